Context: an optimization exercise on an open-source flow, tuned for small area, a short achievable clock period and few clock cycles per item. The choices shown serve that exercise and are no tape-out recipe. Where RTL was checked, it was by simulation tests only, not by an equivalence proof against the original. Order is by start time. A run may have started before the one above it ended, and the first run may already hold edits. The series may have gaps, and a smaller design here may also do less where the tests do not look. The RTL of run 2 was laid out without a check of its function.

[design/flow/run.sh]
#!/bin/bash
# synth_recipe.tcl (not shown) runs the flow's synth.tcl, then flattens the netlist and writes it again
# the make line also repeats each setting of config.mk as NAME=value (left out here)
make -C /OpenROAD-flow-scripts/flow DESIGN_CONFIG=/design/flow/config.mk WORK_HOME=/design/flow/orfs CLKGATE_MAP_FILE= SYNTH_SCRIPT=/design/flow/synth_recipe.tcl finish
[design/flow/config.mk]
export PLATFORM = sky130hd
export DESIGN_NAME = integer_alu_floored_division
export DESIGN_NICKNAME = integer_alu_floored_division
export VERILOG_FILES = /design/flow/design.v
export SDC_FILE = /design/flow/constraint.sdc
export NUM_CORES = 4
export LEC_CHECK = 0
export CAP_MARGIN = 20
export CORE_MARGIN = 2
export CORE_UTILIZATION = 40
export SLEW_MARGIN = 20
[design/flow/constraint.sdc]
create_clock -name core_clock -period 14.0 [get_ports {clk}]
set_input_delay 2.8000 -clock core_clock [delete_from_list [all_inputs] [get_ports {clk}]]
set_output_delay 2.8000 -clock core_clock [all_outputs]
set_load 0.01 [all_outputs]
[design/flow/design.v]
package ialu_pkg;
	localparam int unsigned XLEN = 32;
	localparam int unsigned CMDW = 4;
	localparam int unsigned DIV_BITS_PER_STAGE = 4;
	localparam int unsigned DIV_STAGES = XLEN / DIV_BITS_PER_STAGE;
	localparam logic [XLEN-1:0] HIGH_HALF_MASK = 32'hFFFF_0000;
	localparam logic [XLEN-1:0] LOW_HALF_MASK  = 32'h0000_FFFF;
	typedef enum logic [CMDW-1:0] {
		CMD_ADD = 4'd0,
		CMD_SUB = 4'd1,
		CMD_MUL = 4'd2,
		CMD_DIV = 4'd3,
		CMD_CMP = 4'd4,
		CMD_SHL = 4'd5,
		CMD_SHR = 4'd6,
		CMD_SAR = 4'd7,
		CMD_AND = 4'd8,
		CMD_OR  = 4'd9,
		CMD_XOR = 4'd10,
		CMD_NOT = 4'd11,
		CMD_LDL = 4'd12,
		CMD_LDH = 4'd13
	} cmd_t;
	typedef struct packed {
		logic [XLEN-1:0] quo;    
		logic [XLEN-1:0] rem;
		logic [XLEN-1:0] den;    
		logic [XLEN-1:0] b;      
		logic            neg_a;
		logic            neg_b;
	} div_data_t;
	typedef struct packed {
		logic [XLEN-1:0] res;
		logic            is_div;
		logic            div_zero;
		logic            fw;
		logic            rw;
	} res_info_t;
endpackage
module ialu_div_stage (
	input  ialu_pkg::div_data_t din,
	output ialu_pkg::div_data_t dout
);
	localparam int unsigned XLEN = ialu_pkg::XLEN;
	localparam int unsigned DIV_BITS_PER_STAGE = ialu_pkg::DIV_BITS_PER_STAGE;
	logic [XLEN:0]   trial;
	logic [XLEN-1:0] r;
	logic [XLEN-1:0] q;
	always_comb begin
		r = din.rem;
		q = din.quo;
		for (int i = 0; i < DIV_BITS_PER_STAGE; i++) begin
			trial = {r, q[XLEN-1]} - {1'b0, din.den};
			q = {q[XLEN-2:0], 1'b0};
			if (!trial[XLEN]) begin
				r = trial[XLEN-1:0];
				q[0] = 1'b1;
			end else begin
				r = {r[XLEN-2:0], din.quo[XLEN-1-i]};
			end
		end
		dout = din;
		dout.rem = r;
		dout.quo = q;
	end
endmodule
module ialu_front (
	input  logic [ialu_pkg::CMDW-1:0] command,
	input  logic [ialu_pkg::XLEN-1:0] operand_a,
	input  logic [ialu_pkg::XLEN-1:0] operand_b,
	output ialu_pkg::res_info_t       info,
	output ialu_pkg::div_data_t       dinit
);
	localparam int unsigned XLEN = ialu_pkg::XLEN;
	logic            big_shift;
	logic [4:0]      sh;
	logic [XLEN-1:0] fill;
	always_comb begin
		big_shift = |operand_b[XLEN-1:5];
		sh = operand_b[4:0];
		fill = {XLEN{operand_a[XLEN-1]}};
		info.res = operand_a;
		info.is_div = 1'b0;
		info.div_zero = 1'b0;
		info.fw = 1'b1;
		info.rw = 1'b1;
		case (command)
			ialu_pkg::CMD_ADD: info.res = operand_a + operand_b;
			ialu_pkg::CMD_SUB: info.res = operand_a - operand_b;
			ialu_pkg::CMD_MUL: info.res = '0;
			ialu_pkg::CMD_DIV: begin
				info.is_div = 1'b1;
				info.res = '0;
				if (operand_b == '0) begin
					info.div_zero = 1'b1;
					info.fw = 1'b0;
					info.rw = 1'b0;
				end
			end
			ialu_pkg::CMD_CMP: begin
				info.res = operand_a - operand_b;
				info.rw = 1'b0;
			end
			ialu_pkg::CMD_SHL: info.res = big_shift ? '0 : operand_a << sh;
			ialu_pkg::CMD_SHR: info.res = big_shift ? '0 : operand_a >> sh;
			ialu_pkg::CMD_SAR: info.res = big_shift ? fill : $unsigned($signed(operand_a) >>> sh);
			ialu_pkg::CMD_AND: info.res = operand_a & operand_b;
			ialu_pkg::CMD_OR:  info.res = operand_a | operand_b;
			ialu_pkg::CMD_XOR: info.res = operand_a ^ operand_b;
			ialu_pkg::CMD_NOT: info.res = ~operand_a;
			ialu_pkg::CMD_LDL: begin
				info.res = (operand_a & ialu_pkg::HIGH_HALF_MASK) | (operand_b & ialu_pkg::LOW_HALF_MASK);
				info.fw = 1'b0;
			end
			ialu_pkg::CMD_LDH: begin
				info.res = (operand_a & ialu_pkg::LOW_HALF_MASK) | {operand_b[15:0], 16'h0000};
				info.fw = 1'b0;
			end
			default: begin
				info.fw = 1'b0;
				info.rw = 1'b0;
			end
		endcase
		dinit.neg_a = operand_a[XLEN-1];
		dinit.neg_b = operand_b[XLEN-1];
		dinit.quo = operand_a[XLEN-1] ? (32'd0 - operand_a) : operand_a;
		dinit.den = operand_b[XLEN-1] ? (32'd0 - operand_b) : operand_b;
		dinit.rem = '0;
		dinit.b = operand_b;
	end
endmodule
module integer_alu_floored_division (
	input  logic                        clk,
	input  logic                        arst_n,
	input  logic                        in_valid,
	output logic                        in_ready,
	input  logic [ialu_pkg::CMDW-1:0]   command,
	input  logic [ialu_pkg::XLEN-1:0]   operand_a,
	input  logic [ialu_pkg::XLEN-1:0]   operand_b,
	output logic                        out_valid,
	input  logic                        out_ready,
	output logic [ialu_pkg::XLEN-1:0]   result_value,
	output logic [ialu_pkg::XLEN-1:0]   remainder_value,
	output logic                        negative_flag,
	output logic                        zero_flag,
	output logic                        flags_written,
	output logic                        result_written,
	output logic                        error_code
);
	localparam int unsigned XLEN = ialu_pkg::XLEN;
	localparam int unsigned DIV_STAGES = ialu_pkg::DIV_STAGES;
	localparam int unsigned NS = DIV_STAGES + 1;
	localparam int unsigned IW = 36;  
	localparam int unsigned DW = 130;  
	ialu_pkg::res_info_t info_c;
	ialu_pkg::div_data_t dinit_c;
	ialu_pkg::res_info_t mul_info;
	ialu_pkg::res_info_t i_last;
	ialu_pkg::div_data_t d_last;
	logic      is_mul_c;
	logic      adv;
	logic [NS:1]        v_s;
	logic [NS*IW-1:0]   i_s;         
	logic [NS*DW-1:0]   d_s;         
	logic [DIV_STAGES*DW-1:0] dn_c;  
	logic [XLEN-1:0] prod_s1;
	logic            mul_s1;
	logic [XLEN-1:0] qm, rm, qt, rt, fres, frem;
	ialu_front u_front (
		.command  (command),
		.operand_a(operand_a),
		.operand_b(operand_b),
		.info     (info_c),
		.dinit    (dinit_c)
	);
	assign is_mul_c = (command == ialu_pkg::CMD_MUL);
	assign adv      = !out_valid || out_ready;
	assign in_ready = adv;
	always_comb begin
		mul_info.res      = prod_s1;
		mul_info.is_div   = 1'b0;
		mul_info.div_zero = 1'b0;
		mul_info.fw       = 1'b1;
		mul_info.rw       = 1'b1;
	end
	always_ff @(posedge clk or negedge arst_n) begin
		if (!arst_n) begin
			v_s <= '0;
		end else if (adv) begin
			v_s <= {v_s[NS-1:1], in_valid};
		end
	end
	always_ff @(posedge clk) begin
		if (adv) begin
			i_s[0 +: IW] <= info_c;
			d_s[0 +: DW] <= dinit_c;
			prod_s1 <= operand_a * operand_b;
			mul_s1  <= is_mul_c;
			i_s[IW +: IW] <= mul_s1 ? mul_info : i_s[0 +: IW];
			i_s[NS*IW-1:2*IW] <= i_s[(NS-1)*IW-1:IW];
			d_s[NS*DW-1:DW] <= dn_c;
		end
	end
	for (genvar g = 0; g < DIV_STAGES; g++) begin : g_div
		ialu_div_stage u_stage (.din(d_s[g*DW +: DW]), .dout(dn_c[g*DW +: DW]));
	end
	assign i_last = i_s[(NS-1)*IW +: IW];
	assign d_last = d_s[(NS-1)*DW +: DW];
	always_comb begin
		qm = d_last.quo;
		rm = d_last.rem;
		qt = (d_last.neg_a != d_last.neg_b) ? (32'd0 - qm) : qm;
		rt = d_last.neg_a ? (32'd0 - rm) : rm;
		if (rm != '0 && d_last.neg_a != d_last.neg_b) begin
			qt = qt - 32'd1;
			rt = rt + d_last.b;
		end
		fres = i_last.res;
		frem = '0;
		if (i_last.is_div && !i_last.div_zero) begin
			fres = qt;
			frem = rt;
		end
	end
	always_ff @(posedge clk or negedge arst_n) begin
		if (!arst_n) begin
			out_valid <= 1'b0;
		end else if (adv) begin
			out_valid <= v_s[NS];
		end
	end
	always_ff @(posedge clk) begin
		if (adv) begin
			result_value    <= fres;
			remainder_value <= frem;
			negative_flag   <= fres[XLEN-1];
			zero_flag       <= (fres == '0);
			flags_written   <= i_last.fw;
			result_written  <= i_last.rw;
			error_code      <= i_last.div_zero;
		end
	end
endmodule
==> results by group, run 1 <==
Outcome
  – Status: no timing/DRC/antenna violations

STA
  – Worst slew pin tran: 1156 ps
  – F_max: 73.94 MHz
  – Part of the cycle the worst path needs: 0.9661
  – Final setup violation count: 0
  – Final Max Tran Viols: 0
  – Slew HR: 0.2272
  – Final Hold Viols: 0
  – RSZ-0062 raised after global routing: yes
  – Clock skew: 77.99 ps
  – Final Critical Period: 13530 ps

Synthesis
  – Yosys cell types: 115
  – Synth top area share: 0.3348
  – Synth Area per Inst: 9.342 sq um
  – Cell Area, Synth: 0.1358 sq mm
  – Sequential-to-total area share from yosys stat: 0.3367
  – EDFF count, synth: 1514
  – Main synth FF type: edfxtp_1
  – Post-Syn Instances: 14534
  – Ys async rst share: 0.006562
  – Register bit total from synthesis: 1524
  – Post-synth top area cell: edfxtp_1
  – Synth area leaders: edfxtp_1 33%, ha_1 12%, fa_1 6.5%
  – YS warnings: 3

Global routing
  – Grt met2 use: 0.3973
  – Largest net degree at the start of global routing: 175
  – Initial antenna violation count: 20
  – GR Util All Layers: 0.2508
  – GR Util met3: 0.03530
  – Met1 GRT Util: 0.3358
  – Vias in the first global route: 112335
  – GR peak layer: met2
  – Global-route wire length before repair: 672.9 mm
  – GRT overflow: 0

Floorplanning
  – Die area: 0.3441 sq mm
  – Core area: 0.3371 sq mm
  – Die Wd: 586.6 um
  – Initial Util: 0.4028
  – # rows: 213
  – I/O pins: 143
  – Die Y: 586.6 um

Critical path
  – CP top delay family: compound AO/OA/AOI/OAI gates
  – Crit Reg-Reg Startpoint: d_s[909]
  – CP max stage cell: o221ai_4
  – Critical Path RT: 14570 ps
  – Register-to-Register Path Depth: 69
  – Critical Path Sink: d_s[977]
  – Kind of critical path: register to register
  – CP endpoint kind: register
  – Worst Setup Start Kind: register
  – Reg2reg end: d_s[977]
  – Slowest stage delay, CP: 420 ps
  – Bufs and invs on worst path: 11
  – CP arrival: 14100 ps
  – Crit. Startpoint: d_s[909]
  – Crit-path max FO: 7
  – R2R Setup Slk: 470 ps
  – WP depth: 69

Placement
  – PortBufs: 142
  – Final Wtd Congestion: 1.065
  – Dpl hpwl: 351.0 mm
  – DP Area: 0.1574 sq mm

Route
  – Routed via count: 116818
  – Wire per inst: 21.15 um
  – Via density: 5.508
  – DRT antenna net count: 0
  – DR iter-0 viols: 9997
  – Routed WL: 448.7 mm
  – TritonRoute pass-1 iters: 9
  – # DRC: 0

Finish
  – Layout cell share with drive strength beyond 1: 0.1903
  – Finished Cell Area: 0.1662 sq mm
  – Nets: 18316
  – P&R area growth vs syn: 22.43%

Flow run
  – Max cap viols: 0

CTS
  – Clock Sinks: 1524
  – Max Root-Sink Buffers: 4
  – Clk pin slew, worst setup/hold paths: 80 ps
  – Root Driver: clkbuf_16
  – TritonCTS Buffers: 166
  – TritonCTS clock tree: built
  – Clock Latency Late Sink: 890 ps
  – Max H-tree Level: 4

Min path
  – Hold Crit Class: register to register
==> per-stage QoR <==
stage	util	worst slack, ps	hold WS (ps)	TNS (ps)	cells
floorplan	-	-762.2	400.3	-51710	14548
global route	0.4931	-280.3	398.1	-12000	21204
finish	0.4931	474.7	391.1	0	21210
CTS	0.4852	0.6004	394.3	0	21120
global placement	0.4669	-963.4	400.2	-95300	20795
detailed placement	0.4669	-1089	404.5	-116990	20795
==> cells by family (layout without fill, tap and decap cells) <==
logic type | count (synthesis) | count (layout) | synth area share
AOI/OAI and AO/OA | 3955 | 3955 | 0.1881
and+or+nand+nor | 3941 | 3941 | 0.1319
buffers and inverters | 1798 | 3937 | 0.05039
adders and majority gates | 1692 | 1692 | 0.1802
DFF | 1524 | 1524 | 0.3367
xor gates and xnor gates | 1161 | 1162 | 0.07511
muxes | 462 | 462 | 0.03756
other | 1 | 22 | 0.00002762
==> how the worst min path moves through the flow <==
stage	start	to	slack (ps)	depth (start not counted)
floorplan	d_s[878]	d_s[1012]	400	0
global placement	d_s[398]	d_s[528]	400	0
detailed placement	d_s[914]	d_s[1044]	400	0
CTS	d_s[760]	d_s[894]	390	0
global route	d_s[238]	d_s[372]	400	0
finish	d_s[292]	d_s[422]	390	0
==> placed cells by master, fill, tap and decap left out, types with 111 or more instances in the layout <==
cell                n
mux2_2            221
mux2i_1           183
buf_4            2100
a31oi_1           111
fa_1              432
a21o_1            436
clkdlybuf4s50_1   132
edfxtp_1         1514
nand2_1          1394
a21oi_1          1053
nand2b_1          200
clkbuf_16         180
o21a_1            174
o21ai_0           803
a211oi_1          140
nand3_1           241
nor2b_1           164
inv_1            1259
xor2_1            364
nor3_1            185
xnor2_1           769
ha_1             1232
nor2_1           1164
==> layer usage <==
layer,routed length [um],part of all wire
met3,29230,0.065
met4,26070,0.058
met1,193900,0.43
met2,199400,0.44
met5,90,0.00020
==> registers in the layout, summed over array words and instances (netlist names) <==
| name | count |
|---|---|
| out_valid | 1 |
| mul_s1 | 1 |
| d_s | 1089 |
| zero_flag | 1 |
| result_written | 1 |
| prod_s1 | 32 |
| remainder_value | 32 |
| error_code | 1 |
| result_value | 32 |
| flags_written | 1 |
| v_s | 9 |
| i_s | 324 |
==> what timing repair did <==
item / in CTS / in global routing
cloned: 6 / 16
endpoints found under the setup margin: 198 / 231
hold buffers: 0 / 0
setup buffers: 18 / 70
pin swaps: 45 / 162
resized for setup: 110 / 382
==> cell type report <==
cell class,count,area (sq um)
diodes,7,17.52
clock buffers,195,4284
clock inverters,106,1081
fillers,31432,170900
inverters,1288,4850
multi-input cells,11227,85600
flip-flops and latches,1524,45710
well taps,4515,5649
repair buffers,2346,19030
repair inverters,2,12.51
==> cell usage after synthesis, drive strengths merged (45+ instances only) <==
master	instances
a221o	45
buf	149
o21ai	897
xor2	381
nand3	251
a31oi	129
or2	57
mux2	260
fa	441
nor2	1177
a21boi	58
ha	1248
o21a	178
nand2b	203
nor3	196
nand4	79
o221ai	102
nor2b	172
a21o	436
nor4	52
nand2	1397
o31ai	129
inv	1277
mux2i	192
xnor2	780
o211ai	100
or3	77
and2	72
a21oi	1113
and3	91
clkbuf	361
a221oi	71
o21bai	102
edfxtp	1514
a211oi	169
Testbench counts, summed over its fixed seeds: cycles 16,080, items 16,000.
Power of run 1 is left out: the tool's default activity adds up to more than one toggle a clock period on the data nets, which glitch-free logic cannot reach.
==> inputs of run 2 (changes only) <==
==> design/flow/design.v (replaced) <==
package ialu_pkg;
	localparam int unsigned XLEN = 32;
	localparam int unsigned CMDW = 4;
	localparam int unsigned DIV_BITS_PER_STAGE = 4;
	localparam int unsigned DIV_STAGES = XLEN / DIV_BITS_PER_STAGE;
	localparam logic [XLEN-1:0] HIGH_HALF_MASK = 32'hFFFF_0000;
	localparam logic [XLEN-1:0] LOW_HALF_MASK  = 32'h0000_FFFF;
	typedef enum logic [CMDW-1:0] {
		CMD_ADD = 4'd0,
		CMD_SUB = 4'd1,
		CMD_MUL = 4'd2,
		CMD_DIV = 4'd3,
		CMD_CMP = 4'd4,
		CMD_SHL = 4'd5,
		CMD_SHR = 4'd6,
		CMD_SAR = 4'd7,
		CMD_AND = 4'd8,
		CMD_OR  = 4'd9,
		CMD_XOR = 4'd10,
		CMD_NOT = 4'd11,
		CMD_LDL = 4'd12,
		CMD_LDH = 4'd13
	} cmd_t;
	typedef struct packed {
		logic [XLEN-1:0] quo;    
		logic [XLEN-1:0] rem;
		logic [XLEN-1:0] den;    
		logic [XLEN-1:0] b;      
		logic            neg_a;
		logic            neg_b;
	} div_data_t;
	typedef struct packed {
		logic [XLEN-1:0] res;
		logic            is_div;
		logic            div_zero;
		logic            fw;
		logic            rw;
	} res_info_t;
endpackage
module integer_alu_floored_division (
	input  logic        clk,
	input  logic        arst_n,
	input  logic        in_valid,
	output logic        in_ready,
	input  logic [3:0]  command,
	input  logic [31:0] operand_a,
	input  logic [31:0] operand_b,
	output logic        out_valid,
	input  logic        out_ready,
	output logic [31:0] result_value,
	output logic [31:0] remainder_value,
	output logic        negative_flag,
	output logic        zero_flag,
	output logic        flags_written,
	output logic        result_written,
	output logic        error_code
);
	localparam logic [3:0] C_ADD = 4'd0, C_SUB = 4'd1, C_MUL = 4'd2, C_DIV = 4'd3,
		C_CMP = 4'd4, C_SHL = 4'd5, C_SHR = 4'd6, C_SAR = 4'd7, C_AND = 4'd8,
		C_OR = 4'd9, C_XOR = 4'd10, C_NOT = 4'd11, C_LDL = 4'd12, C_LDH = 4'd13;
	localparam logic [2:0] S_EX = 3'd0, S_MUL = 3'd1, S_D0 = 3'd2, S_D1 = 3'd3,
		S_D2 = 3'd4, S_IT = 3'd5, S_F1 = 3'd6, S_F2 = 3'd7;
	logic        xv;
	logic [31:0] xa, xb;
	logic [3:0]  xc;
	logic [2:0]  st;
	logic [4:0]  cnt;
	logic        sa, sb, rz, bp, first;
	logic        wv;
	logic [31:0] w;
	logic        wz, wfw, wrw, werr;
	logic        ov;
	logic [31:0] ores, orem;
	logic        oz, ofw, orw, oerr;
	logic        rdy;
	function automatic logic [31:0] rev32(input logic [31:0] v);
		for (int i = 0; i < 32; i++) rev32[i] = v[31-i];
	endfunction
	function automatic logic [5:0] clz32(input logic [31:0] v);
		clz32 = 6'd32;
		for (int i = 0; i < 32; i++) if (v[i]) clz32 = 31 - i;
	endfunction
	wire st_ex  = (st == S_EX);
	wire st_mul = (st == S_MUL);
	wire st_d0  = (st == S_D0);
	wire st_d1  = (st == S_D1);
	wire st_d2  = (st == S_D2);
	wire st_it  = (st == S_IT);
	wire st_f1  = (st == S_F1);
	wire st_f2  = (st == S_F2);
	wire xb_zero  = (xb == 32'd0);
	wire mul_last = (xb[31:1] == {31{xb[31]}});
	wire eq31_3   = (xb[31:3] == {29{xb[31]}});
	wire sd       = sa ^ sb;
	wire bneg  = xb[1] & ~(xb[0] & bp);
	wire btwo  = (xb[1] & ~xb[0] & ~bp) | (~xb[1] & xb[0] & bp);
	wire bzero = (xb[1] == xb[0]) & (xb[0] == bp);
	wire [31:0] bpp = btwo ? {xa[30:0], 1'b0} : xa;
	logic        a_w, a_inv, a_en, b_pp, b_inv, b_en, cin;
	always_comb begin
		a_w = 1'b0; a_inv = 1'b0; a_en = 1'b1;
		b_pp = 1'b0; b_inv = 1'b0; b_en = 1'b1; cin = 1'b0;
		case (st)
			S_EX: begin
				b_inv = (xc == C_SUB) || (xc == C_CMP);
				cin = b_inv;
			end
			S_MUL: begin
				a_w = 1'b1; a_en = ~first;
				b_pp = 1'b1; b_inv = bneg; b_en = ~bzero; cin = bneg;
			end
			S_D0: begin
				a_en = 1'b0; b_inv = xb[31]; cin = xb[31];
			end
			S_D1: begin
				a_inv = xa[31]; b_en = 1'b0; cin = xa[31];
			end
			S_IT: begin
				b_inv = 1'b1; cin = 1'b1;
			end
			S_F1: begin
				a_inv = sa; b_inv = ~sa; b_en = sd; cin = sa | sd;
			end
			default: begin  
				a_w = 1'b1; a_inv = sd; b_en = 1'b0; cin = sd & rz;
			end
		endcase
	end
	wire [31:0] aop = ((a_w ? w : xa) ^ {32{a_inv}}) & {32{a_en}};
	wire [31:0] bop = ((b_pp ? bpp : xb) ^ {32{b_inv}}) & {32{b_en}};
	wire [32:0] sum = {1'b0, aop} + {1'b0, bop} + {32'd0, cin};
	wire        qbit = sum[32];  
	wire [5:0]  za = clz32(xa);
	wire [5:0]  zb = clz32(xb);
	wire [6:0]  sdiff = {1'b0, zb} - {1'b0, za};
	wire        q_zero = sdiff[6];  
	wire [31:0] sh_in  = st_d2 ? xb : xa;
	wire [4:0]  sh_amt = st_d2 ? sdiff[4:0] : xb[4:0];
	wire        sh_left = st_d2 | (xc == C_SHL);
	wire        sh_fill = ~st_d2 & (xc == C_SAR) & xa[31];
	wire [31:0] sh_r_in = sh_left ? rev32(sh_in) : sh_in;
	wire [32:0] sh_ext  = $signed({sh_fill, sh_r_in}) >>> sh_amt;
	wire [31:0] sh_out  = sh_left ? rev32(sh_ext[31:0]) : sh_ext[31:0];
	wire        big_shift = |xb[31:5];
	logic [31:0] res;
	logic        rfw, rrw, rerr;
	always_comb begin
		rfw = 1'b1; rrw = 1'b1; rerr = 1'b0;
		case (xc)
			C_ADD, C_SUB, C_MUL: res = sum[31:0];
			C_CMP: begin res = sum[31:0]; rrw = 1'b0; end
			C_DIV: begin
				res = st_f2 ? sum[31:0] : 32'd0;
				if (!st_f2) begin rfw = 1'b0; rrw = 1'b0; rerr = 1'b1; end
			end
			C_SHL, C_SHR: res = big_shift ? 32'd0 : sh_out;
			C_SAR: res = big_shift ? {32{xa[31]}} : sh_out;
			C_AND: res = xa & xb;
			C_OR:  res = xa | xb;
			C_XOR: res = xa ^ xb;
			C_NOT: res = ~xa;
			C_LDL: begin res = {xa[31:16], xb[15:0]}; rfw = 1'b0; end
			C_LDH: begin res = {xb[15:0], xa[15:0]}; rfw = 1'b0; end
			default: begin res = xa; rfw = 1'b0; rrw = 1'b0; end
		endcase
	end
	wire rz_res = (res == 32'd0);
	wire ofree  = ~ov | out_ready;
	wire xs     = xv & (st_ex | (st_d0 & xb_zero) | (st_mul & mul_last));
	wire xf2    = xv & st_f2 & ~ov & ~wv;
	wire x_to_o = (xs & ~wv & ofree) | xf2;
	wire x_to_w = xs & (wv ? ofree : ~ofree);
	wire x_leave = x_to_o | x_to_w;
	wire mul_it = xv & st_mul & ~mul_last & ~wv;
	wire xv_n = rdy ? in_valid : (xv & ~x_leave);
	wire wv_n = x_to_w | (wv & ~ofree);
	wire ov_n = ofree ? (wv | x_to_o) : 1'b1;
	wire new_simple = (command != C_MUL) && (command != C_DIV);
	wire xsimple_n = rdy ? new_simple :
		(st_ex | (st_d0 & xb_zero) | (st_mul & (mul_it ? eq31_3 : mul_last)));
	wire f2_n = ~rdy & xv & (st_f1 | (st_f2 & ~xf2));
	wire rdy_n = ~xv_n | (xsimple_n & ~wv_n) | (f2_n & ~ov_n & ~wv_n);
	always_ff @(posedge clk or negedge arst_n) begin
		if (!arst_n) begin
			xv  <= 1'b0;
			wv  <= 1'b0;
			ov  <= 1'b0;
			rdy <= 1'b1;
		end else begin
			xv  <= xv_n;
			wv  <= wv_n;
			ov  <= ov_n;
			rdy <= rdy_n;
		end
	end
	always_ff @(posedge clk) begin
		if (rdy) begin
			xa <= operand_a;
			xb <= operand_b;
			xc <= command;
			st <= (command == C_MUL) ? S_MUL : (command == C_DIV) ? S_D0 : S_EX;
			bp <= 1'b0;
			first <= 1'b1;
		end else if (xv) begin
			case (st)
				S_MUL: if (mul_it) begin
					xa <= {xa[29:0], 2'b00};
					xb <= {{2{xb[31]}}, xb[31:2]};
					bp <= xb[1];
					first <= 1'b0;
				end
				S_D0: if (!xb_zero) begin
					xb <= sum[31:0];
					sa <= xa[31];
					sb <= xb[31];
					st <= S_D1;
				end
				S_D1: begin
					xa <= sum[31:0];
					st <= S_D2;
				end
				S_D2: if (!wv) begin
					if (q_zero) begin
						st <= S_F1;
					end else begin
						xb <= sh_out;
						cnt <= sdiff[4:0];
						st <= S_IT;
					end
				end
				S_IT: begin
					if (qbit) xa <= sum[31:0];
					if (cnt != 5'd0) begin
						xb <= {1'b0, xb[31:1]};
						cnt <= cnt - 5'd1;
					end else begin
						st <= S_F1;
					end
				end
				S_F1: begin
					xb <= (xa == 32'd0) ? 32'd0 : sum[31:0];
					rz <= (xa == 32'd0);
					st <= S_F2;
				end
				default: ;
			endcase
		end
	end
	always_ff @(posedge clk) begin
		if (x_to_w) begin
			w    <= res;
			wz   <= rz_res;
			wfw  <= rfw;
			wrw  <= rrw;
			werr <= rerr;
		end else if (xv && !wv) begin
			if (st_d2) w <= 32'd0;
			else if (st_it) w <= {w[30:0], qbit};
			else if (mul_it) w <= sum[31:0];
		end
	end
	always_ff @(posedge clk) begin
		if (ofree) begin
			if (wv) begin
				ores <= w;
				orem <= 32'd0;
				oz   <= wz;
				ofw  <= wfw;
				orw  <= wrw;
				oerr <= werr;
			end else begin
				ores <= res;
				orem <= st_f2 ? xb : 32'd0;
				oz   <= rz_res;
				ofw  <= rfw;
				orw  <= rrw;
				oerr <= rerr;
			end
		end
	end
	assign in_ready        = rdy;
	assign out_valid       = ov;
	assign result_value    = ores;
	assign remainder_value = orem;
	assign negative_flag   = ores[31];
	assign zero_flag       = oz;
	assign flags_written   = ofw;
	assign result_written  = orw;
	assign error_code      = oerr;
endmodule
==> run 2 against run 1 <==
  * Cell count shrank 83%
  * Via count shrank 76%
  * Non-clock buffer count shrank 2051
  * Flip-flop and latch count shrank 1335
  * Maximum frequency grew 51%
  * Critical path depth shrank 44
  * Routed wire length shrank 66%
  * Count of clock-buffer cells in the layout shrank 178
  * Worst setup slack gained 4600 ps
  * Sequential share of layout area shrank 5.6 points
  * Clock skew shrank 64 ps
  * First-iteration DRC count shrank 46%
  * Critical path type unchanged
  * Largest cell class unchanged
==> results by group, run 2 <==
Outcome
  – Status: no timing/DRC/antenna violations

Critical path
  – CP arrival: 9310 ps
  – Most used cell, CP: nor3_1
  – Critical Path RT: 14350 ps
  – CP max stage cell: nor4b_1
  – CP endpoint kind: register
  – Slowest stage delay, CP: 940 ps
  – Crit-path max FO: 42
  – Worst Setup Start Kind: register
  – Kind of critical path: register to register
  – Bufs and invs on worst path: 3
  – CP top delay family: compound AO/OA/AOI/OAI gates

CTS
  – Resized Gates After CTS: 0
  – Max Root-Sink Buffers: 2
  – Max H-tree Level: 4
  – Clk pin slew, worst setup/hold paths: 90 ps
  – Postcts setup bufs: 0
  – Clock Latency Late Sink: 520 ps
  – Clock Sinks: 189
  – Root Driver: clkbuf_16
  – CTS Hold Bufs: 0
  – TritonCTS clock tree: built
  – TritonCTS Buffers: 17

Floorplanning
  – Die Y: 240.5 um
  – I/O pins: 143
  – # rows: 86
  – Die Wd: 240.5 um
  – Initial Util: 0.4054
  – Core area: 0.05520 sq mm
  – Die area: 0.05785 sq mm

Finish
  – Commonest non-fill, non-tap cell in the layout: nand2_1
  – Layout cell share with drive strength beyond 1: 0.1079
  – P&R area growth vs syn: 15.00%
  – Nets: 3110
  – Commonest non-fill, non-tap cells in the layout: 307 x nand2_1, 255 x o21ai_0, 253 x nor2_1

Synthesis
  – Register bit total from synthesis: 189
  – Top cells by count, synth: 307 x nand2_1, 257 x nor2_1, 256 x o21ai_0, 228 x a21oi_1, 214 x clkbuf_1
  – Top-count cell post-synth: nand2_1
  – Main synth FF type: edfxtp_1
  – Sequential-to-total area share from yosys stat: 0.2519
  – Ys async rst share: 0.02116
  – Post-Syn Instances: 2893
  – Yosys cell types: 104
  – EDFF count, synth: 183
  – Synth Area per Inst: 7.735 sq um
  – Synth top area share: 0.2456
  – Post-synth top area cell: edfxtp_1
  – Cell Area, Synth: 0.02238 sq mm
  – YS warnings: 1
  – Synth area leaders: edfxtp_1 25%, ha_1 6.2%, mux2i_1 5.9%

Min path
  – Hold Crit Class: register to register

Global routing
  – GRT overflow: 0
  – Initial antenna violation count: 21
  – Vias in the first global route: 25281
  – Global-route wire length before repair: 206.5 mm
  – GR Util All Layers: 0.5221
  – Largest net degree at the start of global routing: 111

Route
  – Wire per inst: 41.41 um
  – Routed via count: 27960
  – Routed WL: 153.6 mm
  – DR iter-0 viols: 5405
  – DRT antenna net count: 0
  – # DRC: 0
  – Via density: 7.538
  – TritonRoute pass-1 iters: 10

STA
  – Worst slew pin tran: 1340 ps
  – F_max: 111.6 MHz
  – Final setup violation count: 0
  – Clock skew: 13.77 ps
  – RSZ-0062 raised after global routing: no
  – Slew HR: 0.1064
  – Final setup TNS: 0 ps
  – Final Max Tran Viols: 0
  – Part of the cycle the worst path needs: 0.6403
  – Final Critical Period: 8964 ps
  – Final Hold Viols: 0

Placement
  – Dpl hpwl: 110.7 mm
  – Final Wtd Congestion: 1.150
  – PortBufs: 142

Flow run
  – Max cap viols: 0
## run 2: changes by cell type after synthesis, moves of 725 or more
| cell | delta |
|---|---|
| edfxtp_1 | -1331 |
| nor2_1 | -918 |
| a21oi_1 | -882 |
| xnor2_1 | -725 |
| nand2_1 | -1090 |
| inv_1 | -1178 |
| ha_1 | -1138 |
## run 2: path summary, 6_finish.rpt
path	startpoint	end	slack (ps)	depth (start not counted)
setup / recovery	xb[0]	oz	5040	25
hold / removal	first	first	480	2
setup reg to reg	xb[0]	oz	5040	25
hold reg to reg	first	first	480	2
max in group asynchronous	arst_n	rdy	11290	1
min in group asynchronous	arst_n	wv	2480	1
## run 2: logic make-up (layout without fill, tap and decap cells)
| group | count (synthesis) | count (layout) | share of synthesized area |
|---|---|---|---|
| AOI/OAI and AO/OA | 1032 | 1032 | 0.3046 |
| DFF | 189 | 189 | 0.2519 |
| other | 0 | 23 | 0 |
| muxes | 168 | 168 | 0.08365 |
| xor gates and xnor gates | 95 | 95 | 0.03785 |
| adders and majority gates | 113 | 113 | 0.06419 |
| and+or+nand+nor | 922 | 922 | 0.1907 |
| buffers and inverters | 374 | 419 | 0.06710 |
## run 2: cell type report
type                            instances  area (sq um)
Timing Repair Buffer                  295          2570
Multi-Input combinational cell       2330         15570
Tap cell                              748         935.9
Clock inverter                         15         190.2
Clock buffer                           17         425.4
Antenna cell                           23         57.56
Sequential cell                       189          5644
Fill cell                            5428         29470
Inverter                               92         345.3
## run 2: per-layer routing
metal  wire length, um  GRT usage
met1             54040     0.6157
met2             58600     0.6882
met3             25770     0.2898
met4             14240     0.4002
met5               923    0.06987
## run 2: worst min-delay path, cell delays in order, from the launching register on
cell and delay (ps):
dfxtp_1 320, inv_1 50, o21bai_1 70
## run 2: metrics by stage
stage                     hold WS, ps  cell area (sq um)  setup slack, ps  utilization  cells
after floorplan                 439.5              22380             7950            -   2893
after global placement          453.1              25020             5518       0.4533   3654
after detailed placement        474.7              25060             5504       0.4539   3654
after CTS                       486.2              25670             5489       0.4651   3686
after global routing            499.7              25680             4834       0.4653   3689
final                           482.4              25730             5036       0.4662   3709
Power of run 2 is left out for the same reason.
==> inputs of run 3 (changes only) <==
==> design/flow/design.v (replaced) <==
package ialu_pkg;
	localparam int unsigned XLEN = 32;
	localparam int unsigned CMDW = 4;
	localparam int unsigned DIV_BITS_PER_STAGE = 4;
	localparam int unsigned DIV_STAGES = XLEN / DIV_BITS_PER_STAGE;
	localparam logic [XLEN-1:0] HIGH_HALF_MASK = 32'hFFFF_0000;
	localparam logic [XLEN-1:0] LOW_HALF_MASK  = 32'h0000_FFFF;
	typedef enum logic [CMDW-1:0] {
		CMD_ADD = 4'd0,
		CMD_SUB = 4'd1,
		CMD_MUL = 4'd2,
		CMD_DIV = 4'd3,
		CMD_CMP = 4'd4,
		CMD_SHL = 4'd5,
		CMD_SHR = 4'd6,
		CMD_SAR = 4'd7,
		CMD_AND = 4'd8,
		CMD_OR  = 4'd9,
		CMD_XOR = 4'd10,
		CMD_NOT = 4'd11,
		CMD_LDL = 4'd12,
		CMD_LDH = 4'd13
	} cmd_t;
	typedef struct packed {
		logic [XLEN-1:0] quo;    
		logic [XLEN-1:0] rem;
		logic [XLEN-1:0] den;    
		logic [XLEN-1:0] b;      
		logic            neg_a;
		logic            neg_b;
	} div_data_t;
	typedef struct packed {
		logic [XLEN-1:0] res;
		logic            is_div;
		logic            div_zero;
		logic            fw;
		logic            rw;
	} res_info_t;
endpackage
module integer_alu_floored_division (
	input  logic        clk,
	input  logic        arst_n,
	input  logic        in_valid,
	output logic        in_ready,
	input  logic [3:0]  command,
	input  logic [31:0] operand_a,
	input  logic [31:0] operand_b,
	output logic        out_valid,
	input  logic        out_ready,
	output logic [31:0] result_value,
	output logic [31:0] remainder_value,
	output logic        negative_flag,
	output logic        zero_flag,
	output logic        flags_written,
	output logic        result_written,
	output logic        error_code
);
	localparam logic [3:0] C_ADD = 4'd0, C_SUB = 4'd1, C_MUL = 4'd2, C_DIV = 4'd3,
		C_CMP = 4'd4, C_SHL = 4'd5, C_SHR = 4'd6, C_SAR = 4'd7, C_AND = 4'd8,
		C_OR = 4'd9, C_XOR = 4'd10, C_NOT = 4'd11, C_LDL = 4'd12, C_LDH = 4'd13;
	localparam int EX = 0, MU = 1, D0 = 2, D1 = 3, D2 = 4, D3 = 5, IT = 6, F1 = 7, F2 = 8;
	logic        xv;
	logic [31:0] xa, xb;
	logic [8:0]  st;
	logic [4:0]  cnt;
	logic        o_add, o_sub, o_mul, o_div, o_shl, o_shr, o_sar, o_and, o_or,
	             o_xor, o_not, o_ldl, o_ldh, o_pass;
	logic        xfw, xrw, xerr, bigsh, bz;
	logic        sa, sb, rz, first, mlast;
	logic        bneg, btwo, bzero, qz;  
	logic        a_w, a_inv, a_en, b_inv, b_en, cin;
	logic        wv;
	logic [31:0] w;
	logic        wz, wfw, wrw, werr;
	logic        ov;
	logic [31:0] ores, orem;
	logic        oz, ofw, orw, oerr;
	logic        rdy;
	function automatic logic [31:0] rev32(input logic [31:0] v);
		for (int i = 0; i < 32; i++) rev32[i] = v[31-i];
	endfunction
	function automatic logic [5:0] clz32(input logic [31:0] v);
		clz32 = 6'd32;
		for (int i = 0; i < 32; i++) if (v[i]) clz32 = 31 - i;
	endfunction
	wire sd = sa ^ sb;
	function automatic logic [2:0] booth(input logic d1, input logic d0, input logic p);
		booth[2] = d1 & ~(d0 & p);                          
		booth[1] = (d1 & ~d0 & ~p) | (~d1 & d0 & p);        
		booth[0] = (d1 == d0) & (d0 == p);                  
	endfunction
	wire mul_b = st[MU];
	wire [31:0] bsrc = mul_b ? (btwo ? {xa[30:0], 1'b0} : xa) : xb;
	wire        binv = mul_b ? bneg : b_inv;
	wire        ben  = mul_b ? ~bzero : b_en;
	wire        c_in = mul_b ? bneg : cin;
	wire [31:0] aop = ((a_w ? w : xa) ^ {32{a_inv}}) & {32{a_en}};
	wire [31:0] bop = (bsrc ^ {32{binv}}) & {32{ben}};
	wire [33:0] sum_x = {1'b0, aop, 1'b1} + {1'b0, bop, c_in};
	wire [31:0] sum = sum_x[32:1];
	wire        qbit = sum_x[33];  
	wire [31:0] s_p = aop ^ bop;
	wire [31:0] s_k = {aop[30:0] | bop[30:0], c_in};
	wire        sum_zero = &(s_p ~^ s_k);
	wire [31:0] sh_in   = st[D3] ? xb : xa;
	wire        sh_left = st[D3] | o_shl;
	wire        sh_fill = o_sar & xa[31];
	wire [31:0] sh_r_in = sh_left ? rev32(sh_in) : sh_in;
	wire [32:0] sh_ext  = $signed({sh_fill, sh_r_in}) >>> cnt;
	wire [31:0] sh_out  = sh_left ? rev32(sh_ext[31:0]) : sh_ext[31:0];
	wire sel_sum = o_add | o_sub | o_mul | (o_div & st[F2]);
	logic [31:0] oth;
	always_comb begin
		oth = 32'd0;
		if (o_shl | o_shr) oth = oth | (bigsh ? 32'd0 : sh_out);
		if (o_sar) oth = oth | (bigsh ? {32{xa[31]}} : sh_out);
		if (o_and) oth = oth | (xa & xb);
		if (o_or)  oth = oth | (xa | xb);
		if (o_xor) oth = oth | (xa ^ xb);
		if (o_not) oth = oth | ~xa;
		if (o_ldl) oth = oth | {xa[31:16], xb[15:0]};
		if (o_ldh) oth = oth | {xb[15:0], xa[15:0]};
		if (o_pass) oth = oth | xa;
	end
	wire [31:0] res = sel_sum ? sum : oth;
	wire        rzero = sel_sum ? sum_zero : ~|oth;
	wire        rfw  = xfw;
	wire        rrw  = xrw;
	wire        rerr = xerr;
	wire ofree  = ~ov | out_ready;
	wire xs     = xv & (st[EX] | (st[D2] & bz) | (st[MU] & mlast));
	wire xf2    = xv & st[F2] & ~ov & ~wv;
	wire x_to_o = (xs & ~wv & ofree) | xf2;
	wire x_to_w = xs & (wv ? ofree : ~ofree);
	wire x_leave = x_to_o | x_to_w;
	wire mul_it = xv & st[MU] & ~mlast & ~wv;
	wire accept = rdy;    
	wire xv_n = rdy ? in_valid : (xv & ~x_leave);
	wire wv_n = x_to_w | (wv & ~ofree);
	wire ov_n = ofree ? (wv | x_to_o) : 1'b1;
	wire [5:0] za = clz32(xa);
	wire [5:0] zb = clz32(xb);
	wire [6:0] sdiff = {1'b0, zb} - {1'b0, za};
	wire       q_zero = sdiff[6];
	wire n_mul = (command == C_MUL);
	wire n_div = (command == C_DIV);
	logic [8:0] st_n;
	always_comb begin
		st_n = st;
		if (accept) begin
			st_n = '0;
			if (n_mul) st_n[MU] = 1'b1;
			else if (n_div) begin
				if (operand_a[31] | operand_b[31]) st_n[D0] = 1'b1;
				else st_n[D2] = 1'b1;
			end else st_n[EX] = 1'b1;
		end else if (xv) begin
			if (st[D0]) st_n = (sb & sa) ? 9'b1 << D1 : 9'b1 << D2;
			if (st[D1]) st_n = 9'b1 << D2;
			if (st[D2] & ~bz & ~wv) st_n = 9'b1 << D3;
			if (st[D3]) st_n = qz ? 9'b1 << F1 : 9'b1 << IT;
			if (st[IT] & (cnt == 5'd0)) st_n = 9'b1 << F1;
			if (st[F1]) st_n = 9'b1 << F2;
		end
	end
	logic a_w_n, a_inv_n, a_en_n, b_inv_n, b_en_n, cin_n;
	wire sub_n = accept ? ((command == C_SUB) | (command == C_CMP)) : o_sub;
	wire sa_n  = accept ? operand_a[31] : sa;
	wire sb_n  = accept ? operand_b[31] : sb;
	always_comb begin
		a_w_n = 1'b0; a_inv_n = 1'b0; a_en_n = 1'b1;
		b_inv_n = 1'b0; b_en_n = 1'b1; cin_n = 1'b0;
		if (st_n[EX]) begin
			b_inv_n = sub_n; cin_n = sub_n;
		end
		if (st_n[MU]) begin
			a_w_n = 1'b1; a_en_n = ~(accept | first & ~mul_it);
		end
		if (st_n[D0]) begin
			if (sb_n) begin a_en_n = 1'b0; b_inv_n = 1'b1; cin_n = 1'b1; end
			else begin a_inv_n = 1'b1; b_en_n = 1'b0; cin_n = 1'b1; end
		end
		if (st_n[D1]) begin
			a_inv_n = 1'b1; b_en_n = 1'b0; cin_n = 1'b1;
		end
		if (st_n[IT]) begin
			b_inv_n = 1'b1; cin_n = 1'b1;
		end
		if (st_n[F1]) begin
			a_inv_n = sa; b_inv_n = ~sa; b_en_n = sd; cin_n = sa | sd;
		end
		if (st_n[F2]) begin
			a_w_n = 1'b1; a_inv_n = sd; b_en_n = 1'b0; cin_n = sd & (xa == 32'd0);
		end
	end
	wire new_simple = ~n_mul & ~n_div;
	wire mlast_port = (operand_b[31:1] == {31{operand_b[31]}});
	wire eq31_3     = (xb[31:3] == {29{xb[31]}});
	wire mlast_n    = accept ? mlast_port : (mul_it ? eq31_3 : mlast);
	wire bz_port    = (operand_b == 32'd0);
	wire xsimple_n  = accept ? (new_simple | (n_mul & mlast_port)) :
		(st[EX] | (st[D2] & bz) | (st[MU] & mlast_n));
	wire f2_n = ~accept & xv & (st[F1] | (st[F2] & ~xf2));
	wire rdy_n = ~xv_n | (xsimple_n & ~wv_n) | (f2_n & ~ov_n & ~wv_n);
	always_ff @(posedge clk or negedge arst_n) begin
		if (!arst_n) begin
			xv  <= 1'b0;
			wv  <= 1'b0;
			ov  <= 1'b0;
			rdy <= 1'b1;
		end else begin
			xv  <= xv_n;
			wv  <= wv_n;
			ov  <= ov_n;
			rdy <= rdy_n;
		end
	end
	always_ff @(posedge clk) begin
		st <= st_n;
		a_w <= a_w_n; a_inv <= a_inv_n; a_en <= a_en_n;
		b_inv <= b_inv_n; b_en <= b_en_n; cin <= cin_n;
		mlast <= mlast_n;
	end
	always_ff @(posedge clk) begin
		if (accept) begin
			xa <= operand_a;
			xb <= operand_b;
			cnt <= operand_b[4:0];
			o_add <= (command == C_ADD);
			o_sub <= (command == C_SUB) | (command == C_CMP);
			o_mul <= n_mul;
			o_div <= n_div;
			o_shl <= (command == C_SHL);
			o_shr <= (command == C_SHR);
			o_sar <= (command == C_SAR);
			o_and <= (command == C_AND);
			o_or  <= (command == C_OR);
			o_xor <= (command == C_XOR);
			o_not <= (command == C_NOT);
			o_ldl <= (command == C_LDL);
			o_ldh <= (command == C_LDH);
			o_pass <= (command == 4'd14) | (command == 4'd15);
			xfw  <= ~((command == C_LDL) | (command == C_LDH) | (command[3:1] == 3'b111) |
				(n_div & bz_port));
			xrw  <= ~((command == C_CMP) | (command[3:1] == 3'b111) | (n_div & bz_port));
			xerr <= n_div & bz_port;
			bigsh <= |operand_b[31:5];
			bz <= bz_port;
			sa <= operand_a[31];
			sb <= operand_b[31];
			first <= 1'b1;
			{bneg, btwo, bzero} <= booth(operand_b[1], operand_b[0], 1'b0);
		end else if (xv) begin
			if (mul_it) begin
				xa <= {xa[29:0], 2'b00};
				xb <= {{2{xb[31]}}, xb[31:2]};
				{bneg, btwo, bzero} <= booth(xb[3], xb[2], xb[1]);
				first <= 1'b0;
			end
			if (st[D0]) begin
				if (sb) xb <= sum;
				else xa <= sum;
			end
			if (st[D1]) xa <= sum;
			if (st[D2]) begin
				cnt <= sdiff[4:0];
				qz <= q_zero;
			end
			if (st[D3] & ~qz) xb <= sh_out;
			if (st[IT]) begin
				if (qbit) xa <= sum;
				if (cnt != 5'd0) begin
					xb <= {1'b0, xb[31:1]};
					cnt <= cnt - 5'd1;
				end
			end
			if (st[F1]) begin
				xb <= (xa == 32'd0) ? 32'd0 : sum;
				rz <= (xa == 32'd0);
			end
		end
	end
	always_ff @(posedge clk) begin
		if (x_to_w) begin
			w    <= res;
			wz   <= rzero;
			wfw  <= rfw;
			wrw  <= rrw;
			werr <= rerr;
		end else if (xv && !wv) begin
			if (st[D2] | st[D3]) w <= 32'd0;
			else if (st[IT]) w <= {w[30:0], qbit};
			else if (mul_it) w <= sum;
		end
	end
	always_ff @(posedge clk) begin
		if (ofree) begin
			if (wv) begin
				ores <= w;
				orem <= 32'd0;
				oz   <= wz;
				ofw  <= wfw;
				orw  <= wrw;
				oerr <= werr;
			end else begin
				ores <= res;
				orem <= st[F2] ? xb : 32'd0;
				oz   <= rzero;
				ofw  <= rfw;
				orw  <= rrw;
				oerr <= rerr;
			end
		end
	end
	assign in_ready        = rdy;
	assign out_valid       = ov;
	assign result_value    = ores;
	assign remainder_value = orem;
	assign negative_flag   = ores[31];
	assign zero_flag       = oz;
	assign flags_written   = ofw;
	assign result_written  = orw;
	assign error_code      = oerr;
endmodule
==> design/flow/flow/run.sh (new file) <==
#!/bin/bash
set -o pipefail
export SETUP_SLACK_MARGIN=10
bash standard.sh 2>&1 | tee run_standard.log
==> design/flow/standard.sh (new file) <==
#!/bin/bash
# synth_recipe.tcl (not shown) runs the flow's synth.tcl, then flattens the netlist and writes it again
# the make line also repeats each setting of config.mk as NAME=value (left out here)
make -C /OpenROAD-flow-scripts/flow DESIGN_CONFIG=/design/flow/config.mk WORK_HOME=/design/flow/orfs CLKGATE_MAP_FILE= SYNTH_SCRIPT=/design/flow/synth_recipe.tcl "${@:-finish}"
removed: design/flow/run.sh
==> run 3 against run 2 <==
  * Cell area grew 25%
  * Count of clock-buffer cells in the layout up 10
  * Hold slack got worse by 28 ps
  * Clock skew increased by 5.3 ps
  * Highest routed layer unchanged
  * Via count is 1.9% lower
  * Flip-flop and latch count up 30
  * Largest cell class unchanged
  * Still clean
  * Worst setup slack better by 4600 ps
  * First-iteration DRC count fell by 21%
  * Routed wire length is 8.9% lower
  * Die area increased by 3.9%
==> results by group, run 3 <==
STA
  – Worst slew pin tran: 1259 ps
  – Clock skew: 19.05 ps
  – Part of the cycle the worst path needs: 0.3104
  – Slew HR: 0.1531
  – Final setup violation count: 0
  – Final Max Tran Viols: 0
  – F_max: 230.1 MHz
  – Final Critical Period: 4345 ps
  – Final setup TNS: 0 ps
  – RSZ-0062 raised after global routing: yes
  – Final Hold Viols: 0

Synthesis
  – Ys async rst share: 0.01826
  – Post-synth top area cell: edfxtp_1
  – Adder-cell share of the synthesized area: 0.07757
  – Synth area leaders: edfxtp_1 25%, ha_1 7.6%, mux4_2 5.3%
  – YS warnings: 1
  – Top cells by count, synth: 317 x nand2_1, 231 x o21ai_0, 224 x clkbuf_1, 223 x nor2_1, 212 x a21oi_1
  – Top-count cell post-synth: nand2_1
  – Main synth FF type: edfxtp_1
  – Synth top area share: 0.2543
  – Compound-Gate Fraction of Synth Area: 0.2457
  – Register bit total from synthesis: 219
  – XOR/XNOR Fraction of Synth Area: 0.04782
  – Cell Area, Synth: 0.02326 sq mm
  – Sequential-to-total area share from yosys stat: 0.2742
  – Post-Syn Instances: 2863
  – EDFF count, synth: 197
  – Largest family of logic cells by synthesized area: compound AO/OA/AOI/OAI gates
  – Post-synthesis mux area share: 0.1101
  – Synth Area per Inst: 8.124 sq um
  – Yosys cell types: 88
  – Simple-gate area share of the yosys netlist: 0.1714

Flow run
  – Max cap viols: 0

Route
  – Routed via count: 27415
  – # DRC: 0
  – DR iter-0 viols: 4296
  – Routed WL: 139.8 mm
  – DRT antenna net count: 0
  – Wire per inst: 35.47 um
  – Via density: 6.955
  – TritonRoute pass-1 iters: 9

Critical path
  – Crit. Startpoint: xa[1]
  – CP max stage cell: edfxtp_1
  – Critical Path RT: 14310 ps
  – Crit-path max FO: 3
  – Slowest stage delay, CP: 350 ps
  – CP endpoint kind: register
  – Kind of critical path: register to register
  – Most used cell, CP: buf_4
  – Worst Setup Start Kind: register
  – CP arrival: 4650 ps
  – Worst path cell trace: buf_6, clkinvlp_4, o211ai_1, o21ai_2, xor2_1, nand2_1, ha_4, buf_4, nor2b_4, o31a_1, buf_4, buf_4, o21ai_2, o21ai_1, a21oi_2, xor2_2, buf_4, a211oi_1, a211oi_1, o32a_1, o21ai_0
  – Crit Reg-Reg Startpoint: xa[1]

Placement
  – PortBufs: 142
  – Final Wtd Congestion: 1.064
  – Dpl hpwl: 95.01 mm

Finish
  – Nets: 3363
  – Layout cell share with drive strength beyond 1: 0.3110
  – Commonest non-fill, non-tap cells in the layout: 295 x nand2_1, 267 x buf_4, 199 x nor2_1
  – Commonest non-fill, non-tap cell in the layout: nand2_1
  – P&R area growth vs syn: 37.98%

Global routing
  – GRT overflow: 0
  – Initial antenna violation count: 18
  – GR Util All Layers: 0.4487
  – Vias in the first global route: 25235
  – Largest net degree at the start of global routing: 71
  – Global-route wire length before repair: 191.7 mm

CTS
  – Max Root-Sink Buffers: 3
  – TritonCTS Buffers: 27
  – TritonCTS clock tree: built
  – Root Driver: clkbuf_16
  – Clock Sinks: 219
  – CTS Hold Bufs: 0
  – Clk pin slew, worst setup/hold paths: 60 ps
  – Clock Latency Late Sink: 580 ps
  – Max H-tree Level: 1

Floorplanning
  – Die area: 0.06009 sq mm
  – Initial Util: 0.4039
  – # rows: 88
  – I/O pins: 143
  – Core area: 0.05759 sq mm
  – Die Wd: 245.1 um
  – Die Y: 245.1 um

Outcome
  – Status: no timing/DRC/antenna violations

Min path
  – Hold Path Origin: xerr
  – Hold Crit Class: register to register
==> run 3: cell types whose count changed after synthesis, moves of 21 or more <==
cell	change
inv_1	+91
and2_1	+64
mux2i_1	-62
mux4_2	+42
nor3_1	-40
buf_2	-34
nor2_1	-34
ha_1	+31
o21ai_0	-25
xor2_1	+22
a22oi_1	-21
==> run 3: layer usage <==
layer  GRT usage  vias up  routed length, um
met5           0        -                244
met2      0.6440     2391              56440
li1            -    11139                  -
met3      0.1697      610              21070
met4      0.2649       12              11220
met1      0.5709    13263              50850
==> run 3: worst max-delay path, delay by kind of cell (launching register included) <==
| family | cells | cell delay [ps] |
|---|---|---|
| flip-flops | 1 | 350 |
| buffers and inverters | 6 | 910 |
| AO/OA/AOI/OAI | 10 | 2040 |
| AND/OR/NAND/NOR | 2 | 250 |
| XOR/XNOR | 2 | 280 |
| adder cells (fa/ha/maj) | 1 | 250 |
==> run 3: final timing paths <==
check / depth (start not counted) / slack, ps / endpoint
worst max register to register: 21 / 9650 / xb[9]
worst min-delay path: 0 / 450 / werr
worst max-delay path: 21 / 9650 / xb[9]
min in group asynchronous: 1 / 2450 / xv
worst min register to register: 0 / 450 / werr
max in group asynchronous: 1 / 11290 / rdy
==> run 3: logic make-up (layout without fill, tap and decap cells) <==
kind of cell               Yosys count  count (layout)
AOI/OAI and AO/OA                  880             885
and+or+nand+nor                    867             871
adders and majority gates          143             143
xor gates and xnor gates           127             127
DFF                                219             219
muxes                              180             180
other                                0              10
buffers and inverters              447             742
==> run 3: area by class of cell <==
class	count	area, sq um
Antenna cell	10	25.02
Clock buffer	27	675.6
Clock inverter	21	257.7
Fill cell	5132	25490
Inverter	181	716.9
Multi-Input combinational cell	2206	18110
Sequential cell	219	6396
Tap cell	765	957.2
Timing Repair Buffer	513	4951
==> run 3: timing repair <==
| item | in CTS | in global routing |
|---|---|---|
| hold endpoints to repair | 0 | 0 |
| endpoints found under the setup margin | 323 | 148 |
| pin swaps | 129 | 161 |
| setup buffers | 203 | 54 |
| resized for setup | 718 | 338 |
| gates cloned | 20 | 1 |
==> run 3: stage by stage <==
stage,instance area [sq um],worst slack [ps],util,hold WS [ps],std cells
floorplan,23420,9398,-,419.8,2863
detailed placement,25540,8310,0.4435,440.9,3606
global placement,25530,8350,0.4433,439.4,3606
finish,32090,9655,0.5573,454.2,3942
global route,32070,9490,0.5570,472.0,3934
CTS,30540,9809,0.5304,458.3,3877
Testbench counts for the RTL of run 3, summed over its fixed seeds: cycles 35,384, items 16,000.
Power of run 3 is left out for the same reason.
==> inputs of run 4 (changes only) <==
--- a/design/flow/design.v
+++ b/design/flow/design.v
@@ -67,3 +67,3 @@
 	             o_xor, o_not, o_ldl, o_ldh, o_pass;
-	logic        xfw, xrw, xerr, bigsh, bz;
+	logic        xfw, xrw, bigsh, bz;
 	logic        sa, sb, rz, first, mlast;
@@ -126,5 +126,5 @@
 	wire        rzero = sel_sum ? sum_zero : ~|oth;
-	wire        rfw  = xfw;
-	wire        rrw  = xrw;
-	wire        rerr = xerr;
+	wire        rfw  = o_div ? st[F2] : xfw;
+	wire        rrw  = o_div ? st[F2] : xrw;
+	wire        rerr = o_div & ~st[F2];
 	wire ofree  = ~ov | out_ready;
@@ -196,7 +196,6 @@
 	wire new_simple = ~n_mul & ~n_div;
-	wire mlast_port = (operand_b[31:1] == {31{operand_b[31]}});
 	wire eq31_3     = (xb[31:3] == {29{xb[31]}});
-	wire mlast_n    = accept ? mlast_port : (mul_it ? eq31_3 : mlast);
+	wire mlast_n    = accept ? 1'b0 : (mul_it ? eq31_3 : mlast);
 	wire bz_port    = (operand_b == 32'd0);
-	wire xsimple_n  = accept ? (new_simple | (n_mul & mlast_port)) :
+	wire xsimple_n  = accept ? new_simple :
 		(st[EX] | (st[D2] & bz) | (st[MU] & mlast_n));
@@ -242,6 +241,4 @@
 			o_pass <= (command == 4'd14) | (command == 4'd15);
-			xfw  <= ~((command == C_LDL) | (command == C_LDH) | (command[3:1] == 3'b111) |
-				(n_div & bz_port));
-			xrw  <= ~((command == C_CMP) | (command[3:1] == 3'b111) | (n_div & bz_port));
-			xerr <= n_div & bz_port;
+			xfw  <= ~((command == C_LDL) | (command == C_LDH) | (command[3:1] == 3'b111));
+			xrw  <= ~((command == C_CMP) | (command[3:1] == 3'b111));
 			bigsh <= |operand_b[31:5];
==> design/flow/flow/run.sh (replaced) <==
#!/bin/bash
set -o pipefail
DONT_USE="sky130_fd_sc_hd__probe_p_8 sky130_fd_sc_hd__probec_p_8 sky130_fd_sc_hd__lpflow_bleeder_1 sky130_fd_sc_hd__lpflow_clkbufkapwr_1 sky130_fd_sc_hd__lpflow_clkbufkapwr_16 sky130_fd_sc_hd__lpflow_clkbufkapwr_2 sky130_fd_sc_hd__lpflow_clkbufkapwr_4 sky130_fd_sc_hd__lpflow_clkbufkapwr_8 sky130_fd_sc_hd__lpflow_clkinvkapwr_1 sky130_fd_sc_hd__lpflow_clkinvkapwr_16 sky130_fd_sc_hd__lpflow_clkinvkapwr_2 sky130_fd_sc_hd__lpflow_clkinvkapwr_4 sky130_fd_sc_hd__lpflow_clkinvkapwr_8 sky130_fd_sc_hd__lpflow_decapkapwr_12 sky130_fd_sc_hd__lpflow_decapkapwr_3 sky130_fd_sc_hd__lpflow_decapkapwr_4 sky130_fd_sc_hd__lpflow_decapkapwr_6 sky130_fd_sc_hd__lpflow_decapkapwr_8 sky130_fd_sc_hd__lpflow_inputiso0n_1 sky130_fd_sc_hd__lpflow_inputiso0p_1 sky130_fd_sc_hd__lpflow_inputiso1n_1 sky130_fd_sc_hd__lpflow_inputiso1p_1 sky130_fd_sc_hd__lpflow_inputisolatch_1 sky130_fd_sc_hd__lpflow_isobufsrc_1 sky130_fd_sc_hd__lpflow_isobufsrc_16 sky130_fd_sc_hd__lpflow_isobufsrc_2 sky130_fd_sc_hd__lpflow_isobufsrc_4 sky130_fd_sc_hd__lpflow_isobufsrc_8 sky130_fd_sc_hd__lpflow_isobufsrckapwr_16 sky130_fd_sc_hd__lpflow_lsbuf_lh_hl_isowell_tap_1 sky130_fd_sc_hd__lpflow_lsbuf_lh_hl_isowell_tap_2 sky130_fd_sc_hd__lpflow_lsbuf_lh_hl_isowell_tap_4 sky130_fd_sc_hd__lpflow_lsbuf_lh_isowell_4 sky130_fd_sc_hd__lpflow_lsbuf_lh_isowell_tap_1 sky130_fd_sc_hd__lpflow_lsbuf_lh_isowell_tap_2 sky130_fd_sc_hd__lpflow_lsbuf_lh_isowell_tap_4  sky130_fd_sc_hd__clkdlybuf4s15_1 sky130_fd_sc_hd__clkdlybuf4s15_2 sky130_fd_sc_hd__clkdlybuf4s18_1 sky130_fd_sc_hd__clkdlybuf4s18_2 sky130_fd_sc_hd__clkdlybuf4s25_1 sky130_fd_sc_hd__clkdlybuf4s25_2 sky130_fd_sc_hd__clkdlybuf4s50_1 sky130_fd_sc_hd__clkdlybuf4s50_2 sky130_fd_sc_hd__dlygate4sd1_1 sky130_fd_sc_hd__dlygate4sd2_1 sky130_fd_sc_hd__dlygate4sd3_1 sky130_fd_sc_hd__dlymetal6s2s_1 sky130_fd_sc_hd__dlymetal6s4s_1 sky130_fd_sc_hd__dlymetal6s6s_1 "
bash standard.sh "DONT_USE_CELLS=$DONT_USE" SETUP_SLACK_MARGIN=10 finish 2>&1 | tee run_standard.log
--- a/design/flow/config.mk
+++ b/design/flow/config.mk
@@ -7,5 +7,6 @@
 export LEC_CHECK = 0
+export ABC_AREA = 1
 export CAP_MARGIN = 20
 export CORE_MARGIN = 2
-export CORE_UTILIZATION = 40
+export CORE_UTILIZATION = 60
 export SLEW_MARGIN = 20
==> run 4 against run 3 <==
  * The run now fails in global routing
  * Area after synthesis fell by 2.1%
  * Synthesized cell count is 23% higher
==> results by group, run 4 <==
Outcome
  – Status: aborted with a tool error
  – Halt Stage: global routing
  – Log Error: [ERROR GRT-0232] Routing congestion too high. Check the congestion heatmap in the GUI.

Global routing
  – GR Util All Layers: 0.7340
  – GRT overflow: 5
  – Largest net degree at the start of global routing: 59

Synthesis
  – Sequential-to-total area share from yosys stat: 0.2786
  – Ys async rst share: 0.01835
  – EDFF count, synth: 196
  – Register bit total from synthesis: 218
  – Cell Area, Synth: 0.02278 sq mm
  – Top cells by count, synth: 899 x nand2_1, 394 x nand3_1, 356 x o21ai_0, 351 x nor2_1, 293 x inv_1
  – Post-Syn Instances: 3530
  – YS warnings: 1
  – Main synth FF type: edfxtp_1
  – Synth area leaders: edfxtp_1 26%, nand2_1 15%, nand3_1 8.7%
  – Post-synth top area cell: edfxtp_1
  – Top-count cell post-synth: nand2_1
  – Yosys cell types: 66
  – Synth Area per Inst: 6.454 sq um
  – Synth top area share: 0.2583

Floorplanning
  – # rows: 71
  – Initial Util: 0.6077
  – Die Wd: 198.9 um
  – Die Y: 198.9 um
  – I/O pins: 143

Placement
  – Final Wtd Congestion: 1.224
  – Placed cells: 4018
  – Dpl hpwl: 86.23 mm
  – PortBufs: 142
  – DP Area: 0.02333 sq mm

CTS
  – Max H-tree Level: 1
  – Clock Sinks: 218
  – TritonCTS Buffers: 26
  – Root Driver: clkbuf_16
  – CTS Hold Bufs: 0
  – Max Root-Sink Buffers: 3
[run 4: cell types whose count changed after synthesis, sizes merged, moves of 52 or more]
cell    delta
mux4      -55
and2      -71
xnor2     -52
nor2     +130
inv      +127
nand3    +353
nand2    +588
mux2i     -69
mux2      -54
o21ai    +181
clkbuf    -81
[run 4: worst max-delay path by stage]
stage	endpoint	slack, ps	depth (start not counted)
floorplan	oerr	9710	2
global placement	xa[0]	8060	24
detailed placement	xa[0]	7730	24
CTS	xb[17]	9840	5
[run 4: cells by family after synthesis]
| family | count (synthesis) | synth area share |
|---|---|---|
| AO/OA/AOI/OAI | 850 | 0.2157 |
| XOR/XNOR | 40 | 0.01538 |
| adder cells (fa/ha/maj) | 142 | 0.07865 |
| buffers and inverters | 547 | 0.09496 |
| flip-flops | 218 | 0.2786 |
| multiplexers | 2 | 0.0008788 |
| AND/OR/NAND/NOR | 1731 | 0.3159 |
[run 4: repair_timing]
item	CTS
cloned	20
endpoints found under the setup margin	242
setup buffers	144
pin swaps	52
gates resized for setup	313
[run 4: routing by layer]
layer	track usage	GRT overflow
met4	0.6390	1
met2	0.8743	3
met3	0.5921	1
met5	0.3755	0
met1	0.7746	0
[run 4: through the flow]
step,worst slack (ps),hold slack (ps),utilization
floorplan,9711,416.1,-
global placement,8059,424.4,0.6222
detailed placement,7732,436.4,0.6223
CTS,9837,451.5,0.7022
Testbench counts for the RTL of run 4, summed over its fixed seeds: cycles 35,513, items 16,000.
==> inputs of run 5 (changes only) <==
--- a/design/flow/config.mk
+++ b/design/flow/config.mk
@@ -10,3 +10,3 @@
 export CORE_MARGIN = 2
-export CORE_UTILIZATION = 60
+export CORE_UTILIZATION = 40
 export SLEW_MARGIN = 20
==> run 5 against run 4 <==
  * Now clean on timing, DRC and antenna
  * Synthesized cell count unchanged
  * Area after synthesis unchanged
==> results by group, run 5 <==
Outcome
  – Status: no timing/DRC/antenna violations

Global routing
  – GR peak layer: met2
  – Initial antenna violation count: 7
  – Grt met2 use: 0.6004
  – GR Util met3: 0.1776
  – Global-route wire length before repair: 184.6 mm
  – Largest net degree at the start of global routing: 75
  – GR Util All Layers: 0.4309
  – GRT overflow: 0
  – Met1 GRT Util: 0.5514
  – Vias in the first global route: 25633

Critical path
  – Critical Path Sink: cnt[2]
  – CP arrival: 4520 ps
  – Register-to-Register Path Depth: 28
  – Kind of critical path: register to register
  – Crit Reg-Reg Startpoint: xb[14]
  – CP top delay family: simple AND/OR/NAND/NOR gates
  – Most used cell, CP: nand2_1
  – Worst Setup Start Kind: register
  – Slowest stage delay, CP: 620 ps
  – CP max stage cell: edfxtp_1
  – R2R Setup Slk: 9790 ps
  – Crit-path max FO: 6
  – CP endpoint kind: register
  – Bufs and invs on worst path: 3
  – WP depth: 28
  – Critical Path RT: 14310 ps
  – Crit. Startpoint: xb[14]
  – Reg2reg end: cnt[2]

Finish
  – Layout cell share with drive strength beyond 1: 0.1656
  – Commonest non-fill, non-tap cells in the layout: 838 x nand2_1, 333 x nand3_1, 325 x nor2_1
  – Commonest non-fill, non-tap cell in the layout: nand2_1
  – Nets: 3998
  – P&R area growth vs syn: 25.14%
  – Cell Count, Final, Fillers Out: 4568
  – Finished Cell Area: 0.02851 sq mm

STA
  – Clock skew: 44.67 ps
  – Slew HR: 0.04803
  – Final setup TNS: 0 ps
  – F_max: 237.5 MHz
  – Final Critical Period: 4210 ps
  – Final Hold Viols: 0
  – RSZ-0062 raised after global routing: yes
  – Worst slew pin tran: 1428 ps
  – Part of the cycle the worst path needs: 0.3007
  – Final Max Tran Viols: 0
  – Final setup violation count: 0
  – PnR worst setup slack: 9790 ps

CTS
  – Clk pin slew, worst setup/hold paths: 60 ps
  – Clock Sinks: 218
  – Root Driver: clkbuf_16
  – TritonCTS Buffers: 27
  – CTS Hold Bufs: 0
  – TritonCTS clock tree: built
  – Max Root-Sink Buffers: 3
  – Max H-tree Level: 1
  – Clock Latency Late Sink: 600 ps

Placement
  – Dpl hpwl: 93.96 mm
  – Placed cells: 4283
  – PortBufs: 142
  – DP Area: 0.02375 sq mm
  – Pre-CTS setup slack: 8128 ps
  – Final Wtd Congestion: 1.072

Route
  – Routed WL: 134.2 mm
  – Wire per inst: 29.39 um
  – DR iter-0 viols: 5091
  – Routed via count: 29299
  – TritonRoute pass-1 iters: 10
  – Via density: 6.414
  – # DRC: 0
  – DRT antenna net count: 0

Floorplanning
  – Initial Util: 0.4040
  – # rows: 87
  – Core area: 0.05639 sq mm
  – Die Y: 242.7 um
  – Die area: 0.05888 sq mm
  – Die Wd: 242.7 um
  – I/O pins: 143

Synthesis
  – Synth top area share: 0.2583
  – Top-count cell post-synth: nand2_1
  – Main synth FF type: edfxtp_1
  – Ys async rst share: 0.01835
  – Yosys cell types: 66
  – Sequential-to-total area share from yosys stat: 0.2786
  – Register bit total from synthesis: 218
  – Post-synth top area cell: edfxtp_1
  – Synth area leaders: edfxtp_1 26%, nand2_1 15%, nand3_1 8.7%
  – Top cells by count, synth: 899 x nand2_1, 394 x nand3_1, 356 x o21ai_0, 351 x nor2_1, 293 x inv_1
  – Synth Area per Inst: 6.454 sq um
  – Cell Area, Synth: 0.02278 sq mm
  – YS warnings: 1
  – Post-Syn Instances: 3530
  – EDFF count, synth: 196

Min path
  – Hold Crit Class: register to register

Flow run
  – Max cap viols: 0
## run 5: cell counts after synthesis
Identical to the previous run, type by type.
## run 5: worst min-delay path by stage
stage / start / end / cells after the start
3_3_place_gp: first / first / 2
6_report: first / first / 2
2_1_floorplan: first / first / 2
4_1_cts: first / first / 2
3_5_place_dp: first / first / 2
5_1_grt: st[0] / st[0] / 1
## run 5: area by class of cell
cell class	instances	area [sq um]
Multi-Input combinational cell	2778	16490
Timing Repair Buffer	427	2380
Fill cell	5775	27880
Sequential cell	218	6361
Inverter	328	1359
Clock buffer	34	721.9
Tap cell	756	945.9
Antenna cell	7	17.52
Timing Repair inverter	4	31.28
Clock inverter	16	198.9
## run 5: what timing repair did
action                     in CTS  in global routing
setup endpoints to repair     185                168
setup buffers                 128                 81
gates resized for setup       257                404
cloned                         11                  7
pin swaps                      30                 92
## run 5: per-layer routing
metal,vias to the layer above,share of wire
met1,13565,0.37
met4,8,0.089
met2,2445,0.38
li1,12602,-
met3,679,0.16
met5,-,0.0012
## run 5: stage by stage
| step | hold WS [ps] | utilization |
|---|---|---|
| floorplan | 416.1 | - |
| global placement | 467.4 | 0.4206 |
| detailed placement | 470.0 | 0.4212 |
| CTS | 481.9 | 0.4672 |
| global route | 509.1 | 0.5053 |
| finish | 486.2 | 0.5056 |
## run 5: logic make-up after synthesis
logic type / synth area share
buf+inv: 0.09496
simple gates: 0.3159
mux: 0.0008788
flops: 0.2786
compound gates: 0.2157
fa+ha+maj: 0.07865
xor+xnor: 0.01538
## run 5: worst min-delay path, cell delays in order, from the launching register on
cell and delay, ps:
dfxtp_1 310, nand2_1 50, nand2_1 90
Power of run 5 is left out for the same reason.
==> inputs of run 6 (changes only) <==
--- a/design/flow/design.v
+++ b/design/flow/design.v
@@ -60,6 +60,6 @@
 		C_OR = 4'd9, C_XOR = 4'd10, C_NOT = 4'd11, C_LDL = 4'd12, C_LDH = 4'd13;
-	localparam int EX = 0, MU = 1, D0 = 2, D1 = 3, D2 = 4, D3 = 5, IT = 6, F1 = 7, F2 = 8;
+	localparam int EX = 0, MU = 1, D0 = 2, D1 = 3, D2 = 4, D3 = 5, IT = 6, F1 = 7, F2 = 8, SW = 9;
 	logic        xv;
 	logic [31:0] xa, xb;
-	logic [8:0]  st;
+	logic [9:0]  st;
 	logic [4:0]  cnt;
@@ -78,2 +78,3 @@
 	logic        rdy;
+	logic        ld;        
 	function automatic logic [31:0] rev32(input logic [31:0] v);
@@ -136,3 +137,3 @@
 	wire mul_it = xv & st[MU] & ~mlast & ~wv;
-	wire accept = rdy;    
+	wire accept = ld;
 	wire xv_n = rdy ? in_valid : (xv & ~x_leave);
@@ -145,4 +146,7 @@
 	wire n_mul = (command == C_MUL);
+	wire a_short = (operand_a[31:15] == {17{operand_a[31]}});
+	wire b_short = (operand_b[31:15] == {17{operand_b[31]}});
+	wire mswap = a_short & ~b_short;
 	wire n_div = (command == C_DIV);
-	logic [8:0] st_n;
+	logic [9:0] st_n;
 	always_comb begin
@@ -151,3 +155,6 @@
 			st_n = '0;
-			if (n_mul) st_n[MU] = 1'b1;
+			if (n_mul) begin
+				if (mswap) st_n[SW] = 1'b1;
+				else st_n[MU] = 1'b1;
+			end
 			else if (n_div) begin
@@ -157,8 +164,9 @@
 		end else if (xv) begin
-			if (st[D0]) st_n = (sb & sa) ? 9'b1 << D1 : 9'b1 << D2;
-			if (st[D1]) st_n = 9'b1 << D2;
-			if (st[D2] & ~bz & ~wv) st_n = 9'b1 << D3;
-			if (st[D3]) st_n = qz ? 9'b1 << F1 : 9'b1 << IT;
-			if (st[IT] & (cnt == 5'd0)) st_n = 9'b1 << F1;
-			if (st[F1]) st_n = 9'b1 << F2;
+			if (st[SW]) st_n = 10'b1 << MU;
+			if (st[D0]) st_n = (sb & sa) ? 10'b1 << D1 : 10'b1 << D2;
+			if (st[D1]) st_n = 10'b1 << D2;
+			if (st[D2] & ~bz & ~wv) st_n = 10'b1 << D3;
+			if (st[D3]) st_n = qz ? 10'b1 << F1 : 10'b1 << IT;
+			if (st[IT] & (cnt == 5'd0)) st_n = 10'b1 << F1;
+			if (st[F1]) st_n = 10'b1 << F2;
 		end
@@ -182,2 +190,5 @@
 		end
+		if (st_n[SW]) begin
+			a_en_n = 1'b0;    
+		end
 		if (st_n[D1]) begin
@@ -208,3 +219,4 @@
 			ov  <= 1'b0;
-			rdy <= 1'b1;
+			rdy <= 1'b0;
+			ld  <= 1'b1;
 		end else begin
@@ -214,2 +226,3 @@
 			rdy <= rdy_n;
+			ld  <= rdy_n;
 		end
@@ -226,3 +239,3 @@
 			xb <= operand_b;
-			cnt <= operand_b[4:0];
+			cnt <= n_mul ? 5'd0 : operand_b[4:0];
 			o_add <= (command == C_ADD);
@@ -256,2 +269,7 @@
 			end
+			if (st[SW]) begin
+				xa <= sum;        
+				xb <= sh_out;     
+				{bneg, btwo, bzero} <= booth(xa[1], xa[0], 1'b0);
+			end
 			if (st[D0]) begin
@@ -279,5 +297,8 @@
 	end
+	wire w_work = xv & ~wv & ((st[D2] & ~bz) | st[D3] | st[IT] | (st[MU] & ~mlast));
+	wire [31:0] w_d = ~w_work ? res :
+		(st[D2] | st[D3]) ? 32'd0 : st[IT] ? {w[30:0], qbit} : sum;
 	always_ff @(posedge clk) begin
+		if (x_to_w | w_work) w <= w_d;
 		if (x_to_w) begin
-			w    <= res;
 			wz   <= rzero;
@@ -286,6 +307,2 @@
 			werr <= rerr;
-		end else if (xv && !wv) begin
-			if (st[D2] | st[D3]) w <= 32'd0;
-			else if (st[IT]) w <= {w[30:0], qbit};
-			else if (mul_it) w <= sum;
 		end
==> run 6 against run 5 <==
  * Utilization fell by 0.83 points
  * Maximum frequency fell by 1.1%
  * Routed wire length fell by 1.4%
  * Worst setup slack got worse by 48 ps
  * Global-route usage fell by 2.5 points
  * Count of clock-buffer cells in the layout rose by 4
  * Via count rose by 3.6%
  * Critical path type unchanged
==> results by group, run 6 <==
Outcome
  – Status: no timing/DRC/antenna violations

CTS
  – TritonCTS clock tree: built
  – Clock Latency Late Sink: 610 ps
  – Max Root-Sink Buffers: 3
  – Clock Sinks: 220
  – Max H-tree Level: 1
  – TritonCTS Buffers: 29
  – Clk pin slew, worst setup/hold paths: 70 ps
  – Root Driver: clkbuf_16

Global routing
  – GR Util All Layers: 0.4064
  – Global-route wire length before repair: 181.6 mm
  – Initial antenna violation count: 12
  – Vias in the first global route: 26206
  – GRT overflow: 0
  – Largest net degree at the start of global routing: 61

Synthesis
  – Ys async rst share: 0.02273
  – Yosys cell types: 69
  – YS warnings: 1
  – Sequential-to-total area share from yosys stat: 0.2688
  – Register bit total from synthesis: 220
  – Synth Area per Inst: 6.492 sq um
  – Top cells by count, synth: 889 x nand2_1, 412 x o21ai_0, 351 x nor2_1, 305 x nand3_1, 288 x inv_1
  – Post-Syn Instances: 3663
  – Synth area leaders: edfxtp_1 25%, nand2_1 14%, o21ai_0 8.7%
  – Top-count cell post-synth: nand2_1
  – EDFF count, synth: 196
  – Main synth FF type: edfxtp_1
  – Cell Area, Synth: 0.02378 sq mm
  – Post-synth top area cell: edfxtp_1
  – Synth top area share: 0.2475

Route
  – # DRC: 0
  – Met1 WL: 49.04 mm
  – Wire length on met3: 19.77 mm
  – TritonRoute pass-1 iters: 8
  – Top Metal Used: met5
  – DRT antenna net count: 0
  – Via density: 6.405
  – DR WL met2: 51.84 mm
  – DR iter-0 viols: 4929
  – Wire per inst: 27.92 um
  – Routed via count: 30351
  – Routed WL: 132.3 mm

Critical path
  – Crit-path max FO: 12
  – Worst Setup Start Kind: register
  – Kind of critical path: register to register
  – Worst path cell trace: buf_2, nor4_1, nand2_1, nor2_1, nand4_1, nand2_2, inv_1, clkbuf_2, nand2_1, nand2_1, a21oi_2, nor2_1
  – CP max stage cell: nor4_1
  – Most used cell, CP: nand2_1
  – CP top delay family: simple AND/OR/NAND/NOR gates
  – CP endpoint kind: register
  – Slowest stage delay, CP: 680 ps
  – CP arrival: 4600 ps
  – Critical Path RT: 14340 ps
  – Bufs and invs on worst path: 3

STA
  – RSZ-0062 raised after global routing: yes
  – Final setup TNS: 0 ps
  – Worst slew pin tran: 1266 ps
  – Final setup violation count: 0
  – Part of the cycle the worst path needs: 0.3042
  – F_max: 234.8 MHz
  – Clock skew: 35.85 ps
  – Final Critical Period: 4259 ps
  – Final Max Tran Viols: 0
  – Final Hold Viols: 0
  – Slew HR: 0.1532

Placement
  – Dpl hpwl: 93.13 mm
  – Final Wtd Congestion: 1.113
  – PortBufs: 142

Min path
  – Hold Crit Class: register to register

Flow run
  – Max cap viols: 0

Finish
  – Nets: 4153
  – Commonest non-fill, non-tap cell in the layout: nand2_1
  – Commonest non-fill, non-tap cells in the layout: 837 x nand2_1, 327 x o21ai_0, 320 x nor2_1
  – Layout cell share with drive strength beyond 1: 0.1739
  – P&R area growth vs syn: 23.20%

Floorplanning
  – # rows: 89
  – Initial Util: 0.4037
  – Die area: 0.06141 sq mm
  – Core area: 0.05891 sq mm
  – Die Wd: 247.8 um
  – Die Y: 247.8 um
  – I/O pins: 143
-- run 6: cell count changes in the layout (fill, tap and decap cells not counted), sizes merged, moves of 8 or more --
cell / change
o41ai: +8
a21oi: +70
nand4: +8
buf: +41
and2: +11
o2111ai: -10
o22ai: +20
a22oi: +19
nand3: -80
o21ai: +59
clkbuf: +12
nand2: -11
-- run 6: area by class of cell --
| class | instances | area, sq um |
|---|---|---|
| Clock buffer | 38 | 780.7 |
| Sequential cell | 220 | 6417 |
| Clock inverter | 16 | 130.1 |
| Tap cell | 773 | 967.2 |
| Multi-Input combinational cell | 2879 | 16990 |
| Timing Repair inverter | 4 | 40.04 |
| Fill cell | 6041 | 29610 |
| Timing Repair Buffer | 476 | 2551 |
| Antenna cell | 5 | 12.51 |
| Inverter | 328 | 1408 |
-- run 6: layer usage --
metal	vias up	global-route usage
li1	13144	-
met1	13947	0.5204
met2	2553	0.5721
met3	697	0.1481
met4	10	0.2622
met5	-	0
-- run 6: final timing paths --
check                             from  endpoint  slack (ps)  depth (start not counted)
worst max-delay path            xa[16]    xb[19]        9740                         12
worst min-delay path             first     first         480                          2
worst max register to register  xa[16]    xb[19]        9740                         12
worst min register to register   first     first         480                          2
max in group asynchronous       arst_n        ld       11710                          1
min in group asynchronous       arst_n       rdy        2030                          1
-- run 6: what timing repair did --
action | in CTS | in global routing
setup endpoints to repair | 186 | 131
pin swaps | 31 | 94
gates resized for setup | 244 | 413
cloned | 9 | 10
setup buffers | 124 | 133
hold buffers | 0 | 0
-- run 6: stage by stage --
| step | instances | setup slack [ps] | area [sq um] | hold slack (ps) | util |
|---|---|---|---|---|---|
| finish | 4739 | 9741 | 29300 | 477.3 | 0.4973 |
| global route | 4735 | 9657 | 29290 | 532.4 | 0.4972 |
| CTS | 4591 | 9978 | 27070 | 452.0 | 0.4596 |
| detailed placement | 4404 | 8069 | 24570 | 436.2 | 0.4170 |
| global placement | 4404 | 8161 | 24570 | 434.0 | 0.4170 |
| floorplan | 3663 | 9528 | 23800 | 416.5 | - |
-- run 6: cell families after synthesis --
logic type / Yosys count / synth area share
flip-flops: 220 / 0.2688
buffers and inverters: 573 / 0.09771
adder cells (fa/ha/maj): 143 / 0.07587
AND/OR/NAND/NOR: 1674 / 0.2952
AO/OA/AOI/OAI: 1017 / 0.2491
XOR/XNOR: 36 / 0.01326
-- run 6: worst register-to-register path, cell delays in order, from the launching register on --
cell	delay [ps]
edfxtp_1	450
buf_2	240
nor4_1	680
nand2_1	200
nor2_1	190
nand4_1	400
nand2_2	530
inv_1	430
clkbuf_2	440
nand2_1	160
nand2_1	70
a21oi_2	170
nor2_1	70
Testbench counts for the RTL of run 6, summed over its fixed seeds: cycles 33,470, items 16,000.
Power of run 6 is left out for the same reason.
==> inputs of run 7 (changes only) <==
==> design/flow/flow/run.sh (replaced) <==
#!/bin/bash
set -o pipefail
DONT_USE="sky130_fd_sc_hd__probe_p_8 sky130_fd_sc_hd__probec_p_8 sky130_fd_sc_hd__lpflow_bleeder_1 sky130_fd_sc_hd__lpflow_clkbufkapwr_1 sky130_fd_sc_hd__lpflow_clkbufkapwr_16 sky130_fd_sc_hd__lpflow_clkbufkapwr_2 sky130_fd_sc_hd__lpflow_clkbufkapwr_4 sky130_fd_sc_hd__lpflow_clkbufkapwr_8 sky130_fd_sc_hd__lpflow_clkinvkapwr_1 sky130_fd_sc_hd__lpflow_clkinvkapwr_16 sky130_fd_sc_hd__lpflow_clkinvkapwr_2 sky130_fd_sc_hd__lpflow_clkinvkapwr_4 sky130_fd_sc_hd__lpflow_clkinvkapwr_8 sky130_fd_sc_hd__lpflow_decapkapwr_12 sky130_fd_sc_hd__lpflow_decapkapwr_3 sky130_fd_sc_hd__lpflow_decapkapwr_4 sky130_fd_sc_hd__lpflow_decapkapwr_6 sky130_fd_sc_hd__lpflow_decapkapwr_8 sky130_fd_sc_hd__lpflow_inputiso0n_1 sky130_fd_sc_hd__lpflow_inputiso0p_1 sky130_fd_sc_hd__lpflow_inputiso1n_1 sky130_fd_sc_hd__lpflow_inputiso1p_1 sky130_fd_sc_hd__lpflow_inputisolatch_1 sky130_fd_sc_hd__lpflow_isobufsrc_1 sky130_fd_sc_hd__lpflow_isobufsrc_16 sky130_fd_sc_hd__lpflow_isobufsrc_2 sky130_fd_sc_hd__lpflow_isobufsrc_4 sky130_fd_sc_hd__lpflow_isobufsrc_8 sky130_fd_sc_hd__lpflow_isobufsrckapwr_16 sky130_fd_sc_hd__lpflow_lsbuf_lh_hl_isowell_tap_1 sky130_fd_sc_hd__lpflow_lsbuf_lh_hl_isowell_tap_2 sky130_fd_sc_hd__lpflow_lsbuf_lh_hl_isowell_tap_4 sky130_fd_sc_hd__lpflow_lsbuf_lh_isowell_4 sky130_fd_sc_hd__lpflow_lsbuf_lh_isowell_tap_1 sky130_fd_sc_hd__lpflow_lsbuf_lh_isowell_tap_2 sky130_fd_sc_hd__lpflow_lsbuf_lh_isowell_tap_4  sky130_fd_sc_hd__clkdlybuf4s15_1 sky130_fd_sc_hd__clkdlybuf4s15_2 sky130_fd_sc_hd__clkdlybuf4s18_1 sky130_fd_sc_hd__clkdlybuf4s18_2 sky130_fd_sc_hd__clkdlybuf4s25_1 sky130_fd_sc_hd__clkdlybuf4s25_2 sky130_fd_sc_hd__clkdlybuf4s50_1 sky130_fd_sc_hd__clkdlybuf4s50_2 sky130_fd_sc_hd__dlygate4sd1_1 sky130_fd_sc_hd__dlygate4sd2_1 sky130_fd_sc_hd__dlygate4sd3_1 sky130_fd_sc_hd__dlymetal6s2s_1 sky130_fd_sc_hd__dlymetal6s4s_1 sky130_fd_sc_hd__dlymetal6s6s_1 "
bash standard.sh "DONT_USE_CELLS=$DONT_USE" SETUP_SLACK_MARGIN=10 cts 2>&1 | tee run_standard_cts.log || exit 1
bash standard.sh "DONT_USE_CELLS=$DONT_USE" SETUP_SLACK_MARGIN=0 finish 2>&1 | tee run_standard_finish.log
==> run 7 against run 6 <==
  * Still clean on timing, DRC and antenna
  * Non-clock buffer count fell by 139
  * Count of clock-buffer cells in the layout unchanged
  * First-iteration DRC count fell by 6.4%
  * Cell count down 3.0%
  * Maximum frequency shrank 4.1%
  * Global-route usage unchanged
  * Die area did not move
  * Flip-flop and latch count is the same
  * Utilization fell by 3.7 points
  * Hold slack worse by 22 ps
  * Largest cell class unchanged
==> results by group, run 7 <==
Outcome
  – Status: no timing/DRC/antenna violations

Floorplanning
  – I/O pins: 143
  – Core area: 0.05891 sq mm
  – Die Wd: 247.8 um
  – Initial Util: 0.4037
  – Die Y: 247.8 um
  – # rows: 89
  – Die area: 0.06141 sq mm

STA
  – Final Critical Period: 4441 ps
  – Clock skew: 31.81 ps
  – F_max: 225.2 MHz
  – Final setup TNS: 0 ps
  – Part of the cycle the worst path needs: 0.3172
  – RSZ-0062 raised after global routing: no
  – Final Max Tran Viols: 0
  – Slew HR: 0.2410
  – PnR worst setup slack: 9559 ps
  – Final Hold Viols: 0
  – Final setup violation count: 0
  – Worst slew pin tran: 1138 ps

CTS
  – Clk pin slew, worst setup/hold paths: 70 ps
  – Max Root-Sink Buffers: 3
  – Clock Sinks: 220
  – Root Driver: clkbuf_16
  – Max H-tree Level: 1
  – TritonCTS Buffers: 29
  – Clock Latency Late Sink: 610 ps
  – TritonCTS clock tree: built

Route
  – Via density: 6.354
  – Routed WL: 127.7 mm
  – # DRC: 0
  – Routed via count: 29204
  – DRT antenna net count: 0
  – DR iter-0 viols: 4612
  – TritonRoute pass-1 iters: 9
  – Wire per inst: 27.79 um

Synthesis
  – YS warnings: 1
  – Register bit total from synthesis: 220
  – Top-count cell post-synth: nand2_1
  – Ys async rst share: 0.02273
  – EDFF count, synth: 196
  – Yosys cell types: 69
  – Synth top area share: 0.2475
  – Post-synth top area cell: edfxtp_1
  – Sequential-to-total area share from yosys stat: 0.2688
  – Main synth FF type: edfxtp_1
  – Synth area leaders: edfxtp_1 25%, nand2_1 14%, o21ai_0 8.7%
  – Cell Area, Synth: 0.02378 sq mm
  – Synth Area per Inst: 6.492 sq um
  – Top cells by count, synth: 889 x nand2_1, 412 x o21ai_0, 351 x nor2_1, 305 x nand3_1, 288 x inv_1
  – Post-Syn Instances: 3663

Global routing
  – Vias in the first global route: 26206
  – Largest net degree at the start of global routing: 61
  – GRT overflow: 0
  – GR Util All Layers: 0.4064
  – Global-route wire length before repair: 181.6 mm
  – Initial antenna violation count: 11

Placement
  – Placed cells: 4404
  – Final Wtd Congestion: 1.113
  – PortBufs: 142
  – Dpl hpwl: 93.13 mm
  – Pre-CTS setup slack: 8069 ps

Finish
  – Cell Count, Final, Fillers Out: 4596
  – P&R area growth vs syn: 13.96%
  – Commonest non-fill, non-tap cell in the layout: nand2_1
  – Fillers: 6250
  – Nets: 4010
  – Fin util: 0.4600
  – Layout cell share with drive strength beyond 1: 0.1040
  – Commonest non-fill, non-tap cells in the layout: 874 x nand2_1, 379 x o21ai_0, 345 x nor2_1

Critical path
  – Kind of critical path: register to register
  – CP endpoint kind: register
  – Worst Setup Start Kind: register
  – Critical Path RT: 14330 ps
  – CP arrival: 4770 ps
  – Crit-path max FO: 48

Min path
  – Hold Crit Class: register to register

Flow run
  – Max cap viols: 0
[run 7: cell types whose count changed in the layout (fill, tap and decap cells not counted), moves of 28 or more]
cell,delta
buf_1,-61
a21oi_1,+60
o21ai_0,+52
a21oi_2,-49
nand2_1,+37
buf_2,-28
[run 7: metrics by stage]
stage | hold WS, ps | area [sq um]
floorplan | 416.5 | 23800
global placement | 434.0 | 24570
detailed placement | 436.2 | 24570
CTS | 452.0 | 27070
global route | 510.9 | 27090
finish | 455.5 | 27100
[run 7: timing repair]
item / 4_1_cts / 5_1_grt
hold buffers: 0 / 0
resized for setup: 244 / 0
setup buffers: 124 / 0
endpoints found under the setup margin: 186 / 0
[run 7: metal layers]
layer,vias up,share of wire,global-route usage
met3,615,0.14,0.1481
met1,13401,0.38,0.5204
met4,6,0.084,0.2622
met2,2352,0.39,0.5721
li1,12830,-,-
met5,-,0.00032,0
[run 7: cell type report]
class                   count  area (sq um)  share of cell area
clock buffers              38         780.7             0.02881
repair buffers            337          1600             0.05905
multi-input cells        2877         15820              0.5838
clock inverters            16         130.1            0.004802
inverters                 328          1359             0.05014
repair inverters            2         16.27           0.0006002
flip-flops and latches    220          6411              0.2366
well taps                 773         967.2             0.03569
diodes                      5         12.51           0.0004617
[run 7: path summary, 6_finish.rpt]
path	from	endpoint	slack, ps	cells past startpoint
max in group asynchronous	arst_n	ld	11710	1
min	first	first	460	2
max reg2reg	st[5]	xb[2]	9560	9
max	st[5]	xb[2]	9560	9
min reg2reg	first	first	460	2
min in group asynchronous	arst_n	rdy	2030	1
[run 7: kinds of logic (layout without fill, tap and decap cells)]
| kind of cell | Yosys count | after routing | synth area share |
|---|---|---|---|
| AO/OA/AOI/OAI | 1017 | 1018 | 0.2491 |
| XOR/XNOR | 36 | 36 | 0.01326 |
| adder cells (fa/ha/maj) | 143 | 143 | 0.07587 |
| buffers and inverters | 573 | 721 | 0.09771 |
| flip-flops | 220 | 220 | 0.2688 |
| other | 0 | 5 | 0 |
| AND/OR/NAND/NOR | 1674 | 1680 | 0.2952 |
[run 7: critical path, cell delays in order, from the launching register on]
cell      delay [ps]
dfxtp_1          350
buf_8            330
inv_8            190
nor2_4           810
clkinv_1         770
buf_2            560
a21oi_1          240
a221oi_1          90
o21ai_0          680
nand2_1           90
Power of run 7 is left out for the same reason.
==> inputs of run 8 (changes only) <==
--- a/design/flow/design.v
+++ b/design/flow/design.v
@@ -102,5 +102,2 @@
 	wire        qbit = sum_x[33];  
-	wire [31:0] s_p = aop ^ bop;
-	wire [31:0] s_k = {aop[30:0] | bop[30:0], c_in};
-	wire        sum_zero = &(s_p ~^ s_k);
 	wire [31:0] sh_in   = st[D3] ? xb : xa;
@@ -126,3 +123,3 @@
 	wire [31:0] res = sel_sum ? sum : oth;
-	wire        rzero = sel_sum ? sum_zero : ~|oth;
+	wire        rzero = ~|res;
 	wire        rfw  = o_div ? st[F2] : xfw;
==> run 8 against run 7 <==
  * First-iteration DRC count is 9.5% lower
  * Sequential share of layout area grew 1.7 points
  * Critical path depth up 13
  * Via count shrank 7.4%
  * Utilization grew 0.053 points
  * Maximum frequency down 0.32%
  * Cell area decreased by 6.6%
  * Highest routed layer is now met4
  * Hold slack improved by 41 ps
  * Still clean
==> results by group, run 8 <==
CTS
  – Clock Latency Late Sink: 600 ps
  – Max Root-Sink Buffers: 3
  – Max H-tree Level: 1
  – Clock Sinks: 220
  – CTS Hold Bufs: 0
  – Root Driver: clkbuf_16
  – TritonCTS clock tree: built
  – Clk pin slew, worst setup/hold paths: 70 ps
  – TritonCTS Buffers: 28

Min path
  – Hold path cells: 2
  – Hold Crit Endpoint: first
  – Hold Crit Class: register to register
  – Hold Path Origin: first

Finish
  – Cell Count, Final, Fillers Out: 4305
  – Commonest non-fill, non-tap cells in the layout: 809 x nand2_1, 435 x o21ai_0, 310 x nand3_1
  – Fin util: 0.4605
  – Commonest non-fill, non-tap cell in the layout: nand2_1
  – Layout cell share with drive strength beyond 1: 0.09175
  – Nets: 3716
  – Fillers: 5833
  – P&R area growth vs syn: 14.11%

Critical path
  – Kind of critical path: register to register
  – Critical Path RT: 14460 ps
  – R2R Setup Slk: 9540 ps
  – Worst Setup Start Kind: register
  – Reg2reg end: oz
  – CP arrival: 4920 ps
  – Crit-path max FO: 12
  – Register-to-Register Path Depth: 22
  – CP endpoint kind: register
  – Crit Reg-Reg Startpoint: o_shl

Placement
  – PortBufs: 142
  – Placed cells: 4124
  – Pre-CTS setup slack: 8197 ps
  – Final Wtd Congestion: 1.055
  – Dpl hpwl: 86.26 mm

STA
  – Final setup violation count: 0
  – Final Hold Viols: 0
  – Final Max Tran Viols: 0
  – RSZ-0062 raised after global routing: no
  – Final Critical Period: 4455 ps
  – Final setup TNS: 0 ps
  – Worst slew pin tran: 1179 ps
  – Part of the cycle the worst path needs: 0.3182
  – PnR worst setup slack: 9545 ps
  – Slew HR: 0.2137
  – Clock skew: 24.74 ps
  – F_max: 224.5 MHz

Route
  – Wire per inst: 27.29 um
  – Via density: 6.280
  – # DRC: 0
  – DR iter-0 viols: 4172
  – TritonRoute pass-1 iters: 9
  – Routed WL: 117.5 mm
  – DRT antenna net count: 0
  – Routed via count: 27037

Synthesis
  – Synth top area share: 0.2652
  – Top-count cell post-synth: nand2_1
  – Post-Syn Instances: 3389
  – Yosys cell types: 63
  – Post-synth top area cell: edfxtp_1
  – Register bit total from synthesis: 220
  – YS warnings: 1
  – Synth area leaders: edfxtp_1 27%, nand2_1 14%, o21ai_0 10%
  – EDFF count, synth: 196
  – Sequential-to-total area share from yosys stat: 0.2880
  – Cell Area, Synth: 0.02219 sq mm
  – Top cells by count, synth: 831 x nand2_1, 450 x o21ai_0, 310 x nand3_1, 288 x a21oi_1, 280 x nor2_1
  – Synth Area per Inst: 6.548 sq um
  – Ys async rst share: 0.02273
  – Main synth FF type: edfxtp_1

Floorplanning
  – Initial Util: 0.4036
  – I/O pins: 143
  – Die area: 0.05738 sq mm
  – Die Wd: 239.5 um
  – # rows: 86
  – Core area: 0.05499 sq mm
  – Die Y: 239.5 um

Global routing
  – Largest net degree at the start of global routing: 78
  – GR Util All Layers: 0.4020
  – Initial antenna violation count: 3
  – Vias in the first global route: 24484
  – GRT overflow: 0
  – Global-route wire length before repair: 168.8 mm

Outcome
  – Status: no timing/DRC/antenna violations

Flow run
  – Max cap viols: 0
==> run 8: cell types whose count changed after synthesis, sizes merged, moves of 8 or more <==
cell	previous run	this run
inv	303	228
nor2	353	283
nand2	899	833
ha	141	110
buf	90	61
o22ai	46	21
o21ai	477	496
xor2	24	41
a2111oi	2	11
o2111ai	16	8
==> run 8: final cells by class <==
class                   count  area [sq um]  area share
inverters                 259          1089     0.04299
well taps                 748         935.9     0.03696
multi-input cells        2691         14390      0.5683
flip-flops and latches    220          6411      0.2532
clock buffers              35         768.2     0.03034
repair buffers            330          1603     0.06329
diodes                      4         10.01   0.0003953
clock inverters            16         105.1    0.004150
repair inverters            2         10.01   0.0003953
==> run 8: metal layers <==
metal | part of all wire | GRT usage | up-vias
met2 | 0.40 | 0.5674 | 2039
li1 | - | - | 12075
met3 | 0.13 | 0.1244 | 445
met5 | 0 | 0 | -
met4 | 0.087 | 0.2814 | 0
met1 | 0.39 | 0.5191 | 12478
==> run 8: per-stage QoR <==
stage | hold WS [ps] | cell area (sq um)
floorplan | 416.5 | 22210
global placement | 430.0 | 23040
detailed placement | 466.5 | 23060
CTS | 497.9 | 25310
global route | 537.3 | 25310
finish | 497.0 | 25320
==> run 8: repair_timing <==
item,in CTS,in global routing
gates resized for setup,226,0
setup endpoints to repair,189,0
setup buffers,120,0
==> run 8: critical path, cell delays in order (launching register included) <==
cell and delay (ps):
edfxtp_1 380, buf_6 170, nor2_4 420, a21oi_1 90, a22oi_1 560, o21ai_0 220, nand2_1 130, nand2_1 60
nand2_1 90, nand3_1 100, nand3_1 140, nand3_1 210, nand3_1 150, nand2_1 80, nand2_1 200, nand2_1 120
o21ai_1 200, nand2_1 120, nor2_2 300, nand2_1 160, nor2_2 230, nand3_1 110, nand2_1 70
==> run 8: worst max path at each step <==
stage	startpoint	endpoint	slack, ps	cells after the start
2_1_floorplan	out_ready	rdy	9520	6
3_3_place_gp	st[1]	xa[3]	8040	19
3_5_place_dp	st[1]	xa[3]	8200	20
4_1_cts	st[1]	xa[31]	9980	23
5_1_grt	xa[1]	cnt[3]	9470	38
6_report	o_shl	oz	9540	22
==> run 8: kinds of logic after synthesis <==
| group | synth area share |
|---|---|
| xor+xnor | 0.01973 |
| flops | 0.2880 |
| buf+inv | 0.08632 |
| compound gates | 0.2573 |
| mux | 0.001015 |
| fa+ha+maj | 0.06382 |
| simple gates | 0.2838 |
Testbench counts for the RTL of run 8, summed over its fixed seeds: cycles 33,470, items 16,000.
Power of run 8 is left out for the same reason.
==> inputs of run 9 (changes only) <==
--- a/design/flow/design.v
+++ b/design/flow/design.v
@@ -289,3 +289,3 @@
 			if (st[F1]) begin
-				xb <= (xa == 32'd0) ? 32'd0 : sum;
+				xb <= sum;        
 				rz <= (xa == 32'd0);
@@ -317,3 +317,3 @@
 				ores <= res;
-				orem <= st[F2] ? xb : 32'd0;
+				orem <= (st[F2] & ~rz) ? xb : 32'd0;
 				oz   <= rzero;
--- a/design/flow/flow/run.sh
+++ b/design/flow/flow/run.sh
@@ -4,2 +4,2 @@
 bash standard.sh "DONT_USE_CELLS=$DONT_USE" SETUP_SLACK_MARGIN=10 cts 2>&1 | tee run_standard_cts.log || exit 1
-bash standard.sh "DONT_USE_CELLS=$DONT_USE" SETUP_SLACK_MARGIN=0 finish 2>&1 | tee run_standard_finish.log
+bash standard.sh "DONT_USE_CELLS=$DONT_USE" SETUP_SLACK_MARGIN=9.7 finish 2>&1 | tee run_standard_finish.log
==> run 9 against run 8 <==
  * Area after synthesis is 1.6% higher
  * Worst setup slack better by 84 ps
  * Die area is 1.6% higher
  * Critical path depth is 8 lower
  * Count of clock-buffer cells in the layout is 3 higher
  * Maximum frequency is 1.9% higher
  * First-iteration DRC count is 9.7% higher
==> results by group, run 9 <==
STA
  – RSZ-0062 raised after global routing: yes
  – Worst slew pin tran: 1238 ps
  – Final setup TNS: 0 ps
  – Part of the cycle the worst path needs: 0.3122
  – Slew HR: 0.1748
  – F_max: 228.8 MHz
  – Final setup violation count: 0
  – Clock skew: 27.24 ps
  – Final Critical Period: 4371 ps
  – Final Max Tran Viols: 0
  – Final Hold Viols: 0

Floorplanning
  – Initial Util: 0.4023
  – Die area: 0.05829 sq mm
  – Die Y: 241.4 um
  – I/O pins: 143
  – # rows: 87
  – Core area: 0.05606 sq mm
  – Die Wd: 241.4 um

Synthesis
  – Post-synthesis mux area share: 0.0004439
  – Largest family of logic cells by synthesized area: simple AND/OR/NAND/NOR gates
  – Register bit total from synthesis: 221
  – Top-count cell post-synth: nand2_1
  – Simple-gate area share of the yosys netlist: 0.2995
  – Adder-cell share of the synthesized area: 0.06281
  – Synth top area share: 0.2623
  – Cell Area, Synth: 0.02255 sq mm
  – Compound-Gate Fraction of Synth Area: 0.2556
  – Synth area leaders: edfxtp_1 26%, nand2_1 15%, o21ai_0 11%
  – Main synth FF type: edfxtp_1
  – Top cells by count, synth: 886 x nand2_1, 482 x o21ai_0, 316 x nand3_1, 261 x nor2_1, 247 x a21oi_1
  – EDFF count, synth: 197
  – Post-Syn Instances: 3457
  – Ys async rst share: 0.02262
  – XOR/XNOR Fraction of Synth Area: 0.006991
  – Synth Area per Inst: 6.523 sq um
  – Post-synth top area cell: edfxtp_1
  – Sequential-to-total area share from yosys stat: 0.2848
  – YS warnings: 1
  – Yosys cell types: 72

Outcome
  – Status: no timing/DRC/antenna violations

Route
  – Via density: 6.264
  – Wire per inst: 26.93 um
  – Routed WL: 118.2 mm
  – # DRC: 0
  – DR iter-0 viols: 4576
  – Routed via count: 27491
  – DRT antenna net count: 0
  – TritonRoute pass-1 iters: 10

Global routing
  – GRT overflow: 0
  – Global-route wire length before repair: 168.4 mm
  – Largest net degree at the start of global routing: 75
  – Vias in the first global route: 24625
  – Initial antenna violation count: 3
  – GR Util All Layers: 0.3963

CTS
  – Root Driver: clkbuf_16
  – Clock Latency Late Sink: 620 ps
  – Clk pin slew, worst setup/hold paths: 60 ps
  – Clock Sinks: 221
  – Max Root-Sink Buffers: 3
  – TritonCTS Buffers: 28
  – TritonCTS clock tree: built
  – Max H-tree Level: 1

Placement
  – Dpl hpwl: 84.82 mm
  – PortBufs: 142
  – Final Wtd Congestion: 1.043

Finish
  – Commonest non-fill, non-tap cells in the layout: 868 x nand2_1, 460 x o21ai_0, 312 x nand3_1
  – Fillers: 5985
  – Nets: 3791
  – P&R area growth vs syn: 15.34%
  – Layout cell share with drive strength beyond 1: 0.1066
  – Reg area: 0.006444 sq mm
  – Commonest non-fill, non-tap cell in the layout: nand2_1
  – Multi-input gate area in the final layout: 0.01485 sq mm

Critical path
  – CP endpoint kind: register
  – Crit Reg-Reg Startpoint: xb[5]
  – Critical Path RT: 14390 ps
  – Crit-path max FO: 2
  – Kind of critical path: input port to register
  – Worst Setup Start Kind: input port
  – Crit. Startpoint: operand_b[26]
  – CP arrival: 4760 ps

Min path
  – Hold Path Origin: first
  – Hold Crit Class: register to register

Flow run
  – Max cap viols: 0
[run 9: cell count changes after synthesis, sizes merged, moves of 19 or more]
cell | before | now
a21oi | 292 | 253
inv | 228 | 252
nand2 | 833 | 892
nor2 | 283 | 264
nor3b | 1 | 31
o21ai | 496 | 541
xor2 | 41 | 10
[run 9: path summary, 6_finish.rpt]
kind | slack, ps | depth (start not counted) | end
max in group asynchronous | 11660 | 1 | ld
min in group asynchronous | 2060 | 1 | rdy
worst min register to register | 470 | 2 | first
worst max register to register | 9720 | 23 | oz
worst max-delay path | 9630 | 14 | bz
worst min-delay path | 470 | 2 | first
[run 9: cells by family (layout without fill, tap and decap cells)]
group / Yosys count / after routing
mux: 1 / 1
other cells: 0 / 4
compound gates: 1009 / 1012
fa+ha+maj: 112 / 112
xor+xnor: 18 / 18
buf+inv: 505 / 670
flops: 221 / 221
simple gates: 1591 / 1595
[run 9: repair_timing]
item                       4_1_cts  5_1_grt
hold buffers                     0        0
cloned                          11        1
setup endpoints to repair      187       54
pin swaps                       39       30
setup buffers                  122       20
gates resized for setup        167       84
[run 9: final cells by class]
| cell class | count | area share |
|---|---|---|
| clock inverters | 14 | 0.004907 |
| well taps | 756 | 0.03637 |
| clock buffers | 38 | 0.03117 |
| multi-input cells | 2738 | 0.5711 |
| diodes | 4 | 0.0003848 |
| repair buffers | 336 | 0.06321 |
| inverters | 277 | 0.04382 |
| repair inverters | 5 | 0.001347 |
| flip-flops and latches | 221 | 0.2477 |
[run 9: stage by stage]
stage          instances  utilization  hold slack, ps  instance area [sq um]  setup slack [ps]
2_1_floorplan       3457            -           416.5                  22610              9520
4_1_cts             4364       0.4571           470.9                  25630              9865
6_report            4389       0.4640           474.0                  26010              9629
3_3_place_gp        4179       0.4169           434.5                  23370              7905
5_1_grt             4385       0.4638           507.8                  26000              9556
3_5_place_dp        4179       0.4169           440.4                  23370              7696
[run 9: metal layers]
metal | global-route usage | part of all wire
met1 | 0.5159 | 0.38
met2 | 0.5738 | 0.40
met3 | 0.1008 | 0.13
met4 | 0.2737 | 0.086
met5 | 0 | 0.00019
[run 9: worst max-delay path, cell delays in order]
cell	delay, ps
buf_8	100
nor4_4	350
buf_1	130
buf_1	90
buf_1	90
buf_1	90
buf_1	90
buf_1	110
buf_1	110
buf_1	90
buf_2	120
buf_6	100
nand3_4	90
nor4_4	380
Testbench counts for the RTL of run 9, summed over its fixed seeds: cycles 33,470, items 16,000.
Power of run 9 is left out for the same reason.
==> inputs of run 10 (changes only) <==
--- a/design/flow/design.v
+++ b/design/flow/design.v
@@ -289,3 +289,3 @@
 			if (st[F1]) begin
-				xb <= sum;        
+				xb <= (xa == 32'd0) ? 32'd0 : sum;
 				rz <= (xa == 32'd0);
@@ -317,3 +317,3 @@
 				ores <= res;
-				orem <= (st[F2] & ~rz) ? xb : 32'd0;
+				orem <= st[F2] ? xb : 32'd0;
 				oz   <= rzero;
==> run 10 against run 9 <==
  * Die area decreased by 1.6%
  * Clock skew decreased by 2.3 ps
  * Critical path depth increased by 9
  * First-iteration DRC count decreased by 12%
  * Area after synthesis decreased by 1.6%
  * Utilization increased by 0.22 points
  * Hold slack improved by 18 ps
  * Non-clock buffer count increased by 19
  * Critical path type is now register to register
  * Sequential share of layout area increased by 0.24 points
  * Count of clock-buffer cells in the layout decreased by 3
  * Routed wire length decreased by 0.35%
  * Maximum frequency increased by 3.4%
==> results by group, run 10 <==
Outcome
  – Status: no timing/DRC/antenna violations

Synthesis
  – EDFF count, synth: 196
  – Synth top area share: 0.2652
  – Top-count cell post-synth: nand2_1
  – Yosys cell types: 63
  – Post-Syn Instances: 3389
  – Post-synth top area cell: edfxtp_1
  – Main synth FF type: edfxtp_1
  – Ys async rst share: 0.02273
  – Register bit total from synthesis: 220
  – Sequential-to-total area share from yosys stat: 0.2880
  – Synth area leaders: edfxtp_1 27%, nand2_1 14%, o21ai_0 10%
  – Synth Area per Inst: 6.548 sq um
  – YS warnings: 1
  – Cell Area, Synth: 0.02219 sq mm
  – Top cells by count, synth: 831 x nand2_1, 450 x o21ai_0, 310 x nand3_1, 288 x a21oi_1, 280 x nor2_1

Placement
  – Final Wtd Congestion: 1.055
  – Dpl hpwl: 86.26 mm
  – PortBufs: 142

Global routing
  – Met1 GRT Util: 0.5191
  – GR Util met3: 0.1244
  – Vias in the first global route: 24484
  – Global-route wire length before repair: 168.8 mm
  – Largest net degree at the start of global routing: 78
  – GR peak layer: met2
  – GRT overflow: 0
  – Grt met2 use: 0.5674
  – Initial antenna violation count: 3
  – GR Util All Layers: 0.4020

Critical path
  – CP arrival: 4690 ps
  – CP endpoint kind: register
  – Kind of critical path: register to register
  – Register-to-Register Path Depth: 23
  – Critical Path RT: 14460 ps
  – Crit-path max FO: 44
  – Worst Setup Start Kind: register
  – R2R Setup Slk: 9770 ps

CTS
  – TritonCTS clock tree: built
  – Clock Latency Late Sink: 600 ps
  – TritonCTS Buffers: 28
  – Max H-tree Level: 1
  – Max Root-Sink Buffers: 3
  – Clk pin slew, worst setup/hold paths: 60 ps
  – Root Driver: clkbuf_16
  – Clock Sinks: 220

Floorplanning
  – # rows: 86
  – Initial Util: 0.4036
  – I/O pins: 143
  – Die area: 0.05738 sq mm
  – Core area: 0.05499 sq mm
  – Die Y: 239.5 um
  – Die Wd: 239.5 um

Min path
  – Hold path cells: 2
  – Hold Crit Class: register to register

Route
  – TritonRoute pass-1 iters: 7
  – Routed WL: 117.8 mm
  – DR iter-0 viols: 4006
  – Wire per inst: 27.20 um
  – Via density: 6.280
  – DRT antenna net count: 0
  – # DRC: 0
  – Routed via count: 27185

Finish
  – Layout cell share with drive strength beyond 1: 0.1051
  – Commonest non-fill, non-tap cells in the layout: 801 x nand2_1, 426 x o21ai_0, 305 x nand3_1
  – P&R area growth vs syn: 15.49%
  – Commonest non-fill, non-tap cell in the layout: nand2_1
  – Nets: 3741

Flow run
  – Max cap viols: 0

STA
  – Final Max Tran Viols: 0
  – Final setup TNS: 0 ps
  – WHS: 491.7 ps
  – Clock skew: 24.98 ps
  – Worst slew pin tran: 1215 ps
  – Final Hold Viols: 0
  – Part of the cycle the worst path needs: 0.3018
  – RSZ-0062 raised after global routing: yes
  – Slew HR: 0.1899
  – Final setup violation count: 0
  – F_max: 236.6 MHz
  – Final Critical Period: 4226 ps
[run 10: area by class of cell]
type                            count  area, sq um
Fill cell                        5810        29350
Multi-Input combinational cell   2691        14540
Sequential cell                   220         6411
Timing Repair Buffer              355         1754
Inverter                          259         1099
Tap cell                          748        935.9
Clock buffer                       35        768.2
Clock inverter                     16        105.1
Timing Repair inverter              2        10.01
Antenna cell                        3        7.507
[run 10: path summary, 6_finish.rpt]
kind,to,from
min in group asynchronous,ov,arst_n
min reg2reg,first,first
max reg2reg,oz,st[5]
max in group asynchronous,ld,arst_n
max,oz,st[5]
min,first,first
[run 10: stage by stage]
step / area [sq um] / std cells / util / setup slack, ps
after floorplan: 22210 / 3389 / - / 9520
after global placement: 23040 / 4122 / 0.4190 / 8043
after detailed placement: 23060 / 4124 / 0.4194 / 8197
after CTS: 25310 / 4301 / 0.4603 / 9982
after global routing: 25620 / 4326 / 0.4660 / 9676
final: 25630 / 4329 / 0.4661 / 9774
[run 10: kinds of logic (layout without fill, tap and decap cells)]
logic type	after synthesis	in the layout	synth area share
other	0	3	0
and+or+nand+nor	1515	1519	0.2838
buffers and inverters	482	667	0.08632
DFF	220	220	0.2880
adders and majority gates	112	112	0.06382
AOI/OAI and AO/OA	1009	1009	0.2573
xor gates and xnor gates	50	50	0.01973
muxes	1	1	0.001015
[run 10: timing repair]
action,in CTS,in global routing
cloned,6,0
setup buffers,120,25
pin swaps,32,24
resized for setup,226,56
endpoints found under the setup margin,189,51
hold buffers,0,0
[run 10: layer usage]
layer | part of all wire | vias to the layer above | wire (um)
met5 | 0.00020 | - | 23
met4 | 0.086 | 4 | 10130
met3 | 0.14 | 454 | 15920
met2 | 0.40 | 2055 | 46700
met1 | 0.38 | 12550 | 45010
li1 | - | 12122 | -
[run 10: critical path: stages (launching register included)]
cell and delay (ps):
dfxtp_4 440, inv_8 280, nand2_4 290, a21oi_2 320
nand2_1 110, o21ai_2 80, nand2_1 90, nand2_1 80
nand2_1 40, nand2_1 140, o21ai_1 100, nand2_1 230
nand3_1 160, nand3_1 150, nand2_1 80, nand2_1 190
nand2_1 80, o21ai_1 220, nand2_1 130, nor2_2 300
nand2_1 180, nor2_4 180, nand3_1 90, nand2_1 70
Testbench counts for the RTL of run 10, summed over its fixed seeds: cycles 33,470, items 16,000.
Power of run 10 is left out for the same reason.
==> inputs of run 11 (changes only) <==
--- a/design/flow/design.v
+++ b/design/flow/design.v
@@ -69,3 +69,3 @@
 	logic        sa, sb, rz, first, mlast;
-	logic        bneg, btwo, bzero, qz;  
+	logic        bneg, btwo, bzero;      
 	logic        a_w, a_inv, a_en, b_inv, b_en, cin;
@@ -164,4 +164,4 @@
 			if (st[D1]) st_n = 10'b1 << D2;
-			if (st[D2] & ~bz & ~wv) st_n = 10'b1 << D3;
-			if (st[D3]) st_n = qz ? 10'b1 << F1 : 10'b1 << IT;
+			if (st[D2] & ~bz & ~wv) st_n = q_zero ? 10'b1 << F1 : 10'b1 << D3;
+			if (st[D3]) st_n = 10'b1 << IT;
 			if (st[IT] & (cnt == 5'd0)) st_n = 10'b1 << F1;
@@ -170,2 +170,3 @@
 	end
+	wire f1_ctrl = ~accept & xv & ((st[D2] & ~bz & ~wv) | (st[IT] & (cnt == 5'd0)));
 	logic a_w_n, a_inv_n, a_en_n, b_inv_n, b_en_n, cin_n;
@@ -196,3 +197,3 @@
 		end
-		if (st_n[F1]) begin
+		if (f1_ctrl) begin
 			a_inv_n = sa; b_inv_n = ~sa; b_en_n = sd; cin_n = sa | sd;
@@ -276,7 +277,4 @@
 			if (st[D1]) xa <= sum;
-			if (st[D2]) begin
-				cnt <= sdiff[4:0];
-				qz <= q_zero;
-			end
-			if (st[D3] & ~qz) xb <= sh_out;
+			if (st[D2]) cnt <= sdiff[4:0];
+			if (st[D3]) xb <= sh_out;
 			if (st[IT]) begin
==> run 11 against run 10 <==
  * Sequential share of layout area decreased by 0.083 points
  * Worst setup slack got worse by 66 ps
  * Still clean on timing, DRC and antenna
  * Largest cell class unchanged
  * Global-route usage increased by 0.90 points
  * Non-clock buffer count decreased by 16
  * First-iteration DRC count increased by 17%
  * Highest routed layer unchanged
  * Critical path type unchanged
  * Synthesized cell count about the same
==> results by group, run 11 <==
STA
  – Final setup TNS: 0 ps
  – F_max: 233.0 MHz
  – RSZ-0062 raised after global routing: yes
  – Final Max Tran Viols: 0
  – Final Hold Viols: 0
  – Final Critical Period: 4292 ps
  – Part of the cycle the worst path needs: 0.3066
  – Clock skew: 21.36 ps
  – Worst slew pin tran: 1200 ps
  – Slew HR: 0.1994
  – WHS: 447.1 ps
  – Final setup violation count: 0

Route
  – Wire length on met3: 16.58 mm
  – Wire per inst: 28.35 um
  – Met1 WL: 45.64 mm
  – DRT antenna net count: 0
  – # DRC: 0
  – Top Metal Used: met5
  – Routed via count: 27545
  – TritonRoute pass-1 iters: 10
  – Routed WL: 121.0 mm
  – Via density: 6.452
  – DR iter-0 viols: 4673
  – DR WL met2: 48.32 mm

CTS
  – Root Driver: clkbuf_16
  – Clock Sinks: 219
  – Max Root-Sink Buffers: 3
  – TritonCTS clock tree: built
  – Clk pin slew, worst setup/hold paths: 60 ps
  – Max H-tree Level: 1
  – Clock Latency Late Sink: 620 ps
  – TritonCTS Buffers: 30

Synthesis
  – Synth Area per Inst: 6.514 sq um
  – Register bit total from synthesis: 219
  – Sequential-to-total area share from yosys stat: 0.2884
  – Top cells by count, synth: 809 x nand2_1, 432 x o21ai_0, 319 x nand3_1, 309 x a21oi_1, 275 x nor2_1
  – Main synth FF type: edfxtp_1
  – EDFF count, synth: 195
  – Ys async rst share: 0.02283
  – Top-count cell post-synth: nand2_1
  – Post-Syn Instances: 3387
  – Post-synth top area cell: edfxtp_1
  – Yosys cell types: 60
  – Synth top area share: 0.2654
  – Cell Area, Synth: 0.02206 sq mm
  – YS warnings: 1
  – Synth area leaders: edfxtp_1 27%, nand2_1 14%, o21ai_0 9.8%

Placement
  – Final Wtd Congestion: 1.052
  – Dpl hpwl: 89.04 mm
  – PortBufs: 142

Min path
  – Hold path cells: 2
  – Hold Path Origin: first
  – Hold Crit Class: register to register
  – Hold Crit Endpoint: first

Finish
  – Commonest non-fill, non-tap cell in the layout: nand2_1
  – Commonest non-fill, non-tap cells in the layout: 761 x nand2_1, 396 x o21ai_0, 317 x nand3_1
  – Layout cell share with drive strength beyond 1: 0.1121
  – Fin util: 0.4673
  – P&R area growth vs syn: 16.01%
  – Nets: 3720
  – Fillers: 5794

Critical path
  – Reg2reg end: oz
  – Crit-path max FO: 16
  – Critical Path RT: 14500 ps
  – Worst Setup Start Kind: register
  – Crit Reg-Reg Startpoint: o_shl
  – CP endpoint kind: register
  – CP arrival: 4790 ps
  – Register-to-Register Path Depth: 25
  – Kind of critical path: register to register
  – R2R Setup Slk: 9710 ps

Global routing
  – Global-route wire length before repair: 170.9 mm
  – GRT overflow: 0
  – Initial antenna violation count: 8
  – GR Util All Layers: 0.4109
  – Largest net degree at the start of global routing: 59
  – Vias in the first global route: 24644

Flow run
  – Max cap viols: 0

Floorplanning
  – Die Wd: 238.9 um
  – Initial Util: 0.4028
  – Core area: 0.05477 sq mm
  – # rows: 86
  – I/O pins: 143
  – Die Y: 238.9 um
  – Die area: 0.05705 sq mm

Outcome
  – Status: no timing/DRC/antenna violations
-- run 11: cell count changes after synthesis, sizes merged, moves of 9 or more --
cell / change
a21oi: +21
o21ai: -17
o211ai: +15
nand3: +9
nand2: -23
nor3: +9
-- run 11: worst max-delay path by stage --
stage                   start  endpoint  depth (start not counted)
floorplan           out_ready       rdy                          6
global placement        st[1]    xa[10]                         22
detailed placement      st[1]    xa[10]                         22
CTS                      btwo        oz                         25
global route            xb[1]    cnt[4]                         43
finish                  o_shl        oz                         25
-- run 11: critical path: stages (launching register included) --
cell and delay (ps):
edfxtp_1 460, buf_4 260, nor2_4 200, buf_4 260
nand2_1 80, o211ai_1 180, nand2_1 80, o21ai_1 120
nand2_1 120, nand3_1 160, nand2_1 80, nand2_1 60
nand2_1 130, a21oi_4 270, nand2_1 270, nand3_1 140
nand2_1 60, nand2_1 110, nand3_1 230, nand2_2 190
nand2_1 80, nor2_2 190, nand2_1 120, nor2_4 160
nand3_1 80, nand2_1 60
-- run 11: area by class of cell --
cell class              instances  area, sq um  area share
multi-input cells            2680        14540      0.5682
well taps                     704        880.8     0.03441
inverters                     263         1110     0.04336
repair buffers                339         1644     0.06423
repair inverters                3        23.77   0.0009288
clock buffers                  37        787.0     0.03075
flip-flops and latches        219         6381      0.2493
clock inverters                19        212.7    0.008310
diodes                          5        12.51   0.0004888
-- run 11: what timing repair did --
action,in CTS,in global routing
endpoints found under the setup margin,151,44
gates resized for setup,239,80
endpoints found under the hold margin,0,0
cloned,2,3
pin swaps,31,40
setup buffers,110,17
hold buffers,0,0
-- run 11: kinds of logic after synthesis --
family	share of synthesized area
AOI/OAI and AO/OA	0.2561
xor gates and xnor gates	0.01905
and+or+nand+nor	0.2847
muxes	0.001361
adders and majority gates	0.06419
DFF	0.2884
buffers and inverters	0.08620
-- run 11: through the flow --
stage / setup slack (ps) / instance area, sq um / instances
5_1_grt: 9540 / 25580 / 4264
3_5_place_dp: 7422 / 22940 / 4076
3_3_place_gp: 6507 / 22940 / 4076
2_1_floorplan: 9520 / 22080 / 3387
6_report: 9708 / 25600 / 4269
4_1_cts: 9965 / 25220 / 4244
-- run 11: layer usage --
| layer | GRT usage | vias to the layer above |
|---|---|---|
| met5 | 0.01039 | - |
| met4 | 0.2964 | 4 |
| met3 | 0.1425 | 549 |
| met2 | 0.5703 | 2082 |
| met1 | 0.5257 | 12809 |
| li1 | - | 12101 |
Testbench counts for the RTL of run 11, summed over its fixed seeds: cycles 33,070, items 16,000.
Power of run 11 is left out for the same reason.

afterwards: timing with drivers on the ports:
How much do the figures lean on ideal ports? The routed layouts below were timed once more, with nothing changed but the port constraints. Step 1 sets driving cells, clkbuf_16 on the clock port and buf_2 on the other inputs (assumed; they add their load-dependent delay and slew). Step 2 moves the port delays by t, midway between the first and last clock arrival at a register: inputs arrive t later, outputs are due t later. That takes back most of the time a late clock gives input paths. Three values: ideal ports, drivers, drivers and shift; two values: the first two.
run | t (ns) | slack for setup (ns) | worst register clock-pin slew, ns | cell pins on the clock port's net
run 1 | 0.945 | 0.475 / 0.475 / 0.475 | 0.08 / 0.08 | 1
run 2 | 0.573 | 5.036 / 5.036 / 5.036 | 0.09 / 0.09 | 1
run 3 | 0.631 | 9.655 / 9.655 / 9.407 | 0.07 / 0.07 | 1
run 5 | 0.639 | 9.790 / 9.790 / 9.393 | 0.08 / 0.08 | 1
run 6 | 0.657 | 9.741 / 9.741 / 9.384 | 0.07 / 0.07 | 1
run 7 | 0.655 | 9.559 / 9.559 / 9.302 | 0.07 / 0.07 | 1
run 8 | 0.643 | 9.545 / 9.545 / 9.232 | 0.07 / 0.07 | 1
run 9 | 0.663 | 9.629 / 9.648 / 8.985 | 0.08 / 0.08 | 1
run 10 | 0.643 | 9.774 / 9.774 / 9.239 | 0.07 / 0.07 | 1
run 11 | 0.678 | 9.708 / 9.708 / 9.213 | 0.07 / 0.07 | 1
After both steps setup and hold are still met in every run listed. The setup slack of run 9, which loses most, moves by +0.019 ns with the drivers and by -0.644 ns with both steps.
